From an optimization exercise on the open Yosys and OpenROAD flow, aimed at a short achievable clock period and few clock cycles; shortcuts taken in it are not production practice. Function was checked by simulation only, so behaviour that the tests miss may differ from the original. Order is by start time. A run may have started before the one above it ended, and the first run may already hold edits. Not every run is shown, and edits may drop behaviour that the tests do not exercise. No activity file was given, so power comes from the tool's default toggle rates.

--- flow/config.mk ---
export PLATFORM = sky130hd
export DESIGN_NAME = core_top
export DESIGN_NICKNAME = core_top
export VERILOG_FILES = /design/flow/design.v
export SDC_FILE = /design/flow/constraint.sdc
export NUM_CORES = 4
export LEC_CHECK = 0
export CAP_MARGIN = 20
export CORE_MARGIN = 2
export CORE_UTILIZATION = 40
export SLEW_MARGIN = 20
--- flow/constraint.sdc ---
create_clock -name core_clock -period 9.0 [get_ports {clk_i}]
set_input_delay 1.8000 -clock core_clock [delete_from_list [all_inputs] [get_ports {clk_i}]]
set_output_delay 1.8000 -clock core_clock [all_outputs]
set_load 0.01 [all_outputs]
--- flow/design.v ---
`timescale 1ns/1ns
package isa_pkg;
    localparam int ilen = 32;
    localparam logic [6:0] op_lui    = 7'b0110111;
    localparam logic [6:0] op_jal    = 7'b1101111;
    localparam logic [6:0] op_branch = 7'b1100011;
    localparam logic [6:0] op_load   = 7'b0000011;
    localparam logic [6:0] op_store  = 7'b0100011;
    localparam logic [6:0] op_imm    = 7'b0010011;
    localparam logic [6:0] op_reg    = 7'b0110011;
    localparam logic [2:0] f3_add_sub = 3'b000;
    localparam logic [2:0] f3_sll     = 3'b001;
    localparam logic [2:0] f3_slt     = 3'b010;
    localparam logic [2:0] f3_xor     = 3'b100;
    localparam logic [2:0] f3_srl_sra = 3'b101;
    localparam logic [2:0] f3_or      = 3'b110;
    localparam logic [2:0] f3_and     = 3'b111;
    localparam logic [2:0] f3_beq = 3'b000;
    localparam logic [2:0] f3_bne = 3'b001;
    localparam logic [2:0] f3_blt = 3'b100;
    localparam logic [2:0] f3_bge = 3'b101;
    localparam logic [2:0] f3_word = 3'b010;  
endpackage
`timescale 1ns/1ns
package core_pkg;
    localparam int xlen       = 32;
    localparam int nregs      = 32;
    localparam int reg_addr_w = 5;
    localparam int alu_op_w   = 4;
    localparam logic [alu_op_w-1:0] alu_add    = 4'd0;
    localparam logic [alu_op_w-1:0] alu_sub    = 4'd1;
    localparam logic [alu_op_w-1:0] alu_slt    = 4'd2;
    localparam logic [alu_op_w-1:0] alu_xor    = 4'd3;
    localparam logic [alu_op_w-1:0] alu_or     = 4'd4;
    localparam logic [alu_op_w-1:0] alu_and    = 4'd5;
    localparam logic [alu_op_w-1:0] alu_sll    = 4'd6;
    localparam logic [alu_op_w-1:0] alu_srl    = 4'd7;
    localparam logic [alu_op_w-1:0] alu_sra    = 4'd8;
    localparam logic [alu_op_w-1:0] alu_pass_b = 4'd9;  
endpackage
`timescale 1ns/1ns
import core_pkg::*;
module pipe_ctrl #(
    parameter logic [xlen-1:0] reset_vector = '0
) (
    input  logic            clk_i,
    input  logic            rst_i,
    input  logic            stall_i,
    input  logic            redirect_i,
    input  logic [xlen-1:0] target_i,
    output logic [xlen-1:0] imem_addr_o,
    output logic [xlen-1:0] fetch_pc_o,
    output logic            id_valid_o
);
    logic [xlen-1:0] pc;  
    logic [xlen-1:0] npc;
    logic            redirect_q;
    logic [xlen-1:0] target_q;
    always_ff @(posedge clk_i) begin
        redirect_q <= !rst_i && redirect_i;
        target_q   <= target_i;
    end
    assign npc = rst_i      ? reset_vector :
                 stall_i    ? pc           :  
                 redirect_q ? target_q     :
                              pc + 4;
    always_ff @(posedge clk_i) begin
        pc <= npc;
    end
    assign imem_addr_o = npc;
    assign fetch_pc_o  = pc;
    assign id_valid_o = !(rst_i || redirect_i || redirect_q);
endmodule
`timescale 1ns/1ns
import isa_pkg::*;
import core_pkg::*;
module decode_stage (
    input  logic                  clk_i,
    input  logic                  rst_i,
    input  logic                  stall_i,
    input  logic                  id_valid_i,
    input  logic [ilen-1:0]       insn_i,
    input  logic [xlen-1:0]       pc_i,
    output logic [reg_addr_w-1:0] rs1_addr_o,
    output logic [reg_addr_w-1:0] rs2_addr_o,
    input  logic [xlen-1:0]       rs1_data_i,
    input  logic [xlen-1:0]       rs2_data_i,
    output logic                  ex_valid_o,
    output logic [xlen-1:0]       ex_pc_o,
    output logic [alu_op_w-1:0]   ex_alu_op_o,
    output logic [xlen-1:0]       ex_op_a_o,
    output logic [xlen-1:0]       ex_op_b_o,
    output logic [xlen-1:0]       ex_store_data_o,
    output logic [xlen-1:0]       ex_imm_o,
    output logic [reg_addr_w-1:0] ex_rd_o,
    output logic                  ex_rf_we_o,
    output logic                  ex_is_branch_o,
    output logic                  ex_is_jal_o,
    output logic                  ex_is_load_o,
    output logic                  ex_is_store_o,
    output logic [2:0]            ex_br_funct3_o
);
    logic [ilen-1:0]     insn;
    logic [6:0]          opcode;
    logic [2:0]          funct3;
    logic [6:0]          funct7;
    logic [4:0]          rd;
    logic [alu_op_w-1:0] alu_op;
    logic [xlen-1:0]     imm;
    logic                use_imm;
    logic                rf_we;
    logic                is_branch;
    logic                is_jal;
    logic                is_load;
    logic                is_store;
    assign insn       = insn_i;
    assign opcode     = insn[6:0];
    assign rd         = insn[11:7];
    assign funct3     = insn[14:12];
    assign funct7     = insn[31:25];
    assign rs1_addr_o = insn[19:15];
    assign rs2_addr_o = insn[24:20];
    always_comb begin
        alu_op    = alu_add;  
        imm       = '0;
        use_imm   = 1'b0;
        rf_we     = 1'b0;
        is_branch = 1'b0;
        is_jal    = 1'b0;
        is_load   = 1'b0;
        is_store  = 1'b0;
        case (opcode)
            op_lui: begin
                alu_op  = alu_pass_b;
                imm     = {insn[31:12], 12'b0};
                use_imm = 1'b1;
                rf_we   = 1'b1;
            end
            op_jal: begin
                imm    = {{(xlen-20){insn[31]}}, insn[19:12], insn[20],
                          insn[30:21], 1'b0};
                is_jal = 1'b1;
                rf_we  = 1'b1;
            end
            op_branch: begin
                imm = {{(xlen-12){insn[31]}}, insn[7], insn[30:25],
                       insn[11:8], 1'b0};
                case (funct3)
                    f3_beq, f3_bne, f3_blt, f3_bge: is_branch = 1'b1;
                    default: is_branch = 1'b0;  
                endcase
            end
            op_load: begin
                imm     = {{(xlen-12){insn[31]}}, insn[31:20]};
                use_imm = 1'b1;
                is_load = (funct3 == f3_word);
                rf_we   = is_load;
            end
            op_store: begin
                imm      = {{(xlen-12){insn[31]}}, insn[31:25], insn[11:7]};
                use_imm  = 1'b1;
                is_store = (funct3 == f3_word);
            end
            op_imm, op_reg: begin
                imm     = {{(xlen-12){insn[31]}}, insn[31:20]};
                use_imm = (opcode == op_imm);
                rf_we   = 1'b1;
                case (funct3)
                    f3_add_sub: begin
                        alu_op = (!use_imm && funct7[5]) ? alu_sub : alu_add;
                    end
                    f3_sll:     alu_op = alu_sll;
                    f3_slt:     alu_op = alu_slt;
                    f3_xor:     alu_op = alu_xor;
                    f3_srl_sra: alu_op = funct7[5] ? alu_sra : alu_srl;
                    f3_or:      alu_op = alu_or;
                    f3_and:     alu_op = alu_and;
                    default:    rf_we  = 1'b0;  
                endcase
            end
            default: ;  
        endcase
    end
    always_ff @(posedge clk_i) begin
        if (rst_i) begin
            ex_valid_o      <= 1'b0;
        end else if (!stall_i) begin
            ex_valid_o      <= id_valid_i;
        end
        if (!stall_i) begin
            ex_pc_o         <= pc_i;
            ex_alu_op_o     <= alu_op;
            ex_op_a_o       <= is_jal ? pc_i : rs1_data_i;
            ex_op_b_o       <= use_imm ? imm : rs2_data_i;
            ex_store_data_o <= rs2_data_i;
            ex_imm_o        <= imm;
            ex_rd_o         <= rd;
            ex_rf_we_o      <= rf_we;
            ex_is_branch_o  <= is_branch;
            ex_is_jal_o     <= is_jal;
            ex_is_load_o    <= is_load;
            ex_is_store_o   <= is_store;
            ex_br_funct3_o  <= funct3;
        end
    end
endmodule
`timescale 1ns/1ns
import core_pkg::*;
module regfile (
    input  logic                  clk_i,
    input  logic [reg_addr_w-1:0] rs1_addr_i,
    input  logic [reg_addr_w-1:0] rs2_addr_i,
    output logic [xlen-1:0]       rs1_data_o,
    output logic [xlen-1:0]       rs2_data_o,
    input  logic                  we_i,
    input  logic [reg_addr_w-1:0] waddr_i,
    input  logic [xlen-1:0]       wdata_i
);
    logic [xlen-1:0] regs [nregs];
    always_ff @(posedge clk_i) begin
        if (we_i) begin
            regs[waddr_i] <= wdata_i;  
        end
    end
    assign rs1_data_o = (rs1_addr_i == '0)                ? '0      :
                        (we_i && waddr_i == rs1_addr_i) ? wdata_i : regs[rs1_addr_i];
    assign rs2_data_o = (rs2_addr_i == '0)                ? '0      :
                        (we_i && waddr_i == rs2_addr_i) ? wdata_i : regs[rs2_addr_i];
endmodule
`timescale 1ns/1ns
import isa_pkg::*;
import core_pkg::*;
module execute (
    input  logic                  ex_valid_i,
    input  logic [xlen-1:0]       ex_pc_i,
    input  logic [alu_op_w-1:0]   ex_alu_op_i,
    input  logic [xlen-1:0]       ex_op_a_i,
    input  logic [xlen-1:0]       ex_op_b_i,
    input  logic [xlen-1:0]       ex_store_data_i,
    input  logic [xlen-1:0]       ex_imm_i,
    input  logic [reg_addr_w-1:0] ex_rd_i,
    input  logic                  ex_rf_we_i,
    input  logic                  ex_is_branch_i,
    input  logic                  ex_is_jal_i,
    input  logic                  ex_is_load_i,
    input  logic                  ex_is_store_i,
    input  logic [2:0]            ex_br_funct3_i,
    output logic                  mem_start_o,
    output logic                  mem_we_o,
    output logic [xlen-1:0]       mem_addr_o,
    output logic [xlen-1:0]       mem_wdata_o,
    input  logic [xlen-1:0]       mem_rdata_i,
    input  logic                  stall_i,
    output logic                  redirect_o,
    output logic [xlen-1:0]       target_o,
    output logic                  rf_we_o,
    output logic [reg_addr_w-1:0] rf_waddr_o,
    output logic [xlen-1:0]       rf_wdata_o
);
    logic [xlen-1:0] alu_res;
    logic            br_cond;
    logic            taken;
    always_comb begin
        case (ex_alu_op_i)
            alu_add:    alu_res = ex_op_a_i + ex_op_b_i;
            alu_sub:    alu_res = ex_op_a_i - ex_op_b_i;
            alu_slt:    alu_res = {{(xlen-1){1'b0}}, $signed(ex_op_a_i) < $signed(ex_op_b_i)};
            alu_xor:    alu_res = ex_op_a_i ^ ex_op_b_i;
            alu_or:     alu_res = ex_op_a_i | ex_op_b_i;
            alu_and:    alu_res = ex_op_a_i & ex_op_b_i;
            alu_sll:    alu_res = ex_op_a_i << ex_op_b_i[4:0];
            alu_srl:    alu_res = ex_op_a_i >> ex_op_b_i[4:0];
            alu_sra:    alu_res = $unsigned($signed(ex_op_a_i) >>> ex_op_b_i[4:0]);
            alu_pass_b: alu_res = ex_op_b_i;
            default:    alu_res = '0;
        endcase
    end
    always_comb begin
        case (ex_br_funct3_i)
            f3_beq:  br_cond = (ex_op_a_i == ex_op_b_i);
            f3_bne:  br_cond = (ex_op_a_i != ex_op_b_i);
            f3_blt:  br_cond = ($signed(ex_op_a_i) < $signed(ex_op_b_i));
            f3_bge:  br_cond = ($signed(ex_op_a_i) >= $signed(ex_op_b_i));
            default: br_cond = 1'b0;
        endcase
    end
    assign taken      = ex_is_jal_i || (ex_is_branch_i && br_cond);
    assign redirect_o = ex_valid_i && taken;
    assign target_o   = ex_pc_i + ex_imm_i;
    assign mem_start_o = ex_valid_i && (ex_is_load_i || ex_is_store_i);
    assign mem_we_o    = ex_is_store_i;
    assign mem_addr_o  = alu_res;
    assign mem_wdata_o = ex_store_data_i;
    assign rf_we_o    = ex_valid_i && ex_rf_we_i && !stall_i;
    assign rf_waddr_o = ex_rd_i;
    assign rf_wdata_o = ex_is_jal_i  ? ex_pc_i + 4 :  
                        ex_is_load_i ? mem_rdata_i :
                                     alu_res;
endmodule
`timescale 1ns/1ns
import core_pkg::*;
module lsu (
    input  logic            clk_i,
    input  logic            rst_i,
    input  logic            mem_start_i,
    input  logic            mem_we_i,
    input  logic [xlen-1:0] mem_addr_i,
    input  logic [xlen-1:0] mem_wdata_i,
    output logic            mem_busy_o,
    output logic [xlen-1:0] mem_rdata_o,
    output logic            dmem_req_o,
    output logic            dmem_we_o,
    output logic [xlen-1:0] dmem_addr_o,
    output logic [xlen-1:0] dmem_wdata_o,
    input  logic            dmem_ack_i,
    input  logic [xlen-1:0] dmem_rdata_i
);
    localparam logic [1:0] st_idle         = 2'd0;
    localparam logic [1:0] st_wait_ack     = 2'd1;
    localparam logic [1:0] st_wait_release = 2'd2;
    localparam logic [1:0] st_done         = 2'd3;  
    logic [1:0]      state;
    logic [xlen-1:0] rdata_q;
    always_ff @(posedge clk_i) begin
        if (rst_i) begin
            state <= st_idle;
        end else begin
            case (state)
                st_idle:         if (mem_start_i) state <= st_wait_ack;
                st_wait_ack:     if (dmem_ack_i) state <= st_wait_release;
                st_wait_release: if (!dmem_ack_i) state <= st_done;
                default:         state <= st_idle;
            endcase
        end
    end
    always_ff @(posedge clk_i) begin
        if (state == st_wait_ack && dmem_ack_i) begin
            rdata_q <= dmem_rdata_i;  
        end
    end
    assign dmem_req_o   = (state == st_wait_ack);
    assign dmem_we_o    = mem_we_i;
    assign dmem_addr_o  = mem_addr_i;
    assign dmem_wdata_o = mem_wdata_i;
    assign mem_busy_o  = (state == st_idle) ? mem_start_i : (state != st_done);
    assign mem_rdata_o = rdata_q;
endmodule
`timescale 1ns/1ns
import isa_pkg::*;
import core_pkg::*;
module core_top #(
    parameter logic [xlen-1:0] reset_vector = '0
) (
    input  logic            clk_i,
    input  logic            rst_i,
    output logic [xlen-1:0] imem_addr_o,
    input  logic [ilen-1:0] imem_rdata_i,
    output logic            dmem_req_o,
    output logic            dmem_we_o,
    output logic [xlen-1:0] dmem_addr_o,
    output logic [xlen-1:0] dmem_wdata_o,
    input  logic            dmem_ack_i,
    input  logic [xlen-1:0] dmem_rdata_i
);
    logic                  redirect;
    logic [xlen-1:0]       target;
    logic [xlen-1:0]       fetch_pc;
    logic                  id_valid;
    logic [reg_addr_w-1:0] rs1_addr;
    logic [reg_addr_w-1:0] rs2_addr;
    logic [xlen-1:0]       rs1_data;
    logic [xlen-1:0]       rs2_data;
    logic                  rf_we;
    logic [reg_addr_w-1:0] rf_waddr;
    logic [xlen-1:0]       rf_wdata;
    logic                  ex_valid;
    logic [xlen-1:0]       ex_pc;
    logic [alu_op_w-1:0]   ex_alu_op;
    logic [xlen-1:0]       ex_op_a;
    logic [xlen-1:0]       ex_op_b;
    logic [xlen-1:0]       ex_store_data;
    logic [xlen-1:0]       ex_imm;
    logic [reg_addr_w-1:0] ex_rd;
    logic                  ex_rf_we;
    logic                  ex_is_branch;
    logic                  ex_is_jal;
    logic                  ex_is_load;
    logic                  ex_is_store;
    logic [2:0]            ex_br_funct3;
    logic                  mem_start;
    logic                  mem_we;
    logic [xlen-1:0]       mem_addr;
    logic [xlen-1:0]       mem_wdata;
    logic                  mem_busy;
    logic [xlen-1:0]       mem_rdata;
    pipe_ctrl #(.reset_vector(reset_vector)) u_pipe_ctrl (
        .clk_i(clk_i), .rst_i(rst_i), .stall_i(mem_busy),
        .redirect_i(redirect), .target_i(target),
        .imem_addr_o(imem_addr_o), .fetch_pc_o(fetch_pc), .id_valid_o(id_valid)
    );
    decode_stage u_decode (
        .clk_i(clk_i), .rst_i(rst_i), .stall_i(mem_busy),
        .id_valid_i(id_valid), .insn_i(imem_rdata_i), .pc_i(fetch_pc),
        .rs1_addr_o(rs1_addr), .rs2_addr_o(rs2_addr),
        .rs1_data_i(rs1_data), .rs2_data_i(rs2_data),
        .ex_valid_o(ex_valid), .ex_pc_o(ex_pc), .ex_alu_op_o(ex_alu_op), .ex_op_a_o(ex_op_a),
        .ex_op_b_o(ex_op_b), .ex_store_data_o(ex_store_data), .ex_imm_o(ex_imm), .ex_rd_o(ex_rd),
        .ex_rf_we_o(ex_rf_we), .ex_is_branch_o(ex_is_branch), .ex_is_jal_o(ex_is_jal),
        .ex_is_load_o(ex_is_load), .ex_is_store_o(ex_is_store), .ex_br_funct3_o(ex_br_funct3)
    );
    regfile u_regfile (
        .clk_i(clk_i), .rs1_addr_i(rs1_addr), .rs2_addr_i(rs2_addr),
        .rs1_data_o(rs1_data), .rs2_data_o(rs2_data),
        .we_i(rf_we), .waddr_i(rf_waddr), .wdata_i(rf_wdata)
    );
    execute u_execute (
        .ex_valid_i(ex_valid), .ex_pc_i(ex_pc), .ex_alu_op_i(ex_alu_op), .ex_op_a_i(ex_op_a),
        .ex_op_b_i(ex_op_b), .ex_store_data_i(ex_store_data), .ex_imm_i(ex_imm), .ex_rd_i(ex_rd),
        .ex_rf_we_i(ex_rf_we), .ex_is_branch_i(ex_is_branch), .ex_is_jal_i(ex_is_jal),
        .ex_is_load_i(ex_is_load), .ex_is_store_i(ex_is_store), .ex_br_funct3_i(ex_br_funct3),
        .mem_start_o(mem_start), .mem_we_o(mem_we), .mem_addr_o(mem_addr),
        .mem_wdata_o(mem_wdata), .mem_rdata_i(mem_rdata), .stall_i(mem_busy),
        .redirect_o(redirect), .target_o(target),
        .rf_we_o(rf_we), .rf_waddr_o(rf_waddr), .rf_wdata_o(rf_wdata)
    );
    lsu u_lsu (
        .clk_i(clk_i), .rst_i(rst_i),
        .mem_start_i(mem_start), .mem_we_i(mem_we), .mem_addr_i(mem_addr),
        .mem_wdata_i(mem_wdata), .mem_busy_o(mem_busy), .mem_rdata_o(mem_rdata),
        .dmem_req_o(dmem_req_o), .dmem_we_o(dmem_we_o),
        .dmem_addr_o(dmem_addr_o), .dmem_wdata_o(dmem_wdata_o),
        .dmem_ack_i(dmem_ack_i), .dmem_rdata_i(dmem_rdata_i)
    );
endmodule
--- flow/run.sh ---
#!/bin/bash
# synth_recipe.tcl (not shown) runs the flow's synth.tcl, then flattens the netlist and writes it again
# the make line also repeats each setting of config.mk as NAME=value (left out here)
make -C /OpenROAD-flow-scripts/flow DESIGN_CONFIG=/design/flow/config.mk WORK_HOME=/design/flow/orfs CLKGATE_MAP_FILE= SYNTH_SCRIPT=/design/flow/synth_recipe.tcl finish
==> impl_results.html, run 1 <==
<table>
<tr><th>Metric</th><th>Value</th></tr>
<tr><th colspan="2">Routing</th></tr>
<tr><td>Total number of vias</td><td>47.8k</td></tr>
<tr><td>DRT Pass-1 Iters</td><td>7</td></tr>
<tr><td>Total wire length</td><td>262 mm</td></tr>
<tr><td>DRC violation total after the first TritonRoute iteration</td><td>6,555</td></tr>
<tr><td>Vias per Instance</td><td>6.64</td></tr>
<tr><td>Post-route DRC</td><td>0</td></tr>
<tr><td>Final ANT Viol Nets</td><td>0</td></tr>
<tr><td>Post-detailed-route wirelength per cell</td><td>36.4 um</td></tr>
<tr><th colspan="2">Logic synthesis</th></tr>
<tr><td>XOR/XNOR share of the synthesized area</td><td>0.00929</td></tr>
<tr><td>Mapped Avg Cell Area</td><td>15.2 um^2</td></tr>
<tr><td>Combinational family with the most area after synthesis</td><td>multiplexers</td></tr>
<tr><td>Share of the synthesized area in compound gates (AO/OA/AOI/OAI)</td><td>0.0843</td></tr>
<tr><td>Leading cell type by number of instances after synthesis</td><td>edfxtp_1</td></tr>
<tr><td>Mux share of post-synthesis cell area</td><td>0.250</td></tr>
<tr><td>Post-synthesis sequential element count</td><td>1,301</td></tr>
<tr><td>Async SR Flop Fraction</td><td>0</td></tr>
<tr><td>Syn_nets</td><td>4,851</td></tr>
<tr><td>Synth Instances</td><td>4,643</td></tr>
<tr><td>Proportion of netlist area held by the largest area contributor</td><td>0.524</td></tr>
<tr><td>Post-synth top area cell</td><td>edfxtp_1</td></tr>
<tr><td>Most used standard cells in the synthesized netlist</td><td>edfxtp_1, mux4_2, nor2_1</td></tr>
<tr><td>Count of yosys warnings during synthesis</td><td>5</td></tr>
<tr><td>Post-synthesis adder-cell area fraction</td><td>0.0253</td></tr>
<tr><td>Total standard cell area after synthesis</td><td>70,700 um^2</td></tr>
<tr><td>Synthesized-area fraction occupied by and/or/nand/nor cells</td><td>0.0606</td></tr>
<tr><td>Number of library cell types mapped by synthesis</td><td>99</td></tr>
<tr><td>Seq/Total Area, Yosys</td><td>0.543</td></tr>
<tr><td>Synth Flop Type</td><td>edfxtp_1</td></tr>
<tr><td>Main area contributors after synthesis</td><td>edfxtp_1, mux4_2, ha_1</td></tr>
<tr><td>Number of flops mapped to enable cells by yosys</td><td>1,233</td></tr>
<tr><th colspan="2">Clock network</th></tr>
<tr><td>Number of buffers created by CTS</td><td>142</td></tr>
<tr><td>TritonCTS clock tree</td><td>built</td></tr>
<tr><td>CTS-repair resized insts</td><td>0</td></tr>
<tr><td>Count of clock tree sinks</td><td>1,301</td></tr>
<tr><td>Clock insertion delay at the later pin of the skew report</td><td>0.80 ns</td></tr>
<tr><td>Post-CTS setup-driven buffer insertion count</td><td>0</td></tr>
<tr><td>Longest Clk Path Bufs</td><td>3</td></tr>
<tr><td>CTS HTree Levels</td><td>4</td></tr>
<tr><td>CTS Root Buffer Type</td><td>clkbuf_16</td></tr>
<tr><td>Clk slew on worst S/H paths</td><td>0.06 ns</td></tr>
<tr><td>Post-cts hold buffer count</td><td>0</td></tr>
<tr><th colspan="2">Cells and area</th></tr>
<tr><td>Total number of nets in the final design</td><td>4,954</td></tr>
<tr><td>Synth-to-Final Area Change</td><td>13.3%</td></tr>
<tr><td>Flip-flop count of the largest register after layout</td><td>1,024</td></tr>
<tr><td>Post-route cell area</td><td>80,100 um^2</td></tr>
<tr><td>Finished Layout Cells</td><td>7,199</td></tr>
<tr><td>Fraction of layout cells with a size suffix above 1</td><td>0.248</td></tr>
<tr><td>Register containing the most flip-flops in the final layout</td><td>u_regfile.regs</td></tr>
<tr><th colspan="2">Critical path</th></tr>
<tr><td>Peak per-stage delay on the critical path</td><td>0.69 ns</td></tr>
<tr><td>Critical Path AT</td><td>5.68 ns</td></tr>
<tr><td>Standard cell with the maximum stage delay on the critical path</td><td>o311ai_0</td></tr>
<tr><td>Critical path launch point type</td><td>flop</td></tr>
<tr><td>Category of the worst setup path capture point</td><td>primary output</td></tr>
<tr><td>Worst-path maximum fanout</td><td>26</td></tr>
<tr><td>Reg2reg path depth</td><td>12</td></tr>
<tr><td>Endpoint required time on the critical path</td><td>7.20 ns</td></tr>
<tr><td>Category of the most critical setup path</td><td>reg -&gt; out</td></tr>
<tr><td>Cell breakdown of the critical path</td><td>clkinv_1 &gt; buf_4 &gt; ha_1 &gt; nor2_1 &gt; o311ai_0 &gt; a211oi_2 &gt; o311ai_0 &gt; o311ai_0 &gt; buf_4 &gt; a211oi_1 &gt; a211oi_1 &gt; a211oi_1 &gt; or2_2 &gt; clkdlybuf4s50_1</td></tr>
<tr><th colspan="2">Timing</th></tr>
<tr><td>Final sum of negative setup slack</td><td>0 ns</td></tr>
<tr><td>Setup violators final</td><td>0</td></tr>
<tr><td>FMAX</td><td>134 MHz</td></tr>
<tr><td>Clock tree skew after final layout</td><td>0.0381 ns</td></tr>
<tr><td>Relative slew slack</td><td>0.177</td></tr>
<tr><td>RSZ-0062 raised after global routing</td><td>false</td></tr>
<tr><td>Share of the cycle needed by the critical path after routing</td><td>0.831</td></tr>
<tr><td>Fin crit period</td><td>7.48 ns</td></tr>
<tr><td>Final-report max-slew violation count</td><td>0</td></tr>
<tr><td>Number of hold violations in the final report</td><td>0</td></tr>
<tr><td>Actual slew at the worst max-slew pin</td><td>1.20 ns</td></tr>
<tr><th colspan="2">Floorplan</th></tr>
<tr><td>Die area</td><td>180,000 um^2</td></tr>
<tr><td>Horizontal die dimension</td><td>424 um</td></tr>
<tr><td>Std-Cell Core Area</td><td>176,000 um^2</td></tr>
<tr><td>Die Y-Extent</td><td>424 um</td></tr>
<tr><td>Row count</td><td>154</td></tr>
<tr><td>Initial core utilization</td><td>0.402</td></tr>
<tr><td>Number of top-level pins</td><td>165</td></tr>
<tr><th colspan="2">Placement</th></tr>
<tr><td>Post-detailed-placement half-perimeter wirelength</td><td>176 mm</td></tr>
<tr><td>Number of placed cells counting well taps</td><td>6,941</td></tr>
<tr><td>Total placed instance area</td><td>75,500 um^2</td></tr>
<tr><td>Placer Congestion</td><td>1.02</td></tr>
<tr><td>Count of buffers from port buffering</td><td>164</td></tr>
<tr><th colspan="2">Run</th></tr>
<tr><td>Max-cap violation count</td><td>0</td></tr>
<tr><th colspan="2">Power</th></tr>
<tr><td>Maximum VDD drop</td><td>0.000292 V</td></tr>
<tr><td>Int Power</td><td>0.0169 W</td></tr>
<tr><td>Overall power after layout</td><td>0.0293 W</td></tr>
<tr><td>Combinational share of power</td><td>0.455</td></tr>
<tr><td>Clock Power Share</td><td>0.199</td></tr>
<tr><td>Power share of the sequential group</td><td>0.346</td></tr>
<tr><td>Switching power</td><td>0.0124 W</td></tr>
<tr><td>Leakage Power</td><td>26.4 nW</td></tr>
<tr><td>Power density of the placed cells</td><td>365 nW/um^2</td></tr>
<tr><td>Switching power share of the total</td><td>0.425</td></tr>
<tr><th colspan="2">Global route</th></tr>
<tr><td>Pin count of the biggest net entering global routing</td><td>101</td></tr>
<tr><td>Initial antenna violation count</td><td>16</td></tr>
<tr><td>Via count of the first global-routing pass</td><td>46.8k</td></tr>
<tr><td>Global-route wire length before repair</td><td>365 mm</td></tr>
<tr><td>Overall Global Routing Usage</td><td>0.287</td></tr>
<tr><td>Leftover overflow at the end of global routing</td><td>0</td></tr>
<tr><th colspan="2">Hold path</th></tr>
<tr><td>Worst hold path cell count</td><td>0</td></tr>
<tr><td>Classification of the worst-slack hold path</td><td>reg -&gt; reg</td></tr>
<tr><th colspan="2">Outcome</th></tr>
<tr><td>Status</td><td>timing/DRC/antenna clean</td></tr>
</table>
## layout by cell type, fill, tap and decap left out, drive strengths merged, types with 109 or more instances in the layout
| master | n |
|---|---|
| nand2 | 241 |
| mux4 | 712 |
| a21oi | 192 |
| buf | 155 |
| mux2i | 109 |
| edfxtp | 1233 |
| o21ai | 165 |
| clkdlybuf4s50 | 154 |
| clkbuf | 182 |
| nor2 | 296 |
| ha | 138 |
| inv | 140 |
## layout make-up
| type | instances | area, um^2 |
|---|---|---|
| clock buffer | 182 | 3780 |
| fill | 15254 | 95800 |
| timing repair buffer | 309 | 2920 |
| clock inverter | 72 | 801 |
| multi-input combinational | 2856 | 30800 |
| inverter | 136 | 518 |
| sequential | 1301 | 38400 |
| antenna | 3 | 7.51 |
| tap | 2340 | 2930 |
## final timing paths
path	slack [ns]	start	to
setup / recovery	1.52	u_decode.ex_op_b_o[1]$_DFFE_PN_	dmem_addr_o[31]
hold / removal	0.50	u_pipe_ctrl.pc[1]$_DFF_P_	u_decode.ex_pc_o[1]$_DFFE_PN_
setup reg to reg	3.15	u_decode.ex_op_b_o[1]$_DFFE_PN_	u_regfile.regs[26][21]$_DFFE_PP_
hold reg to reg	0.50	u_pipe_ctrl.pc[1]$_DFF_P_	u_decode.ex_pc_o[1]$_DFFE_PN_
## power groups by stage
stage / combinational (W) / sequential (W) / clock (W)
floorplan: 0.00753 / 0.00999 / 0
global placement: 0.0130 / 0.0102 / 0
detailed placement: 0.0130 / 0.0102 / 0
CTS: 0.0130 / 0.0101 / 0.00589
global route: 0.0140 / 0.0102 / 0.00612
finish: 0.0133 / 0.0101 / 0.00582
## worst max-delay path, delay by kind of cell, from the launching register on
kind,cells,cell delay (ns)
flip-flops,1,0.36
buffers and inverters,4,1.11
AO/OA/AOI/OAI,7,2.71
adder cells (fa/ha/maj),1,0.43
AND/OR/NAND/NOR,2,0.29
## stage by stage
step | worst slack, ns | utilization | hold WS, ns
3_5_place_dp | 2.46 | 0.429 | 0.492
2_1_floorplan | 0.210 | - | 0.406
4_1_cts | 1.61 | 0.455 | 0.506
5_1_grt | 1.40 | 0.455 | 0.518
6_report | 1.52 | 0.455 | 0.504
3_3_place_gp | 2.50 | 0.429 | 0.492
## cells by family (layout without fill, tap and decap cells)
kind of cell | count (synthesis) | count (layout)
and+or+nand+nor | 908 | 908
xor gates and xnor gates | 75 | 75
buffers and inverters | 486 | 699
DFF | 1301 | 1301
adders and majority gates | 141 | 141
muxes | 868 | 868
other | 0 | 3
AOI/OAI and AO/OA | 864 | 864
## metal layers
layer  global-route usage  vias up  share of wire
met5                    0        -        0.00034
met1                0.371    24996           0.37
met2                0.452     2867           0.47
met4                0.151       14          0.062
li1                     -    19330              -
met3               0.0671      589          0.098
Testbench counts, summed over its fixed seeds: cycles 313,604.
==> inputs of run 2 (changes only) <==
==> flow/design.v (replaced) <==
`timescale 1ns/1ns
package isa_pkg;
    localparam int ilen = 32;
    localparam logic [6:0] op_lui    = 7'b0110111;
    localparam logic [6:0] op_jal    = 7'b1101111;
    localparam logic [6:0] op_branch = 7'b1100011;
    localparam logic [6:0] op_load   = 7'b0000011;
    localparam logic [6:0] op_store  = 7'b0100011;
    localparam logic [6:0] op_imm    = 7'b0010011;
    localparam logic [6:0] op_reg    = 7'b0110011;
    localparam logic [2:0] f3_add_sub = 3'b000;
    localparam logic [2:0] f3_sll     = 3'b001;
    localparam logic [2:0] f3_slt     = 3'b010;
    localparam logic [2:0] f3_xor     = 3'b100;
    localparam logic [2:0] f3_srl_sra = 3'b101;
    localparam logic [2:0] f3_or      = 3'b110;
    localparam logic [2:0] f3_and     = 3'b111;
    localparam logic [2:0] f3_beq = 3'b000;
    localparam logic [2:0] f3_bne = 3'b001;
    localparam logic [2:0] f3_blt = 3'b100;
    localparam logic [2:0] f3_bge = 3'b101;
    localparam logic [2:0] f3_word = 3'b010;  
endpackage
`timescale 1ns/1ns
package core_pkg;
    localparam int xlen       = 32;
    localparam int nregs      = 32;
    localparam int reg_addr_w = 5;
    localparam int alu_op_w   = 4;
    localparam logic [alu_op_w-1:0] alu_add    = 4'd0;
    localparam logic [alu_op_w-1:0] alu_sub    = 4'd1;
    localparam logic [alu_op_w-1:0] alu_slt    = 4'd2;
    localparam logic [alu_op_w-1:0] alu_xor    = 4'd3;
    localparam logic [alu_op_w-1:0] alu_or     = 4'd4;
    localparam logic [alu_op_w-1:0] alu_and    = 4'd5;
    localparam logic [alu_op_w-1:0] alu_sll    = 4'd6;
    localparam logic [alu_op_w-1:0] alu_srl    = 4'd7;
    localparam logic [alu_op_w-1:0] alu_sra    = 4'd8;
    localparam logic [alu_op_w-1:0] alu_pass_b = 4'd9;  
endpackage
`timescale 1ns/1ns
import core_pkg::*;
module dhaz (
    input  logic                  wb,         
    input  logic [reg_addr_w-1:0] wb_rd,
    input  logic [nregs-1:0]      busy,
    input  logic [reg_addr_w-1:0] rs1,
    input  logic [reg_addr_w-1:0] rs2,
    input  logic [reg_addr_w-1:0] rd,
    input  logic                  uses1,
    input  logic                  uses2,
    input  logic                  alu_wr,     
    input  logic                  live,
    input  logic                  s_valid,
    input  logic                  s_a_rdy,
    input  logic                  s_b_rdy,
    input  logic [reg_addr_w-1:0] s_a_reg,
    input  logic [reg_addr_w-1:0] s_b_reg,
    input  logic                  other,      
    output logic                  b1,
    output logic                  b2,
    output logic                  bd,
    output logic                  s_issue,
    output logic                  defer,
    output logic                  stall
);
    logic raw_ld;
    assign b1      = busy[rs1] && !(wb && wb_rd == rs1);
    assign b2      = busy[rs2] && !(wb && wb_rd == rs2);
    assign bd      = busy[rd]  && !(wb && wb_rd == rd);
    assign s_issue = s_valid && (s_a_rdy || (wb && wb_rd == s_a_reg)) &&
                                (s_b_rdy || (wb && wb_rd == s_b_reg));
    assign raw_ld  = (uses1 && b1) || (uses2 && b2);
    assign defer   = live && !s_valid && raw_ld && alu_wr && !bd;
    assign stall   = live && !defer && (s_issue || other || raw_ld);
endmodule
`timescale 1ns/1ns
`timescale 1ns/1ns
import core_pkg::*;
module regfile (
    input  logic                  clk_i,
    input  logic [reg_addr_w-1:0] rs1_addr_i,
    input  logic [reg_addr_w-1:0] rs2_addr_i,
    output logic [xlen-1:0]       rs1_data_o,
    output logic [xlen-1:0]       rs2_data_o,
    input  logic                  wa_en_i,
    input  logic [reg_addr_w-1:0] wa_addr_i,
    input  logic [xlen-1:0]       wa_data_i,
    input  logic                  wb_en_i,
    input  logic [reg_addr_w-1:0] wb_addr_i,
    input  logic [xlen-1:0]       wb_data_i
);
    logic [xlen-1:0] regs [1:nregs-1];
    always_ff @(posedge clk_i) begin
        for (int r = 1; r < nregs; r++) begin
            if (wa_en_i && wa_addr_i == reg_addr_w'(r)) begin
                regs[r] <= wa_data_i;
            end else if (wb_en_i && wb_addr_i == reg_addr_w'(r)) begin
                regs[r] <= wb_data_i;
            end
        end
    end
    assign rs1_data_o = (rs1_addr_i == '0) ? '0 : regs[rs1_addr_i];
    assign rs2_data_o = (rs2_addr_i == '0) ? '0 : regs[rs2_addr_i];
endmodule
`timescale 1ns/1ns
module add_ks (
    input  logic [31:0] a,
    input  logic [31:0] b,
    input  logic        cin,
    output logic [31:0] s
);
    logic [32*6-1:0] g, p;
    assign p[31:0] = a ^ b;
    assign g[31:0] = (a & b) | {31'b0, (a[0] ^ b[0]) & cin};
    for (genvar l = 0; l < 5; l++) begin : lvl
        for (genvar i = 0; i < 32; i++) begin : bitn
            if (i >= (1 << l)) begin : comb
                assign g[32*(l+1)+i] = g[32*l+i] | (p[32*l+i] & g[32*l+i-(1<<l)]);
                assign p[32*(l+1)+i] = p[32*l+i] & p[32*l+i-(1<<l)];
            end else begin : pass
                assign g[32*(l+1)+i] = g[32*l+i];
                assign p[32*(l+1)+i] = p[32*l+i];
            end
        end
    end
    assign s = a ^ b ^ {g[160+30:160], cin};
endmodule
module inc4 (
    input  logic [31:0] a,
    output logic [31:0] s
);
    logic [31:0] c;  
    assign c[2:0] = 3'b100;
    for (genvar i = 3; i < 32; i++) begin : carry
        assign c[i] = &a[i-1:2];
    end
    assign s = {a[31:2] ^ c[31:2], a[1:0]};
endmodule
module lt_s (
    input  logic [31:0] a,
    input  logic [31:0] b,
    output logic        lt
);
    logic [32*6-1:0] l, e;
    assign l[31:0] = {a[31] & ~b[31], ~a[30:0] & b[30:0]};
    assign e[31:0] = ~(a ^ b);
    for (genvar k = 0; k < 5; k++) begin : lvl
        for (genvar i = 0; i < 32; i++) begin : bitn
            if (i >= (1 << k)) begin : comb
                assign l[32*(k+1)+i] = l[32*k+i] | (e[32*k+i] & l[32*k+i-(1<<k)]);
                assign e[32*(k+1)+i] = e[32*k+i] & e[32*k+i-(1<<k)];
            end else begin : pass
                assign l[32*(k+1)+i] = l[32*k+i];
                assign e[32*(k+1)+i] = e[32*k+i];
            end
        end
    end
    assign lt = l[32*5+31];
endmodule
`timescale 1ns/1ns
import core_pkg::*;
module lsu #(
    parameter int depth = 4
) (
    input  logic                  clk_i,
    input  logic                  rst_i,
    input  logic                  enq_i,
    input  logic                  enq_we_i,
    input  logic [xlen-1:0]       enq_addr_i,
    input  logic [xlen-1:0]       enq_wdata_i,
    input  logic [reg_addr_w-1:0] enq_rd_i,
    input  logic                  kill_i,     
    input  logic [reg_addr_w-1:0] kill_rd_i,  
    output logic [2:0]            count_o,
    output logic                  wb_o,       
    output logic                  wb_pend_o,  
    output logic [reg_addr_w-1:0] wb_rd_o,
    output logic                  dmem_req_o,
    output logic                  dmem_we_o,
    output logic [xlen-1:0]       dmem_addr_o,
    output logic [xlen-1:0]       dmem_wdata_o,
    input  logic                  dmem_ack_i
);
    localparam int cw = 3;  
    logic                  q_we    [depth];
    logic [xlen-1:0]       q_addr  [depth];
    logic [xlen-1:0]       q_wdata [depth];
    logic [reg_addr_w-1:0] q_rd    [depth];
    logic [cw-1:0]         count;
    logic                  active;  
    logic                  nonempty;
    logic [cw-1:0]         count_n;
    logic                  deq;
    assign deq = active && dmem_ack_i;
    assign count_n = count + cw'(enq_i) - cw'(deq);
    logic [reg_addr_w-1:0] rd_k [depth];
    always_comb begin
        for (int i = 0; i < depth; i++) begin
            rd_k[i] = (kill_i && !q_we[i] && q_rd[i] == kill_rd_i) ? '0 : q_rd[i];
        end
    end
    always_ff @(posedge clk_i) begin
        if (rst_i) begin
            active   <= 1'b0;
            count    <= '0;
            nonempty <= 1'b0;
        end else begin
            active   <= active ? !dmem_ack_i : (nonempty && !dmem_ack_i);
            count    <= count_n;
            nonempty <= count_n != '0;
        end
    end
    always_ff @(posedge clk_i) begin
        for (int i = 0; i < depth; i++) begin
            if (deq) begin
                if (enq_i && cw'(i) == count - cw'(1)) begin
                    q_we[i] <= enq_we_i; q_addr[i] <= enq_addr_i;
                    q_wdata[i] <= enq_wdata_i; q_rd[i] <= enq_rd_i;
                end else if (i + 1 < depth) begin
                    q_we[i] <= q_we[i+1]; q_addr[i] <= q_addr[i+1];
                    q_wdata[i] <= q_wdata[i+1]; q_rd[i] <= rd_k[i+1];
                end
            end else if (enq_i && cw'(i) == count) begin
                q_we[i] <= enq_we_i; q_addr[i] <= enq_addr_i;
                q_wdata[i] <= enq_wdata_i; q_rd[i] <= enq_rd_i;
            end else begin
                q_rd[i] <= rd_k[i];
            end
        end
    end
    assign count_o      = count;
    assign wb_o         = deq && !q_we[0];
    assign wb_pend_o    = active && !q_we[0];
    assign wb_rd_o      = q_rd[0];
    assign dmem_req_o   = active || (nonempty && !dmem_ack_i);
    assign dmem_we_o    = q_we[0];
    assign dmem_addr_o  = q_addr[0];
    assign dmem_wdata_o = q_wdata[0];
endmodule
`timescale 1ns/1ns
import isa_pkg::*;
import core_pkg::*;
module core_top #(
    parameter logic [xlen-1:0] reset_vector = '0
) (
    input  logic            clk_i,
    input  logic            rst_i,
    output logic [xlen-1:0] imem_addr_o,
    input  logic [ilen-1:0] imem_rdata_i,
    output logic            dmem_req_o,
    output logic            dmem_we_o,
    output logic [xlen-1:0] dmem_addr_o,
    output logic [xlen-1:0] dmem_wdata_o,
    input  logic            dmem_ack_i,
    input  logic [xlen-1:0] dmem_rdata_i
);
    localparam int qdepth = 4;
    localparam int qcw    = 3;
    logic [xlen-1:0] fpc;        
    logic [xlen-1:0] r_pc;       
    logic            r_valid;
    logic            r_bt;       
    localparam int niq = 3;
    logic [ilen-1:0] iq_insn [niq];
    logic [xlen-1:0] iq_pc   [niq];
    logic [xlen-1:0] iq_tgt  [niq];  
    logic            iq_bt   [niq];
    logic [1:0]      iq_count;
    logic            skip;       
    logic [xlen-1:0] skip_pc;
    logic                  x_valid;
    logic [xlen-1:0]       x_a;
    logic [xlen-1:0]       x_b;
    logic [xlen-1:0]       x_sd;
    logic [2:0]            x_f3;      
    logic                  x_sub;
    logic                  x_sra;
    logic [reg_addr_w-1:0] x_rd;
    logic                  x_wr;      
    logic                  x_mem;
    logic                  x_st;
    logic                  x_br;
    logic [1:0]            x_bf;      
    logic                  x_pred;    
    logic                  x_skip_ok;
    logic                  x_off4;
    logic [xlen-1:0]       x_alt;     
    logic [xlen-1:0]       alu_res;
    logic                  x_cond;
    logic                  x_redirect;
    logic                  x_skip_now;
    logic [nregs-1:0]      busy;
    logic [nregs-1:1]      busy_q;
    logic [qcw-1:0]        q_count;
    logic                  wb_now;
    logic                  wb_pend;   
    logic [reg_addr_w-1:0] wb_rd;
    logic [ilen-1:0]       d_insn;
    logic [xlen-1:0]       d_pc;
    logic                  d_avail;
    logic                  d_live;
    logic                  d_stall;
    logic                  d_issue;
    logic                  d_redirect;
    assign d_insn  = iq_insn[0];
    assign d_pc    = iq_pc[0];
    assign d_avail = iq_count != 2'd0;
    logic d_bt;
    assign d_bt = iq_bt[0];
    localparam int nbt = 8;
    logic            bt_v  [nbt];
    logic [xlen-1:2] bt_pc [nbt];
    logic [xlen-1:2] bt_tg [nbt];
    logic [2:0]      bt_ptr;
    logic            bt_hit;
    logic [xlen-1:2] bt_target;
    always_comb begin
        bt_hit    = 1'b0;
        bt_target = '0;
        for (int i = 0; i < nbt; i++) begin
            if (bt_v[i] && bt_pc[i] == fpc[xlen-1:2]) begin  
                bt_hit    = 1'b1;
                bt_target = bt_target | bt_tg[i];
            end
        end
    end
    logic [6:0] opcode;
    logic [2:0] f3;
    logic [4:0] rd, rs1, rs2;
    assign opcode = d_insn[6:0];
    assign rd     = d_insn[11:7];
    assign f3     = d_insn[14:12];
    assign rs1    = d_insn[19:15];
    assign rs2    = d_insn[24:20];
    logic is_lui, is_jal, is_br, is_lw, is_sw, is_ai, is_ar;
    assign is_lui = (opcode == op_lui);
    assign is_jal = (opcode == op_jal);
    assign is_br  = (opcode == op_branch) && (f3 == f3_beq || f3 == f3_bne ||
                                              f3 == f3_blt || f3 == f3_bge);
    assign is_lw  = (opcode == op_load)  && (f3 == f3_word);
    assign is_sw  = (opcode == op_store) && (f3 == f3_word);
    assign is_ai  = (opcode == op_imm)   && (f3 != 3'b011);
    assign is_ar  = (opcode == op_reg)   && (f3 != 3'b011);
    logic uses1, uses2, writes;
    assign writes = (is_lui || is_jal || is_lw || is_ai || is_ar) && (rd != '0);
    assign uses1  = is_br || is_lw || is_sw || ((is_ai || is_ar) && writes);
    assign uses2  = is_br || is_sw || (is_ar && writes);
    logic [xlen-1:0] imm_i, imm_s, imm_b, imm_j, imm_u;
    assign imm_i = {{20{d_insn[31]}}, d_insn[31:20]};
    assign imm_s = {{20{d_insn[31]}}, d_insn[31:25], d_insn[11:7]};
    assign imm_b = {{20{d_insn[31]}}, d_insn[7], d_insn[30:25], d_insn[11:8], 1'b0};
    assign imm_j = {{12{d_insn[31]}}, d_insn[19:12], d_insn[20], d_insn[30:21], 1'b0};
    assign imm_u = {d_insn[31:12], 12'b0};
    logic [xlen-1:0] rf1, rf2, v1, v2;
    logic            xf1, xf2, lf1, lf2;
    assign xf1 = x_valid && x_wr && (x_rd == rs1);
    assign xf2 = x_valid && x_wr && (x_rd == rs2);
    assign lf1 = wb_now && (wb_rd == rs1) && (rs1 != '0);
    assign lf2 = wb_now && (wb_rd == rs2) && (rs2 != '0);
    assign v1  = xf1 ? alu_res : lf1 ? dmem_rdata_i : rf1;
    assign v2  = xf2 ? alu_res : lf2 ? dmem_rdata_i : rf2;
    logic b1, b2, bd, q_full;
    assign q_full = (q_count + qcw'(x_valid && x_mem)) >= qcw'(qdepth);
    logic waw, waw_x;
    assign waw   = d_issue && writes && bd;
    assign waw_x = waw && x_rd == rd;
    logic                  s_valid;
    logic [xlen-1:0]       s_a, s_b;
    logic                  s_a_rdy, s_b_rdy;
    logic [reg_addr_w-1:0] s_a_reg, s_b_reg, s_rd;
    logic [2:0]            s_f3;
    logic                  s_sub, s_sra;
    logic                  s_a_now, s_b_now, s_issue;
    assign s_a_now = wb_now && wb_rd == s_a_reg;
    assign s_b_now = wb_now && wb_rd == s_b_reg;
    logic raw_s, waw_s, q_stall, d_defer;
    assign raw_s   = s_valid && ((uses1 && rs1 == s_rd) || (uses2 && rs2 == s_rd));
    assign waw_s   = s_valid && writes && (rd == s_rd || (!s_a_rdy && rd == s_a_reg) ||
                                           (!s_b_rdy && rd == s_b_reg));
    assign q_stall = (is_lw || is_sw) && q_full;
    logic x_kill_d;
    assign x_kill_d = x_redirect || x_skip_now;
    assign d_live   = d_avail && !x_kill_d && !(skip && d_pc != skip_pc);
    logic [5:0] hz0, hz1, hz;
    dhaz u_hz0 (
        .wb(1'b0), .wb_rd(wb_rd), .busy(busy), .rs1(rs1), .rs2(rs2), .rd(rd),
        .uses1(uses1), .uses2(uses2), .alu_wr((is_ai || is_ar) && writes), .live(d_live),
        .s_valid(s_valid), .s_a_rdy(s_a_rdy), .s_b_rdy(s_b_rdy), .s_a_reg(s_a_reg),
        .s_b_reg(s_b_reg), .other(raw_s || waw_s || q_stall),
        .b1(hz0[0]), .b2(hz0[1]), .bd(hz0[2]), .s_issue(hz0[3]), .defer(hz0[4]), .stall(hz0[5])
    );
    dhaz u_hz1 (
        .wb(wb_pend), .wb_rd(wb_rd), .busy(busy), .rs1(rs1), .rs2(rs2), .rd(rd),
        .uses1(uses1), .uses2(uses2), .alu_wr((is_ai || is_ar) && writes), .live(d_live),
        .s_valid(s_valid), .s_a_rdy(s_a_rdy), .s_b_rdy(s_b_rdy), .s_a_reg(s_a_reg),
        .s_b_reg(s_b_reg), .other(raw_s || waw_s || q_stall),
        .b1(hz1[0]), .b2(hz1[1]), .bd(hz1[2]), .s_issue(hz1[3]), .defer(hz1[4]), .stall(hz1[5])
    );
    assign hz      = dmem_ack_i ? hz1 : hz0;
    assign b1      = hz[0];
    assign b2      = hz[1];
    assign bd      = hz[2];
    assign s_issue = hz[3];
    assign d_defer = hz[4];
    assign d_stall = hz[5];
    assign d_issue  = d_live && !d_stall && !d_defer;
    logic [xlen-1:0] d_target, d_pc4;
    logic            d_pred, jal_seq;
    assign d_target   = iq_tgt[0];
    inc4 u_pc4 (.a(d_pc), .s(d_pc4));
    assign d_pred     = is_br && d_insn[31];           
    assign jal_seq    = (imm_j == 32'd4);
    logic d_tkind, d_alloc, sq_fix;
    logic [xlen-1:0] d_rtgt, sq_tgt;
    assign d_tkind    = (is_jal && !jal_seq) || d_pred;
    assign d_alloc    = d_issue && d_tkind && !d_bt;
    assign d_redirect = (d_issue && d_tkind != d_bt) || (d_defer && d_bt);
    assign d_rtgt     = d_tkind ? d_target : d_pc4;
    assign sq_fix     = d_avail && !x_redirect && d_bt &&
                        (x_skip_now || (skip && d_pc != skip_pc));
    assign sq_tgt     = x_skip_now ? x_alt : skip_pc;
    logic skip_ok, off4;
    assign skip_ok = (imm_b == 32'd8) || (imm_b == 32'd12);
    assign off4    = (imm_b == 32'd4);
    logic [xlen-1:0] r_imm_b, r_imm_j, r_tgt_b, r_tgt_j, r_tgt;
    assign r_imm_b = {{20{imem_rdata_i[31]}}, imem_rdata_i[7], imem_rdata_i[30:25],
                      imem_rdata_i[11:8], 1'b0};
    assign r_imm_j = {{12{imem_rdata_i[31]}}, imem_rdata_i[19:12], imem_rdata_i[20],
                      imem_rdata_i[30:21], 1'b0};
    add_ks u_tgt_b (.a(r_pc), .b(r_imm_b), .cin(1'b0), .s(r_tgt_b));
    add_ks u_tgt_j (.a(r_pc), .b(r_imm_j), .cin(1'b0), .s(r_tgt_j));
    assign r_tgt = (imem_rdata_i[6:0] == op_jal) ? r_tgt_j : r_tgt_b;
    logic [xlen-1:0] fpc_inc;
    inc4 u_fpc_inc (.a(fpc), .s(fpc_inc));
    logic            p_v;    
    logic [xlen-1:2] p_tgt;
    logic fetch_ok, flush, pop, push;
    assign fetch_ok = (iq_count + 2'(r_valid)) < 2'(niq);
    assign flush    = x_redirect || sq_fix || d_redirect;
    assign pop      = d_avail && !d_stall;
    assign push     = r_valid && !flush;
    always_ff @(posedge clk_i) begin
        if (rst_i) begin
            fpc       <= reset_vector + 32'd4;  
            r_pc      <= reset_vector;
            r_valid   <= 1'b1;
            r_bt      <= 1'b0;
            p_v       <= 1'b0;
            iq_count  <= '0;
            skip      <= 1'b0;
        end else begin
            if (x_redirect)      fpc <= x_alt;
            else if (sq_fix)     fpc <= sq_tgt;
            else if (d_redirect) fpc <= d_rtgt;
            else if (fetch_ok)   fpc <= p_v ? {p_tgt, 2'b00} : fpc_inc;
            if (flush) begin
                p_v <= 1'b0;
            end else if (fetch_ok) begin
                p_v   <= !p_v && bt_hit;
                p_tgt <= bt_target;
            end
            r_pc    <= fpc;
            r_bt    <= p_v;
            r_valid <= fetch_ok && !flush;
            iq_count <= flush ? 2'd0 : iq_count + 2'(push) - 2'(pop);
            if (x_skip_now && !sq_fix) begin
                skip <= 1'b1;
            end else if (x_redirect || sq_fix || (d_avail && d_pc == skip_pc)) begin
                skip <= 1'b0;
            end
        end
        for (int i = 0; i < niq; i++) begin
            if (pop) begin
                if (push && 2'(i) == iq_count - 2'd1) begin
                    iq_insn[i] <= imem_rdata_i; iq_pc[i] <= r_pc; iq_bt[i] <= r_bt; iq_tgt[i] <= r_tgt;
                end else if (i + 1 < niq) begin
                    iq_insn[i] <= iq_insn[i+1]; iq_pc[i] <= iq_pc[i+1]; iq_bt[i] <= iq_bt[i+1]; iq_tgt[i] <= iq_tgt[i+1];
                end
            end else if (push && 2'(i) == iq_count) begin
                iq_insn[i] <= imem_rdata_i; iq_pc[i] <= r_pc; iq_bt[i] <= r_bt; iq_tgt[i] <= r_tgt;
            end
        end
        if (x_skip_now) skip_pc <= x_alt;
    end
    assign imem_addr_o = rst_i ? reset_vector : fpc;
    logic            al_v;
    logic [xlen-1:2] al_key, al_tg;
    always_ff @(posedge clk_i) begin
        al_v   <= !rst_i && d_alloc;
        al_key <= d_pc[xlen-1:2] - 30'd1;
        al_tg  <= d_target[xlen-1:2];
    end
    always_ff @(posedge clk_i) begin
        if (rst_i) begin
            bt_ptr <= '0;
            for (int i = 0; i < nbt; i++) bt_v[i] <= 1'b0;
        end else if (al_v) begin
            bt_ptr <= bt_ptr + 3'd1;
            for (int i = 0; i < nbt; i++) begin
                if (bt_ptr == 3'(i)) bt_v[i] <= 1'b1;
            end
        end
        for (int i = 0; i < nbt; i++) begin
            if (al_v && bt_ptr == 3'(i)) begin
                bt_pc[i] <= al_key;
                bt_tg[i] <= al_tg;
            end
        end
    end
    always_ff @(posedge clk_i) begin
        if (rst_i) begin
            s_valid <= 1'b0;
        end else if (d_defer) begin
            s_valid <= 1'b1;
        end else if (s_issue) begin
            s_valid <= 1'b0;
        end
        if (d_defer) begin
            s_a_rdy <= !b1;
            s_a     <= v1;
            s_a_reg <= rs1;
            s_b_rdy <= is_ai || !b2;
            s_b     <= is_ai ? imm_i : v2;
            s_b_reg <= rs2;
            s_rd    <= rd;
            s_f3    <= f3;
            s_sub   <= is_ar && d_insn[30] && f3 == 3'b000;
            s_sra   <= d_insn[30];
        end else begin
            if (!s_a_rdy && s_a_now) begin
                s_a_rdy <= 1'b1;
                s_a     <= dmem_rdata_i;
            end
            if (!s_b_rdy && s_b_now) begin
                s_b_rdy <= 1'b1;
                s_b     <= dmem_rdata_i;
            end
        end
    end
    always_ff @(posedge clk_i) begin
        x_valid <= !rst_i && (d_issue || s_issue);
        if (s_issue) begin
            x_a   <= s_a_rdy ? s_a : dmem_rdata_i;
            x_b   <= s_b_rdy ? s_b : dmem_rdata_i;
            x_f3  <= s_f3;
            x_sub <= s_sub;
            x_sra <= s_sra;
            x_rd  <= s_rd;
            x_wr  <= 1'b1;
            x_mem <= 1'b0;
            x_br  <= 1'b0;
        end else begin
        x_a     <= is_lui ? '0 : is_jal ? d_pc4 : v1;
        x_b     <= is_jal ? '0 : is_lui ? imm_u : is_sw ? imm_s : (is_ai || is_lw) ? imm_i : v2;
        x_sd    <= v2;
        x_f3    <= (is_ai || is_ar) ? f3 : 3'b000;
        x_sub   <= is_ar && d_insn[30] && f3 == 3'b000;
        x_sra   <= d_insn[30];
        x_rd    <= rd;
        x_wr    <= writes && !is_lw;
        x_mem   <= is_lw || is_sw;
        x_br    <= is_br;
        end
        x_st    <= is_sw;
        x_bf    <= {f3[2], f3[0]};
        x_pred  <= d_pred;
        x_skip_ok <= skip_ok;
        x_off4  <= off4;
        x_alt   <= d_pred ? d_pc4 : d_target;
    end
    always_ff @(posedge clk_i) begin
        for (int r = 1; r < nregs; r++) begin
            if (rst_i) begin
                busy_q[r] <= 1'b0;
            end else if (d_issue && writes && rd == reg_addr_w'(r)) begin
                busy_q[r] <= is_lw;  
            end else if (wb_now && wb_rd == reg_addr_w'(r)) begin
                busy_q[r] <= 1'b0;
            end
        end
    end
    assign busy = {busy_q, 1'b0};
    logic [xlen-1:0] sum, shl, shr;
    logic            lt;
    add_ks u_sum (.a(x_a), .b(x_sub ? ~x_b : x_b), .cin(x_sub), .s(sum));
    lt_s u_lt (.a(x_a), .b(x_b), .lt(lt));
    assign shl = x_a << x_b[4:0];
    logic [xlen:0] shr_w;
    assign shr_w = $unsigned($signed({x_sra && x_a[31], x_a}) >>> x_b[4:0]);
    assign shr   = shr_w[xlen-1:0];
    always_comb begin
        case (x_f3)
            3'b000:  alu_res = sum;
            3'b001:  alu_res = shl;
            3'b010:  alu_res = {31'b0, lt};
            3'b100:  alu_res = x_a ^ x_b;
            3'b101:  alu_res = shr;
            3'b110:  alu_res = x_a | x_b;
            3'b111:  alu_res = x_a & x_b;
            default: alu_res = sum;
        endcase
    end
    always_comb begin
        case (x_bf)
            2'b00:   x_cond = (x_a == x_b);
            2'b01:   x_cond = (x_a != x_b);
            2'b10:   x_cond = lt;
            default: x_cond = !lt;
        endcase
    end
    assign x_redirect = x_valid && x_br && (x_pred ? !x_cond : (x_cond && !x_skip_ok && !x_off4));
    assign x_skip_now = x_valid && x_br && !x_pred && x_cond && x_skip_ok;
    regfile u_regfile (
        .clk_i(clk_i), .rs1_addr_i(rs1), .rs2_addr_i(rs2),
        .rs1_data_o(rf1), .rs2_data_o(rf2),
        .wa_en_i(x_valid && x_wr), .wa_addr_i(x_rd), .wa_data_i(alu_res),
        .wb_en_i(wb_now && wb_rd != '0), .wb_addr_i(wb_rd), .wb_data_i(dmem_rdata_i)
    );
    lsu #(.depth(qdepth)) u_lsu (
        .clk_i(clk_i), .rst_i(rst_i),
        .enq_i(x_valid && x_mem), .enq_we_i(x_st), .enq_addr_i(sum),
        .enq_wdata_i(x_sd), .enq_rd_i(waw_x ? '0 : x_rd),
        .kill_i(waw), .kill_rd_i(rd),
        .count_o(q_count), .wb_o(wb_now), .wb_pend_o(wb_pend), .wb_rd_o(wb_rd),
        .dmem_req_o(dmem_req_o), .dmem_we_o(dmem_we_o),
        .dmem_addr_o(dmem_addr_o), .dmem_wdata_o(dmem_wdata_o),
        .dmem_ack_i(dmem_ack_i)
    );
endmodule
==> flow/flow/run.sh (new file) <==
#!/bin/bash
# Layout: the standard ORFS flow (standard.sh) unchanged, except that the
# port buffers that global placement inserts are plain buffers
# (sky130_fd_sc_hd__buf_4) rather than the library's delay buffer, so the
# resizer can size them with the rest of the buffer footprint.
# The whole make output goes to standard_flow.log in this folder; ORFS keeps
# each step's own log under orfs/logs/.
set -euo pipefail
bash standard.sh "BUFFER_PORTS_ARGS=-buffer_cell sky130_fd_sc_hd__buf_4" finish > standard_flow.log 2>&1
==> flow/standard.sh (new file) <==
#!/bin/bash
# synth_recipe.tcl (not shown) runs the flow's synth.tcl, then flattens the netlist and writes it again
# the make line also repeats each setting of config.mk as NAME=value (left out here)
make -C /OpenROAD-flow-scripts/flow DESIGN_CONFIG=/design/flow/config.mk WORK_HOME=/design/flow/orfs CLKGATE_MAP_FILE= SYNTH_SCRIPT=/design/flow/synth_recipe.tcl "${@:-finish}"
--- a/flow/config.mk
+++ b/flow/config.mk
@@ -7,5 +7,11 @@
 export LEC_CHECK = 0
+export ABC_CLOCK_PERIOD_IN_PS = 1500
 export CAP_MARGIN = 20
+export CELL_PAD_IN_SITES_DETAIL_PLACEMENT = 2
+export CELL_PAD_IN_SITES_GLOBAL_PLACEMENT = 2
 export CORE_MARGIN = 2
-export CORE_UTILIZATION = 40
+export CORE_UTILIZATION = 30
+export PLACE_DENSITY = 0.45
+export SETUP_SLACK_MARGIN = 5.0
 export SLEW_MARGIN = 20
+export TNS_END_PERCENT = 25
removed: flow/run.sh
==> impl_results.html, run 2 <==
<table>
<tr><th>Metric</th><th>Value</th></tr>
<tr><th colspan="2">Cells and area</th></tr>
<tr><td>Register containing the most flip-flops in the final layout</td><td>u_regfile.regs (unchanged)</td></tr>
<tr><td>Finished Layout Cells</td><td>17.8k (was 7,199)</td></tr>
<tr><td>Commonest cells after routing, fill and taps aside</td><td>edfxtp_1, nand2_1, o21ai_0 (was edfxtp_1, mux4_2, nor2_1)</td></tr>
<tr><td>Flip-flop count of the largest register after layout</td><td>992 (was 1,024)</td></tr>
<tr><td>Fraction of layout cells with a size suffix above 1</td><td>0.213 (was 0.248)</td></tr>
<tr><td>Leading registers by flop count</td><td>u_regfile.regs x992, bt_pc x240, bt_tg x240</td></tr>
<tr><td>Leading cell type in the layout, fill and taps excluded</td><td>edfxtp_1 (unchanged)</td></tr>
<tr><td>Synth-to-Final Area Change</td><td>23.4% (was 13.3%)</td></tr>
<tr><td>Post-route cell area</td><td>156,000 um^2 (was 80,100 um^2)</td></tr>
<tr><td>Total number of nets in the final design</td><td>12.1k (was 4,954)</td></tr>
<tr><th colspan="2">Critical path</th></tr>
<tr><td>Critical path destination</td><td>x_a[18]$_DFF_P_ (was dmem_addr_o[31])</td></tr>
<tr><td>Worst-path maximum fanout</td><td>24 (was 26)</td></tr>
<tr><td>Critical Path AT</td><td>5.53 ns (was 5.68 ns)</td></tr>
<tr><td>Category of the worst setup path capture point</td><td>flop (was primary output)</td></tr>
<tr><td>Critical path launch point type</td><td>flop (unchanged)</td></tr>
<tr><td>Worst R2R Start</td><td>iq_insn[0][16]$_DFFE_PP_ (was u_decode.ex_op_b_o[1]$_DFFE_PN_)</td></tr>
<tr><td>Reg2reg path depth</td><td>12 (unchanged)</td></tr>
<tr><td>CP Launch Point</td><td>iq_insn[0][16]$_DFFE_PP_ (was u_decode.ex_op_b_o[1]$_DFFE_PN_)</td></tr>
<tr><td>Slack of the worst reg-to-reg path</td><td>4.23 ns (was 3.15 ns)</td></tr>
<tr><td>Endpoint required time on the critical path</td><td>9.76 ns (was 7.20 ns)</td></tr>
<tr><td>Category of the most critical setup path</td><td>reg -&gt; reg (was reg -&gt; out)</td></tr>
<tr><td>Reg2reg end</td><td>x_a[18]$_DFF_P_ (was u_regfile.regs[26][21]$_DFFE_PP_)</td></tr>
<tr><th colspan="2">Clock network</th></tr>
<tr><td>Post-cts hold buffer count</td><td>0 (unchanged)</td></tr>
<tr><td>Longest Clk Path Bufs</td><td>4 (was 3)</td></tr>
<tr><td>Number of buffers created by CTS</td><td>313 (was 142)</td></tr>
<tr><td>Clock insertion delay at the later pin of the skew report</td><td>1.01 ns (was 0.80 ns)</td></tr>
<tr><td>CTS Root Buffer Type</td><td>clkbuf_16 (unchanged)</td></tr>
<tr><td>TritonCTS clock tree</td><td>built (unchanged)</td></tr>
<tr><td>Clk slew on worst S/H paths</td><td>0.06 ns (about the same)</td></tr>
<tr><td>CTS HTree Levels</td><td>5 (was 4)</td></tr>
<tr><td>Count of clock tree sinks</td><td>2,515 (was 1,301)</td></tr>
<tr><th colspan="2">Routing</th></tr>
<tr><td>Total wire length</td><td>824 mm (was 262 mm)</td></tr>
<tr><td>DRC violation total after the first TritonRoute iteration</td><td>16.4k (was 6,555)</td></tr>
<tr><td>Final ANT Viol Nets</td><td>0 (unchanged)</td></tr>
<tr><td>Total number of vias</td><td>113k (was 47.8k)</td></tr>
<tr><td>Post-route DRC</td><td>0 (unchanged)</td></tr>
<tr><td>Post-detailed-route wirelength per cell</td><td>46.3 um (was 36.4 um)</td></tr>
<tr><td>Vias per Instance</td><td>6.33 (was 6.64)</td></tr>
<tr><td>DRT Pass-1 Iters</td><td>7 (unchanged)</td></tr>
<tr><th colspan="2">Power</th></tr>
<tr><td>Switching power</td><td>0.0297 W (was 0.0124 W)</td></tr>
<tr><td>Leakage Power</td><td>56.8 nW (was 26.4 nW)</td></tr>
<tr><td>Power density of the placed cells</td><td>406 nW/um^2 (was 365 nW/um^2)</td></tr>
<tr><td>Switching power share of the total</td><td>0.470 (was 0.425)</td></tr>
<tr><td>Clock Power Share</td><td>0.205 (was 0.199)</td></tr>
<tr><td>Combinational share of power</td><td>0.518 (was 0.455)</td></tr>
<tr><td>Power share of the sequential group</td><td>0.276 (was 0.346)</td></tr>
<tr><td>Maximum VDD drop</td><td>0.000367 V (was 0.000292 V)</td></tr>
<tr><td>Int Power</td><td>0.0336 W (was 0.0169 W)</td></tr>
<tr><th colspan="2">Logic synthesis</th></tr>
<tr><td>Most used standard cells in the synthesized netlist</td><td>edfxtp_1, nand2_1, o21ai_0 (was edfxtp_1, mux4_2, nor2_1)</td></tr>
<tr><td>Mapped Avg Cell Area</td><td>10.9 um^2 (was 15.2 um^2)</td></tr>
<tr><td>Async SR Flop Fraction</td><td>0 (unchanged)</td></tr>
<tr><td>Count of yosys warnings during synthesis</td><td>55 (was 5)</td></tr>
<tr><td>Number of library cell types mapped by synthesis</td><td>102 (was 99)</td></tr>
<tr><td>Syn_nets</td><td>11.8k (was 4,851)</td></tr>
<tr><td>Number of flops mapped to enable cells by yosys</td><td>2,178 (was 1,233)</td></tr>
<tr><td>Synth Instances</td><td>11.6k (was 4,643)</td></tr>
<tr><td>Main area contributors after synthesis</td><td>edfxtp_1, nand2_1, dfxtp_1 (was edfxtp_1, mux4_2, ha_1)</td></tr>
<tr><td>Total standard cell area after synthesis</td><td>127,000 um^2 (was 70,700 um^2)</td></tr>
<tr><td>Post-synthesis sequential element count</td><td>2,515 (was 1,301)</td></tr>
<tr><td>Leading cell type by number of instances after synthesis</td><td>edfxtp_1 (unchanged)</td></tr>
<tr><td>Post-synth top area cell</td><td>edfxtp_1 (unchanged)</td></tr>
<tr><td>Seq/Total Area, Yosys</td><td>0.570 (was 0.543)</td></tr>
<tr><td>Proportion of netlist area held by the largest area contributor</td><td>0.517 (was 0.524)</td></tr>
<tr><td>Synth Flop Type</td><td>edfxtp_1 (unchanged)</td></tr>
<tr><th colspan="2">Global route</th></tr>
<tr><td>Via count of the first global-routing pass</td><td>112k (was 46.8k)</td></tr>
<tr><td>Pin count of the biggest net entering global routing</td><td>68 (was 101)</td></tr>
<tr><td>Leftover overflow at the end of global routing</td><td>0 (unchanged)</td></tr>
<tr><td>Overall Global Routing Usage</td><td>0.374 (was 0.287)</td></tr>
<tr><td>Initial antenna violation count</td><td>101 (was 16)</td></tr>
<tr><td>Global-route wire length before repair</td><td>1080 mm (was 365 mm)</td></tr>
<tr><th colspan="2">Placement</th></tr>
<tr><td>Number of placed cells counting well taps</td><td>16.8k (was 6,941)</td></tr>
<tr><td>Placer Congestion</td><td>0.904 (was 1.02)</td></tr>
<tr><td>Total placed instance area</td><td>136,000 um^2 (was 75,500 um^2)</td></tr>
<tr><td>Post-placement worst setup slack</td><td>2.38 ns (was 2.46 ns)</td></tr>
<tr><td>Count of buffers from port buffering</td><td>164 (unchanged)</td></tr>
<tr><td>Post-detailed-placement half-perimeter wirelength</td><td>516 mm (was 176 mm)</td></tr>
<tr><th colspan="2">Timing</th></tr>
<tr><td>Fin crit period</td><td>4.77 ns (was 7.48 ns)</td></tr>
<tr><td>Setup violators final</td><td>0 (unchanged)</td></tr>
<tr><td>Final sum of negative setup slack</td><td>0 ns (unchanged)</td></tr>
<tr><td>RSZ-0062 raised after global routing</td><td>true (was false)</td></tr>
<tr><td>FMAX</td><td>210 MHz (was 134 MHz)</td></tr>
<tr><td>Final worst setup slack</td><td>4.23 ns (was 1.52 ns)</td></tr>
<tr><td>Relative slew slack</td><td>0.167 (was 0.177)</td></tr>
<tr><td>Share of the cycle needed by the critical path after routing</td><td>0.530 (was 0.831)</td></tr>
<tr><td>Number of hold violations in the final report</td><td>0 (unchanged)</td></tr>
<tr><td>Actual slew at the worst max-slew pin</td><td>1.25 ns (was 1.20 ns)</td></tr>
<tr><td>Clock tree skew after final layout</td><td>0.0781 ns (was 0.0381 ns)</td></tr>
<tr><td>Final-report max-slew violation count</td><td>0 (unchanged)</td></tr>
<tr><th colspan="2">Floorplan</th></tr>
<tr><td>Horizontal die dimension</td><td>653 um (was 424 um)</td></tr>
<tr><td>Number of top-level pins</td><td>165 (unchanged)</td></tr>
<tr><td>Row count</td><td>238 (was 154)</td></tr>
<tr><td>Std-Cell Core Area</td><td>420,000 um^2 (was 176,000 um^2)</td></tr>
<tr><td>Die area</td><td>427,000 um^2 (was 180,000 um^2)</td></tr>
<tr><td>Initial core utilization</td><td>0.301 (was 0.402)</td></tr>
<tr><td>Die Y-Extent</td><td>653 um (was 424 um)</td></tr>
<tr><th colspan="2">Run</th></tr>
<tr><td>Max-cap violation count</td><td>0 (unchanged)</td></tr>
<tr><th colspan="2">Hold path</th></tr>
<tr><td>Classification of the worst-slack hold path</td><td>reg -&gt; reg (unchanged)</td></tr>
<tr><th colspan="2">Outcome</th></tr>
<tr><td>Status</td><td>timing/DRC/antenna clean (unchanged)</td></tr>
</table>
==> run 2: cell count changes after synthesis, moves of 277 or more <==
cell,before,now
mux2_2,47,324
nand2_1,241,2041
xnor2_1,43,356
edfxtp_1,1233,2178
a22oi_1,35,829
o21ai_0,153,1246
mux4_2,699,67
clkbuf_1,230,868
==> run 2: how the worst min path moves through the flow <==
stage,startpoint,to,depth (start not counted)
floorplan,iq_tgt[0][31]$_DFFE_PP_,al_tg[31]$_DFF_P_,0
global placement,r_pc[0]$_DFF_P_,iq_tgt[2][0]$_DFFE_PP_,0
detailed placement,r_pc[0]$_DFF_P_,iq_tgt[2][0]$_DFFE_PP_,0
CTS,bt_v[1]$_SDFFE_PP0P_,bt_v[1]$_SDFFE_PP0P_,1
global route,bt_v[2]$_SDFFE_PP0P_,bt_v[2]$_SDFFE_PP0P_,1
finish,bt_v[1]$_SDFFE_PP0P_,bt_v[1]$_SDFFE_PP0P_,1
==> run 2: cell type report <==
| class | count | area [um^2] |
|---|---|---|
| fill | 43271 | 264000 |
| clock buffer | 426 | 8740 |
| timing repair buffer | 1000 | 11700 |
| tap | 5640 | 7060 |
| multi-input combinational | 7866 | 54200 |
| sequential | 2515 | 72300 |
| antenna | 38 | 95.1 |
| clock inverter | 140 | 1440 |
| inverter | 176 | 693 |
==> run 2: power groups by stage <==
stage	Sequential, W	Clock (W)	Combinational (W)
after detailed placement	0.0178	0	0.0243
after global placement	0.0177	0	0.0239
after CTS	0.0175	0.0131	0.0313
final	0.0175	0.0130	0.0328
after global routing	0.0175	0.0135	0.0335
after floorplan	0.0159	0	0.0119
==> run 2: cell families after synthesis <==
family | Yosys count | share of synthesized area
AOI/OAI and AO/OA | 3142 | 0.161
xor gates and xnor gates | 529 | 0.0366
adders and majority gates | 196 | 0.0196
buffers and inverters | 1205 | 0.0368
DFF | 2515 | 0.570
muxes | 628 | 0.0603
and+or+nand+nor | 3369 | 0.115
==> run 2: metal layers <==
metal  vias to the layer above  part of all wire  GRT usage
met4                        34             0.059      0.182
met1                     60486              0.41      0.501
met5                         -           0.00030          0
li1                      43930                 -          -
met3                      1666             0.084     0.0686
met2                      6641              0.44      0.580
==> run 2: repair_timing <==
action	CTS	global route
pin swaps	152	57
setup buffers	248	48
gates resized for setup	821	239
gates cloned	89	12
setup endpoints to repair	2582	2118
==> run 2: metrics by stage <==
stage	total power [W]	hold WS (ns)	util
after floorplan	0.0278	0.362	-
after global placement	0.0416	0.438	0.324
after detailed placement	0.0420	0.464	0.324
after CTS	0.0619	0.478	0.367
after global routing	0.0646	0.505	0.371
final	0.0633	0.476	0.372
==> run 2: critical path: stages, from the launching register on <==
cell and delay (ns):
edfxtp_1 0.38, clkbuf_8 0.26, or3b_2 0.66, nor2_4 0.70, buf_12 0.40, a22oi_1 0.20
nand4_1 0.22, o32ai_1 0.12, o21ai_1 0.60, nand2_1 0.11, o21ai_0 0.15, nor2_1 0.07
o32ai_1 0.60
Testbench counts for the RTL of run 2, summed over its fixed seeds: cycles 175,723.
==> inputs of run 3 (changes only) <==
--- a/flow/design.v
+++ b/flow/design.v
@@ -46,2 +46,5 @@
     input  logic [nregs-1:0]      busy,
+    input  logic [nregs-1:0]      oh1,        
+    input  logic [nregs-1:0]      oh2,
+    input  logic [nregs-1:0]      ohd,
     input  logic [reg_addr_w-1:0] rs1,
@@ -67,5 +70,5 @@
     logic raw_ld;
-    assign b1      = busy[rs1] && !(wb && wb_rd == rs1);
-    assign b2      = busy[rs2] && !(wb && wb_rd == rs2);
-    assign bd      = busy[rd]  && !(wb && wb_rd == rd);
+    assign b1      = |(busy & oh1) && !(wb && wb_rd == rs1);
+    assign b2      = |(busy & oh2) && !(wb && wb_rd == rs2);
+    assign bd      = |(busy & ohd) && !(wb && wb_rd == rd);
     assign s_issue = s_valid && (s_a_rdy || (wb && wb_rd == s_a_reg)) &&
@@ -81,4 +84,4 @@
     input  logic                  clk_i,
-    input  logic [reg_addr_w-1:0] rs1_addr_i,
-    input  logic [reg_addr_w-1:0] rs2_addr_i,
+    input  logic [nregs-1:0]      rs1_oh_i,   
+    input  logic [nregs-1:0]      rs2_oh_i,
     output logic [xlen-1:0]       rs1_data_o,
@@ -102,4 +105,10 @@
     end
-    assign rs1_data_o = (rs1_addr_i == '0) ? '0 : regs[rs1_addr_i];
-    assign rs2_data_o = (rs2_addr_i == '0) ? '0 : regs[rs2_addr_i];
+    always_comb begin
+        rs1_data_o = '0;
+        rs2_data_o = '0;
+        for (int r = 1; r < nregs; r++) begin
+            rs1_data_o = rs1_data_o | ({xlen{rs1_oh_i[r]}} & regs[r]);
+            rs2_data_o = rs2_data_o | ({xlen{rs2_oh_i[r]}} & regs[r]);
+        end
+    end
 endmodule
@@ -266,4 +275,7 @@
     logic [xlen-1:0] iq_pc   [niq];
-    logic [xlen-1:0] iq_tgt  [niq];  
-    logic            iq_bt   [niq];
+    logic            iq_bt   [niq];   
+    logic            iq_pb   [niq];   
+    logic [nregs-1:0] iq_oh1 [niq];
+    logic [nregs-1:0] iq_oh2 [niq];
+    logic [nregs-1:0] iq_ohd [niq];
     logic [1:0]      iq_count;
@@ -275,2 +287,5 @@
     logic [xlen-1:0]       x_sd;
+    logic                  x_fa, x_fb, x_fsd;  
+    logic [xlen-1:0]       r_res;              
+    logic [xlen-1:0]       xa, xb, xsd;
     logic [2:0]            x_f3;      
@@ -310,3 +325,3 @@
     assign d_bt = iq_bt[0];
-    localparam int nbt = 8;
+    localparam int nbt = 4;
     logic            bt_v  [nbt];
@@ -314,3 +329,3 @@
     logic [xlen-1:2] bt_tg [nbt];
-    logic [2:0]      bt_ptr;
+    logic [1:0]      bt_ptr;
     logic            bt_hit;
@@ -335,2 +350,6 @@
     assign rs2    = d_insn[24:20];
+    logic [nregs-1:0] oh1, oh2, ohd;
+    assign oh1 = iq_oh1[0];
+    assign oh2 = iq_oh2[0];
+    assign ohd = iq_ohd[0];
     logic is_lui, is_jal, is_br, is_lw, is_sw, is_ai, is_ar;
@@ -360,4 +379,15 @@
     assign lf2 = wb_now && (wb_rd == rs2) && (rs2 != '0);
-    assign v1  = xf1 ? alu_res : lf1 ? dmem_rdata_i : rf1;
-    assign v2  = xf2 ? alu_res : lf2 ? dmem_rdata_i : rf2;
+    logic                  wbq_v;
+    logic [reg_addr_w-1:0] wbq_rd;
+    logic [xlen-1:0]       wbq_data;
+    logic                  wq1, wq2;
+    always_ff @(posedge clk_i) begin
+        wbq_v    <= wb_now && wb_rd != '0;
+        wbq_rd   <= wb_rd;
+        wbq_data <= dmem_rdata_i;
+    end
+    assign wq1 = wbq_v && wbq_rd == rs1;
+    assign wq2 = wbq_v && wbq_rd == rs2;
+    assign v1  = lf1 ? dmem_rdata_i : wq1 ? wbq_data : rf1;
+    assign v2  = lf2 ? dmem_rdata_i : wq2 ? wbq_data : rf2;
     logic b1, b2, bd, q_full;
@@ -383,7 +413,10 @@
     assign x_kill_d = x_redirect || x_skip_now;
-    assign d_live   = d_avail && !x_kill_d && !(skip && d_pc != skip_pc);
+    logic d_live0, stall0, defer0;
+    assign d_live0  = d_avail && !(skip && d_pc != skip_pc);
+    assign d_live   = d_live0 && !x_kill_d;
     logic [5:0] hz0, hz1, hz;
     dhaz u_hz0 (
-        .wb(1'b0), .wb_rd(wb_rd), .busy(busy), .rs1(rs1), .rs2(rs2), .rd(rd),
-        .uses1(uses1), .uses2(uses2), .alu_wr((is_ai || is_ar) && writes), .live(d_live),
+        .wb(1'b0), .wb_rd(wb_rd), .busy(busy), .oh1(oh1), .oh2(oh2), .ohd(ohd),
+        .rs1(rs1), .rs2(rs2), .rd(rd),
+        .uses1(uses1), .uses2(uses2), .alu_wr((is_ai || is_ar) && writes), .live(d_live0),
         .s_valid(s_valid), .s_a_rdy(s_a_rdy), .s_b_rdy(s_b_rdy), .s_a_reg(s_a_reg),
@@ -393,4 +426,5 @@
     dhaz u_hz1 (
-        .wb(wb_pend), .wb_rd(wb_rd), .busy(busy), .rs1(rs1), .rs2(rs2), .rd(rd),
-        .uses1(uses1), .uses2(uses2), .alu_wr((is_ai || is_ar) && writes), .live(d_live),
+        .wb(wb_pend), .wb_rd(wb_rd), .busy(busy), .oh1(oh1), .oh2(oh2), .ohd(ohd),
+        .rs1(rs1), .rs2(rs2), .rd(rd),
+        .uses1(uses1), .uses2(uses2), .alu_wr((is_ai || is_ar) && writes), .live(d_live0),
         .s_valid(s_valid), .s_a_rdy(s_a_rdy), .s_b_rdy(s_b_rdy), .s_a_reg(s_a_reg),
@@ -404,8 +438,13 @@
     assign s_issue = hz[3];
-    assign d_defer = hz[4];
-    assign d_stall = hz[5];
-    assign d_issue  = d_live && !d_stall && !d_defer;
+    assign defer0  = hz[4];
+    assign stall0  = hz[5];
+    assign d_defer = defer0 && !x_kill_d;
+    assign d_stall = stall0 && !x_kill_d;
+    assign d_issue = d_live && !stall0 && !defer0;
     logic [xlen-1:0] d_target, d_pc4;
     logic            d_pred, jal_seq;
-    assign d_target   = iq_tgt[0];
+    logic [xlen-1:0] d_tgt_b, d_tgt_j;
+    add_ks u_tgt_b (.a(d_pc), .b(imm_b), .cin(1'b0), .s(d_tgt_b));
+    add_ks u_tgt_j (.a(d_pc), .b(imm_j), .cin(1'b0), .s(d_tgt_j));
+    assign d_target   = is_jal ? d_tgt_j : d_tgt_b;
     inc4 u_pc4 (.a(d_pc), .s(d_pc4));
@@ -416,3 +455,3 @@
     assign d_tkind    = (is_jal && !jal_seq) || d_pred;
-    assign d_alloc    = d_issue && d_tkind && !d_bt;
+    assign d_alloc    = d_issue && d_tkind && !iq_pb[0];
     assign d_redirect = (d_issue && d_tkind != d_bt) || (d_defer && d_bt);
@@ -425,10 +464,10 @@
     assign off4    = (imm_b == 32'd4);
-    logic [xlen-1:0] r_imm_b, r_imm_j, r_tgt_b, r_tgt_j, r_tgt;
-    assign r_imm_b = {{20{imem_rdata_i[31]}}, imem_rdata_i[7], imem_rdata_i[30:25],
-                      imem_rdata_i[11:8], 1'b0};
-    assign r_imm_j = {{12{imem_rdata_i[31]}}, imem_rdata_i[19:12], imem_rdata_i[20],
-                      imem_rdata_i[30:21], 1'b0};
-    add_ks u_tgt_b (.a(r_pc), .b(r_imm_b), .cin(1'b0), .s(r_tgt_b));
-    add_ks u_tgt_j (.a(r_pc), .b(r_imm_j), .cin(1'b0), .s(r_tgt_j));
-    assign r_tgt = (imem_rdata_i[6:0] == op_jal) ? r_tgt_j : r_tgt_b;
+    logic [nregs-1:0] r_oh1, r_oh2, r_ohd;
+    always_comb begin
+        for (int r = 0; r < nregs; r++) begin
+            r_oh1[r] = r != 0 && imem_rdata_i[19:15] == reg_addr_w'(r);
+            r_oh2[r] = r != 0 && imem_rdata_i[24:20] == reg_addr_w'(r);
+            r_ohd[r] = r != 0 && imem_rdata_i[11:7]  == reg_addr_w'(r);
+        end
+    end
     logic [xlen-1:0] fpc_inc;
@@ -440,3 +479,3 @@
     assign flush    = x_redirect || sq_fix || d_redirect;
-    assign pop      = d_avail && !d_stall;
+    assign pop      = d_avail && !stall0;
     assign push     = r_valid && !flush;
@@ -474,9 +513,15 @@
             if (pop) begin
-                if (push && 2'(i) == iq_count - 2'd1) begin
-                    iq_insn[i] <= imem_rdata_i; iq_pc[i] <= r_pc; iq_bt[i] <= r_bt; iq_tgt[i] <= r_tgt;
+                if (r_valid && 2'(i) == iq_count - 2'd1) begin
+                    iq_insn[i] <= imem_rdata_i; iq_pc[i] <= r_pc;
+                    iq_bt[i] <= r_bt; iq_pb[i] <= r_bt;
+                    iq_oh1[i] <= r_oh1; iq_oh2[i] <= r_oh2; iq_ohd[i] <= r_ohd;
                 end else if (i + 1 < niq) begin
-                    iq_insn[i] <= iq_insn[i+1]; iq_pc[i] <= iq_pc[i+1]; iq_bt[i] <= iq_bt[i+1]; iq_tgt[i] <= iq_tgt[i+1];
+                    iq_insn[i] <= iq_insn[i+1]; iq_pc[i] <= iq_pc[i+1]; iq_bt[i] <= iq_bt[i+1];
+                    iq_pb[i] <= iq_pb[i+1];
+                    iq_oh1[i] <= iq_oh1[i+1]; iq_oh2[i] <= iq_oh2[i+1]; iq_ohd[i] <= iq_ohd[i+1];
                 end
-            end else if (push && 2'(i) == iq_count) begin
-                iq_insn[i] <= imem_rdata_i; iq_pc[i] <= r_pc; iq_bt[i] <= r_bt; iq_tgt[i] <= r_tgt;
+            end else if (r_valid && 2'(i) == iq_count) begin
+                iq_insn[i] <= imem_rdata_i; iq_pc[i] <= r_pc;
+                    iq_bt[i] <= r_bt; iq_pb[i] <= r_bt;
+                    iq_oh1[i] <= r_oh1; iq_oh2[i] <= r_oh2; iq_ohd[i] <= r_ohd;
             end
@@ -498,5 +543,5 @@
         end else if (al_v) begin
-            bt_ptr <= bt_ptr + 3'd1;
+            bt_ptr <= bt_ptr + 2'd1;
             for (int i = 0; i < nbt; i++) begin
-                if (bt_ptr == 3'(i)) bt_v[i] <= 1'b1;
+                if (bt_ptr == 2'(i)) bt_v[i] <= 1'b1;
             end
@@ -504,3 +549,3 @@
         for (int i = 0; i < nbt; i++) begin
-            if (al_v && bt_ptr == 3'(i)) begin
+            if (al_v && bt_ptr == 2'(i)) begin
                 bt_pc[i] <= al_key;
@@ -518,8 +563,8 @@
         end
-        if (d_defer) begin
+        if (defer0) begin   
             s_a_rdy <= !b1;
-            s_a     <= v1;
+            s_a     <= xf1 ? alu_res : v1;
             s_a_reg <= rs1;
             s_b_rdy <= is_ai || !b2;
-            s_b     <= is_ai ? imm_i : v2;
+            s_b     <= is_ai ? imm_i : xf2 ? alu_res : v2;
             s_b_reg <= rs2;
@@ -542,2 +587,6 @@
         x_valid <= !rst_i && (d_issue || s_issue);
+        r_res   <= alu_res;
+        x_fa    <= !s_issue && xf1 && !is_lui && !is_jal;
+        x_fb    <= !s_issue && xf2 && !(is_jal || is_lui || is_sw || is_ai || is_lw);
+        x_fsd   <= !s_issue && xf2;
         if (s_issue) begin
@@ -583,9 +632,12 @@
     assign busy = {busy_q, 1'b0};
+    assign xa  = x_fa  ? r_res : x_a;
+    assign xb  = x_fb  ? r_res : x_b;
+    assign xsd = x_fsd ? r_res : x_sd;
     logic [xlen-1:0] sum, shl, shr;
     logic            lt;
-    add_ks u_sum (.a(x_a), .b(x_sub ? ~x_b : x_b), .cin(x_sub), .s(sum));
-    lt_s u_lt (.a(x_a), .b(x_b), .lt(lt));
-    assign shl = x_a << x_b[4:0];
+    add_ks u_sum (.a(xa), .b(x_sub ? ~xb : xb), .cin(x_sub), .s(sum));
+    lt_s u_lt (.a(xa), .b(xb), .lt(lt));
+    assign shl = xa << xb[4:0];
     logic [xlen:0] shr_w;
-    assign shr_w = $unsigned($signed({x_sra && x_a[31], x_a}) >>> x_b[4:0]);
+    assign shr_w = $unsigned($signed({x_sra && xa[31], xa}) >>> xb[4:0]);
     assign shr   = shr_w[xlen-1:0];
@@ -596,6 +648,6 @@
             3'b010:  alu_res = {31'b0, lt};
-            3'b100:  alu_res = x_a ^ x_b;
+            3'b100:  alu_res = xa ^ xb;
             3'b101:  alu_res = shr;
-            3'b110:  alu_res = x_a | x_b;
-            3'b111:  alu_res = x_a & x_b;
+            3'b110:  alu_res = xa | xb;
+            3'b111:  alu_res = xa & xb;
             default: alu_res = sum;
@@ -603,8 +655,21 @@
     end
+    logic eq00, eq10, eq01, lt00, lt10, lt01, b_eq, b_lt;
+    assign eq00 = x_a == x_b;
+    assign eq10 = r_res == x_b;
+    assign eq01 = x_a == r_res;
+    lt_s u_lt00 (.a(x_a),   .b(x_b),   .lt(lt00));
+    lt_s u_lt10 (.a(r_res), .b(x_b),   .lt(lt10));
+    lt_s u_lt01 (.a(x_a),   .b(r_res), .lt(lt01));
     always_comb begin
+        case ({x_fa, x_fb})
+            2'b00:   begin b_eq = eq00; b_lt = lt00; end
+            2'b10:   begin b_eq = eq10; b_lt = lt10; end
+            2'b01:   begin b_eq = eq01; b_lt = lt01; end
+            default: begin b_eq = 1'b1; b_lt = 1'b0; end
+        endcase
         case (x_bf)
-            2'b00:   x_cond = (x_a == x_b);
-            2'b01:   x_cond = (x_a != x_b);
-            2'b10:   x_cond = lt;
-            default: x_cond = !lt;
+            2'b00:   x_cond = b_eq;
+            2'b01:   x_cond = !b_eq;
+            2'b10:   x_cond = b_lt;
+            default: x_cond = !b_lt;
         endcase
@@ -614,6 +679,6 @@
     regfile u_regfile (
-        .clk_i(clk_i), .rs1_addr_i(rs1), .rs2_addr_i(rs2),
+        .clk_i(clk_i), .rs1_oh_i(oh1), .rs2_oh_i(oh2),
         .rs1_data_o(rf1), .rs2_data_o(rf2),
         .wa_en_i(x_valid && x_wr), .wa_addr_i(x_rd), .wa_data_i(alu_res),
-        .wb_en_i(wb_now && wb_rd != '0), .wb_addr_i(wb_rd), .wb_data_i(dmem_rdata_i)
+        .wb_en_i(wbq_v), .wb_addr_i(wbq_rd), .wb_data_i(wbq_data)
     );
@@ -622,3 +687,3 @@
         .enq_i(x_valid && x_mem), .enq_we_i(x_st), .enq_addr_i(sum),
-        .enq_wdata_i(x_sd), .enq_rd_i(waw_x ? '0 : x_rd),
+        .enq_wdata_i(xsd), .enq_rd_i(waw_x ? '0 : x_rd),
         .kill_i(waw), .kill_rd_i(rd),
--- a/flow/config.mk
+++ b/flow/config.mk
@@ -9,4 +9,2 @@
 export CAP_MARGIN = 20
-export CELL_PAD_IN_SITES_DETAIL_PLACEMENT = 2
-export CELL_PAD_IN_SITES_GLOBAL_PLACEMENT = 2
 export CORE_MARGIN = 2
==> impl_results.html, run 3 <==
<table>
<tr><th>Metric</th><th>Value</th></tr>
<tr><th colspan="2">Outcome</th></tr>
<tr><td>Status</td><td>timing/DRC/antenna clean (unchanged)</td></tr>
<tr><th colspan="2">Clock network</th></tr>
<tr><td>TritonCTS clock tree</td><td>built (unchanged)</td></tr>
<tr><td>CTS Root Buffer Type</td><td>clkbuf_16 (unchanged)</td></tr>
<tr><td>Post-cts hold buffer count</td><td>0 (unchanged)</td></tr>
<tr><td>Count of clock tree sinks</td><td>2,529 (was 2,515)</td></tr>
<tr><td>Clock insertion delay at the later pin of the skew report</td><td>1.01 ns (about the same)</td></tr>
<tr><td>CTS HTree Levels</td><td>5 (unchanged)</td></tr>
<tr><td>Clk slew on worst S/H paths</td><td>0.06 ns (about the same)</td></tr>
<tr><td>Longest Clk Path Bufs</td><td>4 (unchanged)</td></tr>
<tr><td>Number of buffers created by CTS</td><td>299 (was 313)</td></tr>
<tr><th colspan="2">Routing</th></tr>
<tr><td>Total wire length</td><td>707 mm (was 824 mm)</td></tr>
<tr><td>Post-route DRC</td><td>0 (unchanged)</td></tr>
<tr><td>Final ANT Viol Nets</td><td>0 (unchanged)</td></tr>
<tr><td>DRT Pass-1 Iters</td><td>11 (was 7)</td></tr>
<tr><td>Total number of vias</td><td>114k (was 113k)</td></tr>
<tr><td>DRC violation total after the first TritonRoute iteration</td><td>19.1k (was 16.4k)</td></tr>
<tr><td>Vias per Instance</td><td>6.33 (about the same)</td></tr>
<tr><td>Post-detailed-route wirelength per cell</td><td>39.3 um (was 46.3 um)</td></tr>
<tr><th colspan="2">Logic synthesis</th></tr>
<tr><td>Number of library cell types mapped by synthesis</td><td>92 (was 102)</td></tr>
<tr><td>Main area contributors after synthesis</td><td>edfxtp_1, mux2_2, dfxtp_1 (was edfxtp_1, nand2_1, dfxtp_1)</td></tr>
<tr><td>Seq/Total Area, Yosys</td><td>0.552 (was 0.570)</td></tr>
<tr><td>Number of flops mapped to enable cells by yosys</td><td>2,124 (was 2,178)</td></tr>
<tr><td>Synth Instances</td><td>11.7k (was 11.6k)</td></tr>
<tr><td>Async SR Flop Fraction</td><td>0 (unchanged)</td></tr>
<tr><td>Proportion of netlist area held by the largest area contributor</td><td>0.490 (was 0.517)</td></tr>
<tr><td>Syn_nets</td><td>12.1k (was 11.8k)</td></tr>
<tr><td>Post-synthesis sequential element count</td><td>2,529 (was 2,515)</td></tr>
<tr><td>Total standard cell area after synthesis</td><td>130,000 um^2 (was 127,000 um^2)</td></tr>
<tr><td>Leading cell type by number of instances after synthesis</td><td>edfxtp_1 (unchanged)</td></tr>
<tr><td>Post-synth top area cell</td><td>edfxtp_1 (unchanged)</td></tr>
<tr><td>Count of yosys warnings during synthesis</td><td>29 (was 55)</td></tr>
<tr><td>Mapped Avg Cell Area</td><td>11.1 um^2 (was 10.9 um^2)</td></tr>
<tr><td>Synth Flop Type</td><td>edfxtp_1 (unchanged)</td></tr>
<tr><td>Most used standard cells in the synthesized netlist</td><td>edfxtp_1, nand2_1, o21ai_0 (unchanged)</td></tr>
<tr><th colspan="2">Floorplan</th></tr>
<tr><td>Number of top-level pins</td><td>165 (unchanged)</td></tr>
<tr><td>Horizontal die dimension</td><td>663 um (was 653 um)</td></tr>
<tr><td>Std-Cell Core Area</td><td>432,000 um^2 (was 420,000 um^2)</td></tr>
<tr><td>Row count</td><td>241 (was 238)</td></tr>
<tr><td>Die area</td><td>439,000 um^2 (was 427,000 um^2)</td></tr>
<tr><td>Initial core utilization</td><td>0.302 (was 0.301)</td></tr>
<tr><td>Die Y-Extent</td><td>663 um (was 653 um)</td></tr>
<tr><th colspan="2">Global route</th></tr>
<tr><td>Pin count of the biggest net entering global routing</td><td>159 (was 68)</td></tr>
<tr><td>Global-route wire length before repair</td><td>930 mm (was 1080 mm)</td></tr>
<tr><td>Leftover overflow at the end of global routing</td><td>0 (unchanged)</td></tr>
<tr><td>Initial antenna violation count</td><td>70 (was 101)</td></tr>
<tr><td>Overall Global Routing Usage</td><td>0.304 (was 0.374)</td></tr>
<tr><td>Via count of the first global-routing pass</td><td>105k (was 112k)</td></tr>
<tr><th colspan="2">Timing</th></tr>
<tr><td>FMAX</td><td>222 MHz (was 210 MHz)</td></tr>
<tr><td>Fin crit period</td><td>4.51 ns (was 4.77 ns)</td></tr>
<tr><td>Number of hold violations in the final report</td><td>0 (unchanged)</td></tr>
<tr><td>Final sum of negative setup slack</td><td>0 ns (unchanged)</td></tr>
<tr><td>Setup violators final</td><td>0 (unchanged)</td></tr>
<tr><td>Actual slew at the worst max-slew pin</td><td>1.32 ns (was 1.25 ns)</td></tr>
<tr><td>Relative slew slack</td><td>0.121 (was 0.167)</td></tr>
<tr><td>Final-report max-slew violation count</td><td>0 (unchanged)</td></tr>
<tr><td>Share of the cycle needed by the critical path after routing</td><td>0.501 (was 0.530)</td></tr>
<tr><td>RSZ-0062 raised after global routing</td><td>true (unchanged)</td></tr>
<tr><td>Clock tree skew after final layout</td><td>0.129 ns (was 0.0781 ns)</td></tr>
<tr><th colspan="2">Power</th></tr>
<tr><td>Combinational share of power</td><td>0.516 (was 0.518)</td></tr>
<tr><td>Power share of the sequential group</td><td>0.276 (about the same)</td></tr>
<tr><td>Switching power share of the total</td><td>0.451 (was 0.470)</td></tr>
<tr><td>Int Power</td><td>0.0328 W (was 0.0336 W)</td></tr>
<tr><td>Clock Power Share</td><td>0.208 (was 0.205)</td></tr>
<tr><td>Switching power</td><td>0.0270 W (was 0.0297 W)</td></tr>
<tr><td>Leakage Power</td><td>56.8 nW (about the same)</td></tr>
<tr><td>Maximum VDD drop</td><td>0.000377 V (was 0.000367 V)</td></tr>
<tr><td>Power density of the placed cells</td><td>378 nW/um^2 (was 406 nW/um^2)</td></tr>
<tr><th colspan="2">Cells and area</th></tr>
<tr><td>Leading cell type in the layout, fill and taps excluded</td><td>edfxtp_1 (unchanged)</td></tr>
<tr><td>Leading registers by flop count</td><td>u_regfile.regs x992, u_lsu.q_addr x128, u_lsu.q_wdata x128 (was u_regfile.regs x992, bt_pc x240, bt_tg x240)</td></tr>
<tr><td>Register containing the most flip-flops in the final layout</td><td>u_regfile.regs (unchanged)</td></tr>
<tr><td>Post-route cell area</td><td>158,000 um^2 (was 156,000 um^2)</td></tr>
<tr><td>Commonest cells after routing, fill and taps aside</td><td>edfxtp_1, nand2_1, o21ai_0 (unchanged)</td></tr>
<tr><td>Synth-to-Final Area Change</td><td>21.5% (was 23.4%)</td></tr>
<tr><td>Flip-flop count of the largest register after layout</td><td>992 (unchanged)</td></tr>
<tr><td>Total number of nets in the final design</td><td>12.3k (was 12.1k)</td></tr>
<tr><td>Fraction of layout cells with a size suffix above 1</td><td>0.236 (was 0.213)</td></tr>
<tr><th colspan="2">Critical path</th></tr>
<tr><td>CP Launch Point</td><td>iq_oh2[0][29]$_DFFE_PP_ (was iq_insn[0][16]$_DFFE_PP_)</td></tr>
<tr><td>Critical Path AT</td><td>5.24 ns (was 5.53 ns)</td></tr>
<tr><td>Category of the most critical setup path</td><td>reg -&gt; reg (unchanged)</td></tr>
<tr><td>Category of the worst setup path capture point</td><td>flop (unchanged)</td></tr>
<tr><td>Worst R2R Start</td><td>iq_oh2[0][29]$_DFFE_PP_ (was iq_insn[0][16]$_DFFE_PP_)</td></tr>
<tr><td>Critical path launch point type</td><td>flop (unchanged)</td></tr>
<tr><td>Worst-path maximum fanout</td><td>17 (was 24)</td></tr>
<tr><td>Endpoint required time on the critical path</td><td>9.73 ns (was 9.76 ns)</td></tr>
<tr><th colspan="2">Placement</th></tr>
<tr><td>Placer Congestion</td><td>0.986 (was 0.904)</td></tr>
<tr><td>Total placed instance area</td><td>139,000 um^2 (was 136,000 um^2)</td></tr>
<tr><td>Post-detailed-placement half-perimeter wirelength</td><td>422 mm (was 516 mm)</td></tr>
<tr><td>Count of buffers from port buffering</td><td>164 (unchanged)</td></tr>
<tr><th colspan="2">Run</th></tr>
<tr><td>Max-cap violation count</td><td>0 (unchanged)</td></tr>
<tr><th colspan="2">Hold path</th></tr>
<tr><td>Hold path startpoint</td><td>r_pc[4]$_DFF_P_ (was bt_v[1]$_SDFFE_PP0P_)</td></tr>
<tr><td>Classification of the worst-slack hold path</td><td>reg -&gt; reg (unchanged)</td></tr>
</table>
-- run 3: cell types whose count changed after synthesis, moves of 194 or more --
cell / change
nand2_1: -671
mux2_2: +421
a22oi_1: -352
o21ai_0: -298
a221oi_1: +222
a22o_1: +194
-- run 3: final timing paths --
kind,end,slack (ns),cells after the start
setup / recovery,x_b[10]$_DFF_P_,4.49,11
setup reg to reg,x_b[10]$_DFF_P_,4.49,11
hold / removal,iq_pc[2][4]$_DFFE_PP_,0.43,0
hold reg to reg,iq_pc[2][4]$_DFFE_PP_,0.43,0
-- run 3: worst max-delay path: stages, from the launching register on --
cell and delay (ns):
edfxtp_1 0.53, buf_4 0.68, buf_4 0.61, a22o_1 0.22, a221oi_1 0.06, nand3_1 0.13
nor3_1 0.06, a211oi_1 1.05, a21oi_1 0.25, nand2_1 0.12, o21ai_0 0.08, o22ai_1 0.47
-- run 3: kinds of logic after synthesis --
| family | share of synthesized area |
|---|---|
| compound gates | 0.167 |
| xor+xnor | 0.0302 |
| fa+ha+maj | 0.0279 |
| buf+inv | 0.0392 |
| flops | 0.552 |
| mux | 0.0843 |
| simple gates | 0.0984 |
-- run 3: layout make-up --
class	count	area, um^2
clock buffer	382	8140
sequential	2529	72000
fill	41860	273000
timing repair buffer	995	10500
clock inverter	163	1570
multi-input combinational	7861	57400
inverter	303	1210
antenna	57	143
tap	5710	7140
-- run 3: per-layer routing --
layer	vias to the layer above	routed length, um	track usage
met1	56294	265000	0.380
li1	45093	-	-
met3	2871	87900	0.103
met2	9577	295000	0.445
met5	-	566	0.00662
met4	28	58800	0.199
-- run 3: what timing repair did --
action	CTS	global route
pin swaps	198	97
setup endpoints to repair	2631	2098
endpoints found under the hold margin	0	0
gates resized for setup	777	366
cloned	47	28
setup buffers	232	131
-- run 3: power by group through the flow --
stage          clock (W)  sequential [W]  combinational [W]
2_1_floorplan          0          0.0158             0.0118
3_3_place_gp           0          0.0168             0.0214
3_5_place_dp           0          0.0168             0.0214
4_1_cts           0.0125          0.0165             0.0271
5_1_grt           0.0129          0.0166             0.0315
6_report          0.0124          0.0165             0.0309
-- run 3: stage by stage --
step	setup WS, ns	utilization	total power (W)	hold WS, ns	cells
after floorplan	3.55	-	0.0276	0.346	11718
after global placement	2.47	0.322	0.0381	0.431	16959
after detailed placement	2.68	0.322	0.0383	0.439	16959
after CTS	4.66	0.359	0.0561	0.437	17783
after global routing	4.45	0.366	0.0610	0.462	17957
final	4.49	0.366	0.0598	0.431	18000
Testbench counts for the RTL of run 3, summed over its fixed seeds: cycles 175,791.

## separate check: timing with driven ports
The results above use ideal ports. As a check the final layouts listed here were re-extracted and re-timed, cells and wires unchanged.
Step 1 assumes that a clkbuf_16 drives the clock port and a buf_2 every other input.
Step 2 moves the port delays by t, midway between the first and last clock arrival at a register: inputs arrive t later, outputs are due t later. That takes back most of the time a late clock gives input paths.
a / b / c = ideal ports / drivers / drivers and shift; a / b = the first two.
| run | shift t [ns] | slack for setup (ns) | worst setup path at the end | clock arrival spread, ns |
|---|---|---|---|---|
| run 1 | 0.871 | 1.517 / 1.431 / 2.301 | register to output | 0.038 / 0.039 |
| run 2 | 1.089 | 4.229 / 4.229 / 3.374 | input to register | 0.082 / 0.081 |
| run 3 | 1.063 | 4.493 / 4.493 / 3.777 | input to register | 0.136 / 0.136 |
After both steps setup and hold are still met in every run listed. For run 2, which loses most, drivers alone change the setup slack by 0.000 ns; drivers and shift together by -0.855 ns.
